This design comes from an exercise in tuning for small area and a short achievable clock period on the open sky130 flow, not from production work. Function was checked by simulation only, so behaviour that the tests miss may differ from the original. Runs are listed by start time; runs that overlapped did not see each other's results, and the first one shown may already differ from the original design. The series may have gaps, and a smaller design here may also do less where the tests do not look.

<file path="run.sh">
#!/bin/bash
# synth_recipe.tcl (not shown) runs the flow's synth.tcl, then flattens the netlist and writes it again
# the make line also repeats each setting of config.mk as NAME=value (left out here)
make -C /OpenROAD-flow-scripts/flow DESIGN_CONFIG=/design/flow/config.mk WORK_HOME=/design/flow/orfs CLKGATE_MAP_FILE= SYNTH_SCRIPT=/design/flow/synth_recipe.tcl finish
</file>
<file path="config.mk">
export PLATFORM = sky130hd
export DESIGN_NAME = audio_fifo_bridge
export DESIGN_NICKNAME = audio_fifo_bridge
export VERILOG_FILES = /design/flow/design.v
export SDC_FILE = /design/flow/constraint.sdc
export NUM_CORES = 4
export LEC_CHECK = 0
export CAP_MARGIN = 20
export CORE_MARGIN = 2
export CORE_UTILIZATION = 45
export PLACE_DENSITY = 0.6
export SLEW_MARGIN = 20
</file>
<file path="constraint.sdc">
create_clock -name core_clock -period 4.0 [get_ports {CLOCK_50}]
set_input_delay 0.8000 -clock core_clock [delete_from_list [all_inputs] [get_ports {CLOCK_50}]]
set_output_delay 0.8000 -clock core_clock [all_outputs]
set_load 0.01 [all_outputs]
</file>
<file path="design.v">
`timescale 1ns/100ps
package audio_pkg;
	localparam int CTRL_W = 8;
	localparam int CTRL_IDX_W = $clog2(CTRL_W);
	localparam int STATUS_W = 16;
	typedef enum logic [CTRL_IDX_W-1:0]
	{
		DAC_CLR = 0,
		ADC_CLR = 1,
		DAC_WR  = 2,
		ADC_RD  = 3
	} ctrl_bit_e;
	typedef struct packed
	{
		logic wr;
		logic rd;
		logic clr;
	} fifo_req_t;
	typedef struct packed
	{
		logic full;
		logic half;
		logic empty;
	} fifo_flags_t;
	localparam int RSVD_W = STATUS_W - 2 * 3;
	typedef struct packed
	{
		logic [RSVD_W-1:0] rsvd;
		fifo_flags_t       adc;
		fifo_flags_t       dac;
	} audio_status_t;
endpackage
`timescale 1ns/100ps
module audio_req_edges
(
	input  logic                         CLOCK_50,
	input  logic                         ar,
	input  logic [audio_pkg::CTRL_W-1:0] host_ctrl,
	input  logic                         adc_lrck,
	input  logic                         dac_lrck,
	output audio_pkg::fifo_req_t         adc_req,
	output audio_pkg::fifo_req_t         dac_req
);
	logic adc_rd_lvl;
	logic dac_wr_lvl;
	logic adc_rd_q;
	logic dac_wr_q;
	logic adc_lrck_q;
	logic dac_lrck_q;
	logic adc_wr_pls;
	logic adc_rd_pls;
	logic dac_wr_pls;
	logic dac_rd_pls;
	assign adc_rd_lvl = host_ctrl[audio_pkg::ADC_RD];
	assign dac_wr_lvl = host_ctrl[audio_pkg::DAC_WR];
	always_ff @(posedge CLOCK_50 or negedge ar)
	begin
		if (!ar)
		begin
			adc_rd_q   <= 1'b0;
			dac_wr_q   <= 1'b0;
			adc_lrck_q <= 1'b0;
			dac_lrck_q <= 1'b0;
		end
		else
		begin
			adc_rd_q   <= adc_rd_lvl;
			dac_wr_q   <= dac_wr_lvl;
			adc_lrck_q <= adc_lrck;
			dac_lrck_q <= dac_lrck;
		end
	end
	assign adc_wr_pls = adc_lrck & ~adc_lrck_q;
	assign adc_rd_pls = adc_rd_lvl & ~adc_rd_q;
	assign dac_wr_pls = dac_wr_lvl & ~dac_wr_q;
	assign dac_rd_pls = dac_lrck & ~dac_lrck_q;
	always_comb
	begin
		adc_req.wr  = adc_wr_pls;
		adc_req.rd  = adc_rd_pls;
		adc_req.clr = host_ctrl[audio_pkg::ADC_CLR];
		dac_req.wr  = dac_wr_pls;
		dac_req.rd  = dac_rd_pls;
		dac_req.clr = host_ctrl[audio_pkg::DAC_CLR];
	end
endmodule
`timescale 1ns/100ps
module sample_fifo
#(
	parameter int SAMPLE_W = 32,
	parameter int DEPTH    = 128
)
(
	input  logic                   CLOCK_50,
	input  logic                   ar,
	input  audio_pkg::fifo_req_t   req,
	input  logic [SAMPLE_W-1:0]    data,
	output logic [SAMPLE_W-1:0]    q,
	output audio_pkg::fifo_flags_t flags
);
	localparam int AW = $clog2(DEPTH);
	localparam int CNT_W = AW + 1;
	logic [SAMPLE_W-1:0] mem [DEPTH];
	logic [AW-1:0] wr_ptr;
	logic [AW-1:0] rd_ptr;
	logic [AW-1:0] rd_ptr_inc;
	logic [CNT_W-1:0] count;
	logic do_wr;
	logic do_rd;
	assign rd_ptr_inc = rd_ptr + 1'b1;
	assign do_rd = req.rd && !req.clr && (count != '0);
	assign do_wr = req.wr && !req.clr && (count != CNT_W'(DEPTH));
	always_ff @(posedge CLOCK_50 or negedge ar)
	begin
		if (!ar)
		begin
			wr_ptr <= '0;
			rd_ptr <= '0;
			count  <= '0;
		end
		else if (req.clr)
		begin
			wr_ptr <= '0;
			rd_ptr <= '0;
			count  <= '0;
		end
		else
		begin
			if (do_wr)
				wr_ptr <= wr_ptr + 1'b1;
			if (do_rd)
				rd_ptr <= rd_ptr_inc;
			case ({do_wr, do_rd})
				2'b10:   count <= count + 1'b1;
				2'b01:   count <= count - 1'b1;
				default: count <= count;
			endcase
		end
	end
	always_ff @(posedge CLOCK_50)
	begin
		if (do_wr)
			mem[wr_ptr] <= data;
	end
	always_ff @(posedge CLOCK_50 or negedge ar)
	begin
		if (!ar)
			q <= '0;
		else if (do_rd && (count > CNT_W'(1)))
			q <= mem[rd_ptr_inc];
		else if (do_wr && ((count == '0) || do_rd))
			q <= data;
	end
	always_comb
	begin
		flags.full  = (count == CNT_W'(DEPTH));
		flags.half  = (count >= CNT_W'(DEPTH / 2));
		flags.empty = (count == '0);
	end
endmodule
`timescale 1ns/100ps
module audio_fifo_bridge
#(
	parameter int SAMPLE_W = 32,
	parameter int DEPTH    = 64
)
(
	input  logic                         CLOCK_50,
	input  logic                         ar,
	input  logic                         adc_lrck,
	input  logic [SAMPLE_W-1:0]          adc_sample,
	input  logic                         dac_lrck,
	output logic [SAMPLE_W-1:0]          dac_sample,
	input  logic [audio_pkg::CTRL_W-1:0] host_ctrl,
	input  logic [SAMPLE_W-1:0]          host_dac_data,
	output logic [SAMPLE_W-1:0]          host_adc_data,
	output audio_pkg::audio_status_t     host_status
);
	audio_pkg::fifo_req_t adc_req;
	audio_pkg::fifo_req_t dac_req;
	audio_pkg::fifo_flags_t adc_flags;
	audio_pkg::fifo_flags_t dac_flags;
	audio_req_edges u_req_edges
	(
		.CLOCK_50 (CLOCK_50),
		.ar       (ar),
		.host_ctrl(host_ctrl),
		.adc_lrck (adc_lrck),
		.dac_lrck (dac_lrck),
		.adc_req  (adc_req),
		.dac_req  (dac_req)
	);
	sample_fifo #(
		.SAMPLE_W(SAMPLE_W),
		.DEPTH   (DEPTH)
	) adc_fifo
	(
		.CLOCK_50(CLOCK_50),
		.ar      (ar),
		.req     (adc_req),
		.data    (adc_sample),
		.q       (host_adc_data),
		.flags   (adc_flags)
	);
	sample_fifo #(
		.SAMPLE_W(SAMPLE_W),
		.DEPTH   (DEPTH)
	) dac_fifo
	(
		.CLOCK_50(CLOCK_50),
		.ar      (ar),
		.req     (dac_req),
		.data    (host_dac_data),
		.q       (dac_sample),
		.flags   (dac_flags)
	);
	assign host_status = {audio_pkg::RSVD_W'(0), adc_flags, dac_flags};
endmodule
</file>
==> results of run 1 <==
-- cell usage after synthesis, drive strengths merged (4+ instances only) --
cell / number
edfxtp: 4096
mux4: 1102
nand2: 578
buf: 264
nand3: 188
nor2: 180
clkbuf: 161
mux2i: 141
dfrtp: 106
a32oi: 77
a31oi: 72
o22ai: 34
a221oi: 31
a311oi: 29
o21ai: 29
a21oi: 23
nor3: 23
nand4: 18
nand3b: 17
o311ai: 14
xor2: 14
inv: 13
xnor2: 13
ha: 12
nor2b: 11
or3b: 10
a22oi: 9
o31ai: 8
or3: 8
a211o: 6
and2: 5
and3: 5
mux2: 4
nand2b: 4
-- registers in the layout, indices dropped and copies added, names as in the netlist, 7 cells and up --
| name | count |
|---|---|
| adc_fifo.mem | 2048 |
| dac_fifo.q | 32 |
| adc_fifo.q | 32 |
| dac_fifo.count | 7 |
| dac_fifo.mem | 2048 |
| adc_fifo.count | 7 |
-- area by class of cell --
cell class                 count  area share (%)
clock inverter               261            1.38
timing repair buffer         591            3.49
antenna                       12          0.0160
tap                         4773            3.19
inverter                      13          0.0260
multi-input combinational   2711            18.8
sequential                  4202            67.0
clock buffer                 535            6.03
-- how the worst min path moves through the flow --
stage	start	to	slack [ps]	depth (start not counted)
floorplan	ar	adc_fifo.count[0]$_DFFE_PN0P_	500	0
global placement	adc_fifo.rd_ptr[5]$_DFFE_PN0P_	adc_fifo.rd_ptr[5]$_DFFE_PN0P_	520	2
detailed placement	adc_fifo.rd_ptr[5]$_DFFE_PN0P_	adc_fifo.rd_ptr[5]$_DFFE_PN0P_	530	2
CTS	host_dac_data[16]	dac_fifo.mem[61][16]$_DFFE_PP_	60	1
global route	host_dac_data[16]	dac_fifo.mem[61][16]$_DFFE_PP_	100	1
finish	host_dac_data[16]	dac_fifo.mem[61][16]$_DFFE_PP_	140	1
-- worst reg2reg max path: cells and delay by family (launching register included) --
family	cells	cell delay (ps)
buf+inv	2	680
fa+ha+maj	1	290
simple gates	1	140
xor+xnor	1	490
flops	1	630
compound gates	3	1230
-- cell families after synthesis --
family,Yosys count
XOR/XNOR,27
buffers and inverters,438
AND/OR/NAND/NOR,1061
adder cells (fa/ha/maj),12
multiplexers,1247
flip-flops,4202
other,1
AO/OA/AOI/OAI,354
-- layout by cell type, fill, tap and decap left out, types with 17 or more instances in the layout --
cell type / synthesis / routed
nand2_1: 578 / 577
buf_2: 157 / 59
dfrtp_1: 106 / 104
a21oi_1: 23 / 23
clkbuf_16: 0 / 436
clkinv_2: 0 / 86
nand3_1: 186 / 186
clkdlybuf4s50_1: 0 / 76
buf_4: 56 / 290
nand3b_1: 17 / 17
clkinv_1: 0 / 95
nand4_1: 18 / 18
buf_12: 1 / 164
o22ai_1: 34 / 34
a31oi_1: 72 / 72
mux2i_1: 141 / 141
o21ai_0: 27 / 27
a221oi_1: 31 / 31
nor2_1: 178 / 50
edfxtp_1: 4096 / 4096
bufinv_16: 0 / 39
a311oi_1: 19 / 19
mux4_2: 1102 / 1102
a32oi_1: 77 / 77
nor2_4: 0 / 128
clkbuf_1: 161 / 97
-- timing repair --
action                                 in CTS  in global routing
hold buffers                                1                  0
resized for setup                           0                  0
endpoints found under the hold margin      35                  0
-- metal layers --
layer / vias up / GRT usage (%) / wire [um]
li1: 32100 / - / -
met1: 42700 / 32.9 / 171000
met2: 3320 / 34.7 / 192000
met3: 569 / 3.88 / 35300
met4: 8 / 5.60 / 9620
met5: - / 0 / 54
-- per-stage QoR --
| stage | cell area, um2 | hold WS (ps) |
|---|---|---|
| global placement | 173000 | 515 |
| detailed placement | 173000 | 526 |
| floorplan | 162000 | 497 |
| finish | 187000 | 144 |
| global route | 187000 | 105 |
| CTS | 187000 | 55.9 |
==> results.sh, run 1 <==
export IMPL_multi_input_area_mm2=0.0353
export IMPL_slew_viol_final=0
export IMPL_synth_area_mux_share_pct=16.2
export IMPL_async_flop_share_pct=2.52
export IMPL_critPathCapture="host_status[0]"
export IMPL_crit_slowest_cell="clkdlybuf4s50_1"
export IMPL_slew_headroom_pct=20.4
export IMPL_hpwl_mm=233
export IMPL_status="finished clean"
export IMPL_synth_comb_area_leader="multiplexers"
export IMPL_numCtsBuffers=429
export IMPL_grt_pass1_wl_mm=584
export IMPL_cts_tree="built"
export IMPL_vias=78700
export IMPL_syn_cell_area_mm2=0.162
export IMPL_drive_gt1_share_pct=29.1
export IMPL_track_usage_pct=22.3
export IMPL_synth_flop_cell="edfxtp_1"
export IMPL_required_ps=3200
export IMPL_fin_cells=13100
export IMPL_nets=8036
export IMPL_path_delay_family="simple AND/OR/NAND/NOR gates"
export IMPL_critPathKind="register to primary output"
export IMPL_start_kind="register"
export IMPL_worst_pin_slew_ps=1190
export IMPL_postSynthCellCount=7342
export IMPL_slowest_delay_ps=680
export IMPL_area_growth_syn_to_layout_pct=15.7
export IMPL_seq_area_mm2=0.126
export IMPL_yosys_area_share_simple_pct=2.88
export IMPL_rsz0062_at_grt="false"
export IMPL_syn_avg_cell_area_um2=22.1
export IMPL_yosys_area_top_type_share_pct=76.0
export IMPL_reg2regPathDepth=8
export IMPL_cp_end_kind="primary output"
export IMPL_grt_pass1_vias=80400
export IMPL_critPathArrivalTime_ps=2960
export IMPL_antenna_found_initial=38
export IMPL_portBuffers=141
export IMPL_fin_ws_ps=235
export IMPL_critical_path_buf_inv_count=1
export IMPL_path_depth=3
export IMPL_gp_congestion=0.824
export IMPL_yosys_area_top_type="edfxtp_1"
export IMPL_hold_viol=0
export IMPL_dp_slack_ps=414
export IMPL_setup_tns_ps=0
export IMPL_finalClockSkew_ps=125
export IMPL_dieArea_mm2=0.365
export IMPL_rr_endpoint="adc_fifo.q[21]$_DFFE_PN0P_"
export IMPL_worstPathCellList="or4_4 -> nor3_4 -> clkdlybuf4s50_1"
export IMPL_die_h_um=604
export IMPL_clkSinkCount=4202
export IMPL_setup_violations=0
export IMPL_initial_utilization_pct=45.1
export IMPL_wl_mm=407
export IMPL_timing_fmax_mhz=266
export IMPL_chipWidth_um=604
export IMPL_drc=0
export IMPL_core_area_mm2=0.359
export IMPL_ys_ff_latch=4202
export IMPL_fillerInstances=27500
export IMPL_clock_root_buffer="clkbuf_16"
export IMPL_grt_max_degree=97
export IMPL_clk_pin_slew_ps=60
export IMPL_ys_top_cells_by_area="edfxtp_1 (76%), mux4_2 (15%), dfrtp_1 (1.6%)"
export IMPL_row_count=220
export IMPL_wl_per_cell_um=31.1
export IMPL_synth_adder_area_share_pct=0.0927
export IMPL_ios=156
export IMPL_h_tree_depth=5
export IMPL_cp_max_fo=7
export IMPL_cts_setup_buffers=0
export IMPL_fin_crit_sh_pct=94.1
export IMPL_clk_latency_ps=980
export IMPL_timing_rr_start="adc_fifo.rd_ptr[0]$_DFFE_PN0P_"
export IMPL_grt_ovfl_total=0
export IMPL_synth_compound_area_share_pct=1.68
export IMPL_synth_warnings=2
export IMPL_final_util_pct=52.3
export IMPL_r2r_slack_ps=450
export IMPL_ant_nets=0
export IMPL_drt_initial_drc_count=10300
export IMPL_setup_worst_path_start="dac_fifo.count[4]$_DFFE_PN0P_"
export IMPL_synth_xor_area_share_pct=0.190
export IMPL_placed_cells=12300
export IMPL_hold_path_class="input pin to register"
export IMPL_drt_pass1_iterations=5
export IMPL_yosysUniqueCellTypes=83
export IMPL_drv_cap=0
export IMPL_clockBufferDepth=4
export IMPL_period_minus_slack_ps=3760
export IMPL_viasPerCell=6.01
export IMPL_ys_seq_area_share_pct=77.6
export IMPL_synth_edf_count=4096
Power of run 1 is not shown: the default activity estimate is doubtful for this run.
==> inputs of run 2 (changes only) <==
--- a/design.v
+++ b/design.v
@@ -103,25 +103,43 @@
 	logic [SAMPLE_W-1:0] mem [DEPTH];
 	logic [AW-1:0] wr_ptr;
-	logic [AW-1:0] rd_ptr;
-	logic [AW-1:0] rd_ptr_inc;
+	logic [AW-1:0] rd_nxt;
 	logic [CNT_W-1:0] count;
+	logic full_q;
+	logic half_q;
+	logic empty_q;
+	logic many_q;
+	logic                stg_we;
+	logic [AW-1:0]       stg_addr;
+	logic [SAMPLE_W-1:0] stg_data;
 	logic do_wr;
 	logic do_rd;
-	assign rd_ptr_inc = rd_ptr + 1'b1;
-	assign do_rd = req.rd && !req.clr && (count != '0);
-	assign do_wr = req.wr && !req.clr && (count != CNT_W'(DEPTH));
-	always_ff @(posedge CLOCK_50 or negedge ar)
-	begin
-		if (!ar)
-		begin
-			wr_ptr <= '0;
-			rd_ptr <= '0;
-			count  <= '0;
+	logic inc;
+	logic dec;
+	logic [SAMPLE_W-1:0] next_head;
+	assign do_rd = req.rd && !req.clr && !empty_q;
+	assign do_wr = req.wr && !req.clr && !full_q;
+	assign inc = do_wr && !do_rd;
+	assign dec = do_rd && !do_wr;
+	always_ff @(posedge CLOCK_50 or negedge ar)
+	begin
+		if (!ar)
+		begin
+			wr_ptr  <= '0;
+			rd_nxt  <= AW'(1);
+			count   <= '0;
+			full_q  <= 1'b0;
+			half_q  <= 1'b0;
+			empty_q <= 1'b1;
+			many_q  <= 1'b0;
 		end
 		else if (req.clr)
 		begin
-			wr_ptr <= '0;
-			rd_ptr <= '0;
-			count  <= '0;
+			wr_ptr  <= '0;
+			rd_nxt  <= AW'(1);
+			count   <= '0;
+			full_q  <= 1'b0;
+			half_q  <= 1'b0;
+			empty_q <= 1'b1;
+			many_q  <= 1'b0;
 		end
 		else
@@ -130,31 +148,57 @@
 				wr_ptr <= wr_ptr + 1'b1;
 			if (do_rd)
-				rd_ptr <= rd_ptr_inc;
-			case ({do_wr, do_rd})
-				2'b10:   count <= count + 1'b1;
-				2'b01:   count <= count - 1'b1;
-				default: count <= count;
-			endcase
-		end
+				rd_nxt <= rd_nxt + 1'b1;
+			if (inc)
+				count <= count + 1'b1;
+			else if (dec)
+				count <= count - 1'b1;
+			if (inc)
+			begin
+				full_q  <= full_q  || (count == CNT_W'(DEPTH - 1));
+				half_q  <= half_q  || (count == CNT_W'(DEPTH / 2 - 1));
+				empty_q <= 1'b0;
+				many_q  <= many_q  || (count == CNT_W'(1));
+			end
+			else if (dec)
+			begin
+				full_q  <= 1'b0;
+				half_q  <= half_q  && (count != CNT_W'(DEPTH / 2));
+				empty_q <= (count == CNT_W'(1));
+				many_q  <= many_q  && (count != CNT_W'(2));
+			end
+		end
+	end
+	always_ff @(posedge CLOCK_50 or negedge ar)
+	begin
+		if (!ar)
+			stg_we <= 1'b0;
+		else
+			stg_we <= do_wr;
 	end
 	always_ff @(posedge CLOCK_50)
 	begin
-		if (do_wr)
-			mem[wr_ptr] <= data;
-	end
+		stg_addr <= wr_ptr;
+		stg_data <= data;
+	end
+	always_ff @(posedge CLOCK_50)
+	begin
+		if (stg_we)
+			mem[stg_addr] <= stg_data;
+	end
+	assign next_head = (stg_we && (stg_addr == rd_nxt)) ? stg_data : mem[rd_nxt];
 	always_ff @(posedge CLOCK_50 or negedge ar)
 	begin
 		if (!ar)
 			q <= '0;
-		else if (do_rd && (count > CNT_W'(1)))
-			q <= mem[rd_ptr_inc];
-		else if (do_wr && ((count == '0) || do_rd))
+		else if (do_rd && many_q)
+			q <= next_head;
+		else if (do_wr && (empty_q || do_rd))
 			q <= data;
 	end
 	always_comb
 	begin
-		flags.full  = (count == CNT_W'(DEPTH));
-		flags.half  = (count >= CNT_W'(DEPTH / 2));
-		flags.empty = (count == '0);
+		flags.full  = full_q;
+		flags.half  = half_q;
+		flags.empty = empty_q;
 	end
 endmodule
==> run 2 against run 1 <==
  * Now fails the layout checks on antenna rules
  * Critical path depth increased by 3
  * First-iteration DRC count fell by 9.6%
  * Global-route usage rose by 0.34 points
  * Non-clock buffer count rose by 3
  * Wire length is 4.2% higher
  * Clock skew shrank 91 ps
  * Critical path type is now register to register
  * Largest cell class unchanged
==> results.sh, run 2 <==
export IMPL_reg_top3="adc_fifo.mem: 2048 flops, dac_fifo.mem: 2048 flops"
export IMPL_chipWidth_um=609
export IMPL_layout_commonest_cell="edfxtp_1"
export IMPL_critPathArrivalTime_ps=4090
export IMPL_hold_path_class="input pin to register"
export IMPL_nets=8316
export IMPL_synthTopCellsByCount="edfxtp_1 (4,096), mux4_2 (906), mux2i_1 (374)"
export IMPL_dieArea_mm2=0.371
export IMPL_r2r_slack_ps=670
export IMPL_grt_ovfl_total=0
export IMPL_multi_input_area_mm2=0.0358
export IMPL_clk_latency_ps=980
export IMPL_numCtsBuffers=427
export IMPL_cp_end_kind="register"
export IMPL_path_delay_family="compound AO/OA/AOI/OAI gates"
export IMPL_crit_slowest_cell="a2111oi_2"
export IMPL_cts_tree="built"
export IMPL_drive_gt1_share_pct=26.7
export IMPL_finalClockSkew_ps=34.6
export IMPL_wl_mm=424
export IMPL_area_growth_syn_to_layout_pct=14.9
export IMPL_gp_congestion=0.818
export IMPL_holdPathStages=1
export IMPL_rsz0062_at_grt="false"
export IMPL_status="failed layout checks"
export IMPL_cts_hold_fix_buffers=1
export IMPL_drv_cap=0
export IMPL_drt_pass1_iterations=6
export IMPL_timing_rr_start="dac_fifo.rd_nxt[0]$_DFFE_PN1P_"
export IMPL_ios=156
export IMPL_async_flop_share_pct=2.71
export IMPL_row_count=222
export IMPL_ys_top_cells_by_area="edfxtp_1 (75%), mux4_2 (12%), mux2i_1 (2.3%)"
export IMPL_slew_headroom_pct=24.7
export IMPL_ctsResizeCount=0
export IMPL_hold_viol=0
export IMPL_use_met2_pct=36.8
export IMPL_grt_max_degree=90
export IMPL_cp_max_fo=19
export IMPL_synth_edf_count=4096
export IMPL_timing_fmax_mhz=300
export IMPL_syn_cell_area_mm2=0.165
export IMPL_synth_warnings=2
export IMPL_clkSinkCount=4288
export IMPL_yosysUniqueCellTypes=77
export IMPL_yosys_area_top_type="edfxtp_1"
export IMPL_slowest_delay_ps=830
export IMPL_synth_flop_cell="edfxtp_1"
export IMPL_busiest_layer="met2"
export IMPL_wl_per_cell_um=31.6
export IMPL_critPathKind="register to register"
export IMPL_yosysMostFrequentCell="edfxtp_1"
export IMPL_worstPathCellList="buf_12 -> buf_4 -> mux4_2 -> a22o_1 -> a2111oi_2 -> a41oi_1"
export IMPL_worst_pin_slew_ps=1130
export IMPL_cts_setup_buffers=0
export IMPL_initial_utilization_pct=45.1
export IMPL_ys_ff_latch=4288
export IMPL_drt_initial_drc_count=9341
export IMPL_clk_pin_slew_ps=70
export IMPL_period_minus_slack_ps=3330
export IMPL_syn_avg_cell_area_um2=21.5
export IMPL_grt_use_met3_pct=3.17
export IMPL_antenna_found_initial=12
export IMPL_grt_pass1_wl_mm=604
export IMPL_ant_nets=1
export IMPL_clockBufferDepth=4
export IMPL_die_h_um=609
export IMPL_so_violations="antenna rules"
export IMPL_portBuffers=141
export IMPL_fillerInstances=28400
export IMPL_hp_start="adc_sample[7]"
export IMPL_critical_path_buf_inv_count=2
export IMPL_rr_endpoint="dac_fifo.q[7]$_DFFE_PN0P_"
export IMPL_postSynthCellCount=7667
export IMPL_hpwl_mm=251
export IMPL_yosys_area_top_type_share_pct=74.7
export IMPL_track_usage_pct=22.6
export IMPL_clock_root_buffer="clkbuf_16"
export IMPL_core_area_mm2=0.365
export IMPL_layout_common_cells="edfxtp_1 (4,096), mux4_2 (906), clkbuf_16 (430)"
export IMPL_fin_crit_sh_pct=83.4
export IMPL_drc=0
export IMPL_grt_pass1_vias=82500
export IMPL_global_route_usage_met1_pct=31.5
export IMPL_viasPerCell=6.09
export IMPL_slew_viol_final=0
export IMPL_h_tree_depth=5
export IMPL_required_ps=4760
export IMPL_worstHoldEndpoint="adc_fifo.stg_data[7]$_DFF_P_"
export IMPL_reg2regPathDepth=6
export IMPL_setup_tns_ps=0
export IMPL_seq_area_mm2=0.128
export IMPL_ys_seq_area_share_pct=77.4
export IMPL_start_kind="register"
export IMPL_vias=81700
export IMPL_setup_violations=0
run 2: cell types whose count changed in the layout (fill, tap and decap cells not counted), moves of 90 or more:
cell | previous run | this run
mux2i_1 | 141 | 374
mux4_2 | 1102 | 906
buf_4 | 290 | 380
nor2_1 | 50 | 166
nand2_1 | 577 | 177
buf_12 | 164 | 72
nand3_1 | 186 | 87
run 2: worst reg2reg max path, delay by kind of cell (launching register included):
family,cells,cell delay (ps)
muxes,1,510
AOI/OAI and AO/OA,3,1320
DFF,1,800
buffers and inverters,2,520
run 2: worst max-delay path by stage:
stage,startpoint,to,slack [ps],cells after the start
2_1_floorplan,dac_fifo.stg_we$_DFF_PN0_,dac_fifo.mem[16][0]$_DFFE_PP_,290,4
3_3_place_gp,host_ctrl[0],dac_fifo.q[31]$_DFFE_PN0P_,410,7
3_5_place_dp,host_ctrl[0],dac_fifo.q[31]$_DFFE_PN0P_,450,7
4_1_cts,adc_fifo.rd_nxt[0]$_DFFE_PN1P_,adc_fifo.q[12]$_DFFE_PN0P_,620,5
5_1_grt,dac_fifo.rd_nxt[0]$_DFFE_PN1P_,dac_fifo.q[11]$_DFFE_PN0P_,410,6
6_report,dac_fifo.rd_nxt[0]$_DFFE_PN1P_,dac_fifo.q[7]$_DFFE_PN0P_,670,6
run 2: per-layer routing:
layer	up-vias	share of wire, %
met4	8	3.6
met2	3410	48
met3	724	7.2
met1	44100	41
li1	33400	-
met5	-	0.012
run 2: logic make-up (layout without fill, tap and decap cells):
group	count (synthesis)	count (layout)	synth area share (%)
mux	1338	1338	15.1
xor+xnor	39	39	0.207
buf+inv	504	1415	1.55
compound gates	695	695	3.32
flops	4288	4288	77.4
other cells	1	25	0.00228
fa+ha+maj	14	14	0.106
simple gates	788	788	2.36
run 2: per-stage QoR:
step / std cells / util (%) / hold WS [ps] / cell area (um2) / setup WS (ps)
5_1_grt: 13400 / 51.8 / 332 / 189000 / 411
3_5_place_dp: 12600 / 48.0 / 377 / 175000 / 452
6_report: 13400 / 51.8 / 353 / 189000 / 665
4_1_cts: 13400 / 51.8 / 295 / 189000 / 617
3_3_place_gp: 12600 / 48.0 / 366 / 175000 / 410
2_1_floorplan: 7676 / - / 355 / 165000 / 292
run 2: cell type report:
class | count | share of cell area (%)
well taps | 4816 | 3.19
inverters | 31 | 0.0615
diodes | 15 | 0.0198
flip-flops and latches | 4288 | 67.5
clock inverters | 230 | 1.22
multi-input cells | 2884 | 18.9
clock buffers | 560 | 6.09
repair buffers | 594 | 3.02
Power of run 2 is not shown: the default activity estimate is doubtful for this run.
==> inputs of run 3 (changes only) <==
--- a/design.v
+++ b/design.v
@@ -101,7 +101,13 @@
 	localparam int AW = $clog2(DEPTH);
 	localparam int CNT_W = AW + 1;
-	logic [SAMPLE_W-1:0] mem [DEPTH];
+	localparam int LO_W = AW / 2;
+	localparam int HI_W = AW - LO_W;
+	localparam int LO_N = 1 << LO_W;
+	localparam int HI_N = 1 << HI_W;
+	localparam int SLOTS = DEPTH - 1;
+	logic [SAMPLE_W-1:0] mem [SLOTS];
 	logic [AW-1:0] wr_ptr;
-	logic [AW-1:0] rd_nxt;
+	logic [LO_N-1:0] rd_lo;
+	logic [HI_N-1:0] rd_hi;
 	logic [CNT_W-1:0] count;
 	logic full_q;
@@ -109,9 +115,7 @@
 	logic empty_q;
 	logic many_q;
-	logic                stg_we;
-	logic [AW-1:0]       stg_addr;
-	logic [SAMPLE_W-1:0] stg_data;
 	logic do_wr;
 	logic do_rd;
+	logic mem_wr;
 	logic inc;
 	logic dec;
@@ -121,4 +125,5 @@
 	assign inc = do_wr && !do_rd;
 	assign dec = do_rd && !do_wr;
+	assign mem_wr = do_wr && !empty_q && (many_q || !do_rd);
 	always_ff @(posedge CLOCK_50 or negedge ar)
 	begin
@@ -126,5 +131,6 @@
 		begin
 			wr_ptr  <= '0;
-			rd_nxt  <= AW'(1);
+			rd_lo   <= LO_N'(1);
+			rd_hi   <= HI_N'(1);
 			count   <= '0;
 			full_q  <= 1'b0;
@@ -136,5 +142,6 @@
 		begin
 			wr_ptr  <= '0;
-			rd_nxt  <= AW'(1);
+			rd_lo   <= LO_N'(1);
+			rd_hi   <= HI_N'(1);
 			count   <= '0;
 			full_q  <= 1'b0;
@@ -145,8 +152,20 @@
 		else
 		begin
-			if (do_wr)
-				wr_ptr <= wr_ptr + 1'b1;
-			if (do_rd)
-				rd_nxt <= rd_nxt + 1'b1;
+			if (mem_wr)
+				wr_ptr <= (wr_ptr == AW'(SLOTS - 1)) ? '0 : wr_ptr + 1'b1;
+			if (do_rd && many_q)
+			begin
+				if (rd_hi[HI_N-1] && rd_lo[LO_N-2])
+				begin
+					rd_lo <= LO_N'(1);
+					rd_hi <= HI_N'(1);
+				end
+				else
+				begin
+					rd_lo <= {rd_lo[LO_N-2:0], rd_lo[LO_N-1]};
+					if (rd_lo[LO_N-1])
+						rd_hi <= {rd_hi[HI_N-2:0], rd_hi[HI_N-1]};
+				end
+			end
 			if (inc)
 				count <= count + 1'b1;
@@ -169,22 +188,15 @@
 		end
 	end
-	always_ff @(posedge CLOCK_50 or negedge ar)
-	begin
-		if (!ar)
-			stg_we <= 1'b0;
-		else
-			stg_we <= do_wr;
-	end
 	always_ff @(posedge CLOCK_50)
 	begin
-		stg_addr <= wr_ptr;
-		stg_data <= data;
-	end
-	always_ff @(posedge CLOCK_50)
-	begin
-		if (stg_we)
-			mem[stg_addr] <= stg_data;
-	end
-	assign next_head = (stg_we && (stg_addr == rd_nxt)) ? stg_data : mem[rd_nxt];
+		if (req.wr && !full_q)
+			mem[wr_ptr] <= data;
+	end
+	always_comb
+	begin
+		next_head = '0;
+		for (int i = 0; i < SLOTS; i++)
+			next_head = next_head | (mem[i] & {SAMPLE_W{rd_hi[i / LO_N] & rd_lo[i % LO_N]}});
+	end
 	always_ff @(posedge CLOCK_50 or negedge ar)
 	begin
--- a/config.mk
+++ b/config.mk
@@ -9,4 +9,7 @@
 export CORE_MARGIN = 2
 export CORE_UTILIZATION = 45
+export CTS_CLUSTER_DIAMETER = 80
+export CTS_CLUSTER_SIZE = 30
 export PLACE_DENSITY = 0.6
+export SETUP_SLACK_MARGIN = 1.5
 export SLEW_MARGIN = 20
==> run 3 against run 2 <==
  * Now clean on timing, DRC and antenna
  * Clock skew up 20 ps
  * Utilization is 0.38 points higher
  * Design area fell by 6.2%
  * Setup slack better by 690 ps
  * Global-route usage grew 13 points
  * Synthesized cell count up 15%
  * Via count is 26% higher
  * Fmax increased by 26%
  * Final cell count is 4.5% higher
  * Register-to-register slack improved by 690 ps
==> results.sh, run 3 <==
export IMPL_status="finished clean"
export IMPL_rr_endpoint="adc_fifo.q[29]$_DFFE_PN0P_"
export IMPL_grt_ovfl_total=0
export IMPL_drive_gt1_share_pct=18.2
export IMPL_slew_viol_final=0
export IMPL_ys_seq_area_share_pct=81.0
export IMPL_clockBufferDepth=4
export IMPL_cp_end_kind="register"
export IMPL_setup_tns_ps=0
export IMPL_ios=156
export IMPL_nets=9403
export IMPL_drt_pass1_iterations=9
export IMPL_rsz0062_at_grt="true"
export IMPL_syn_cell_area_mm2=0.154
export IMPL_synth_adder_area_share_pct=0.114
export IMPL_grt_max_degree=77
export IMPL_area_growth_syn_to_layout_pct=15.4
export IMPL_fin_ws_ps=1350
export IMPL_gp_congestion=0.878
export IMPL_fin_crit_sh_pct=66.2
export IMPL_synth_flop_cell="edfxtp_1"
export IMPL_wl_mm=641
export IMPL_start_kind="register"
export IMPL_dieArea_mm2=0.346
export IMPL_core_area_mm2=0.340
export IMPL_setup_violations=0
export IMPL_vias=103000
export IMPL_antenna_found_initial=42
export IMPL_synthTopCellsByCount="edfxtp_1 (4,032), a22oi_1 (1,235), clkbuf_1 (406)"
export IMPL_track_usage_pct=35.5
export IMPL_clkSinkCount=4166
export IMPL_ys_ff_latch=4166
export IMPL_async_flop_share_pct=3.22
export IMPL_critPathArrivalTime_ps=3490
export IMPL_viasPerCell=7.32
export IMPL_portBuffers=141
export IMPL_yosys_area_share_simple_pct=3.43
export IMPL_yosys_area_top_type_share_pct=78.8
export IMPL_grt_pass1_vias=94500
export IMPL_hold_viol=0
export IMPL_synth_comb_area_leader="compound AO/OA/AOI/OAI gates"
export IMPL_layout_commonest_cell="edfxtp_1"
export IMPL_setup_worst_path_start="adc_fifo.rd_hi[2]$_DFFE_PN0P_"
export IMPL_hold_path_class="input pin to register"
export IMPL_finalClockSkew_ps=54.7
export IMPL_numCtsBuffers=173
export IMPL_synth_warnings=2
export IMPL_chipWidth_um=588
export IMPL_slew_headroom_pct=22.5
export IMPL_dp_slack_ps=259
export IMPL_yosysMostFrequentCell="edfxtp_1"
export IMPL_yosys_area_top_type="edfxtp_1"
export IMPL_cts_tree="built"
export IMPL_ant_nets=0
export IMPL_clk_latency_ps=980
export IMPL_timing_fmax_mhz=378
export IMPL_h_tree_depth=4
export IMPL_drv_cap=0
export IMPL_syn_avg_cell_area_um2=17.5
export IMPL_synth_xor_area_share_pct=0.0912
export IMPL_cp_max_fo=30
export IMPL_drt_initial_drc_count=22100
export IMPL_initial_utilization_pct=45.2
export IMPL_r2r_slack_ps=1350
export IMPL_hpwl_mm=334
export IMPL_clk_pin_slew_ps=120
export IMPL_yosysUniqueCellTypes=73
export IMPL_timing_rr_start="adc_fifo.rd_hi[2]$_DFFE_PN0P_"
export IMPL_synth_compound_area_share_pct=13.5
export IMPL_clock_root_buffer="clkbuf_16"
export IMPL_grt_pass1_wl_mm=833
export IMPL_die_h_um=588
export IMPL_row_count=214
export IMPL_synth_edf_count=4032
export IMPL_wl_per_cell_um=45.8
export IMPL_required_ps=4840
export IMPL_layout_common_cells="edfxtp_1 (4,032), a22oi_1 (1,213), buf_4 (489)"
export IMPL_fillerInstances=26800
export IMPL_reg_top3="adc_fifo.mem: 2016 flops, dac_fifo.mem: 2016 flops"
export IMPL_period_minus_slack_ps=2650
export IMPL_ys_top_cells_by_area="edfxtp_1 (79%), a22oi_1 (6.0%), dfrtp_1 (2.1%)"
export IMPL_worst_pin_slew_ps=1160
export IMPL_synth_area_mux_share_pct=0
export IMPL_reg2regPathDepth=9
export IMPL_postSynthCellCount=8791
export IMPL_drc=0
export IMPL_critPathKind="register to register"
export IMPL_critPathCapture="adc_fifo.q[29]$_DFFE_PN0P_"
run 3: critical path, cell delays in order (launching register included):
cell and delay (ps):
dfrtp_4 580, buf_4 170, buf_12 130, buf_16 160, a222oi_1 480, o22a_1 200, o221ai_2 100, nor4_1 300
buf_4 250, a31oi_1 90
run 3: cell families (layout without fill, tap and decap cells):
kind of cell             after synthesis  count (layout)
flip-flops                          4166            4166
AO/OA/AOI/OAI                       2795            2795
AND/OR/NAND/NOR                     1073            1073
buffers and inverters                726            1380
XOR/XNOR                              16              16
adder cells (fa/ha/maj)               14              14
other                                  1              37
run 3: worst min path at each step:
stage	cells after the start	start	slack (ps)	end
after global placement	2	dac_fifo.count[4]$_DFFE_PN0P_	580	dac_fifo.count[4]$_DFFE_PN0P_
after global routing	1	adc_sample[12]	240	adc_fifo.mem[28][12]$_DFFE_PP_
after floorplan	0	ar	500	adc_fifo.count[0]$_DFFE_PN0P_
final	1	host_dac_data[12]	240	dac_fifo.mem[21][12]$_DFFE_PP_
after detailed placement	1	adc_fifo.count[5]$_DFFE_PN0P_	580	adc_fifo.full_q$_DFFE_PN0P_
after CTS	1	adc_sample[31]	260	adc_fifo.mem[27][31]$_DFFE_PP_
run 3: what timing repair did:
action,in CTS,in global routing
setup endpoints to repair,1187,814
cloned,11,16
endpoints found under the hold margin,30,0
hold buffers,1,0
pin swaps,87,129
gates resized for setup,534,234
setup buffers,219,74
run 3: per-layer routing:
metal / GRT usage, % / up-vias / wire (um)
li1: - / 37800 / -
met1: 44.3 / 51900 / 203000
met2: 54.4 / 10400 / 283000
met3: 9.09 / 2494 / 97200
met4: 24.8 / 24 / 58300
met5: 0.0958 / - / 182
run 3: final cells by class:
| class | count | area, um2 | area share (%) |
|---|---|---|---|
| Timing Repair Buffer | 1021 | 12300 | 6.96 |
| Inverter | 43 | 287 | 0.162 |
| Clock inverter | 59 | 797 | 0.449 |
| Antenna cell | 27 | 67.6 | 0.0381 |
| Clock buffer | 257 | 4810 | 2.71 |
| Sequential cell | 4166 | 125000 | 70.3 |
| Multi-Input combinational cell | 3908 | 28800 | 16.2 |
| Tap cell | 4536 | 5680 | 3.20 |
run 3: stage by stage:
step	utilization [%]	cells	area [um2]	hold slack (ps)
CTS	51.5	13900	175000	259
floorplan	-	8800	154000	504
global placement	48.7	13400	166000	576
global route	52.2	14000	177000	242
finish	52.2	14000	177000	240
detailed placement	48.7	13400	166000	579
Power of run 3 is not shown: the default activity estimate is doubtful for this run.
==> inputs of run 4 (changes only) <==
--- a/design.v
+++ b/design.v
@@ -101,13 +101,8 @@
 	localparam int AW = $clog2(DEPTH);
 	localparam int CNT_W = AW + 1;
-	localparam int LO_W = AW / 2;
-	localparam int HI_W = AW - LO_W;
-	localparam int LO_N = 1 << LO_W;
-	localparam int HI_N = 1 << HI_W;
 	localparam int SLOTS = DEPTH - 1;
-	logic [SAMPLE_W-1:0] mem [SLOTS];
+	logic [SLOTS-1:0][SAMPLE_W-1:0] mem;
 	logic [AW-1:0] wr_ptr;
-	logic [LO_N-1:0] rd_lo;
-	logic [HI_N-1:0] rd_hi;
+	logic [SLOTS-1:0] rd_sel;
 	logic [CNT_W-1:0] count;
 	logic full_q;
@@ -120,4 +115,5 @@
 	logic inc;
 	logic dec;
+	logic [SAMPLE_W-1:0] slot_word;
 	logic [SAMPLE_W-1:0] next_head;
 	assign do_rd = req.rd && !req.clr && !empty_q;
@@ -131,6 +127,5 @@
 		begin
 			wr_ptr  <= '0;
-			rd_lo   <= LO_N'(1);
-			rd_hi   <= HI_N'(1);
+			rd_sel  <= SLOTS'(1);
 			count   <= '0;
 			full_q  <= 1'b0;
@@ -142,6 +137,5 @@
 		begin
 			wr_ptr  <= '0;
-			rd_lo   <= LO_N'(1);
-			rd_hi   <= HI_N'(1);
+			rd_sel  <= SLOTS'(1);
 			count   <= '0;
 			full_q  <= 1'b0;
@@ -156,15 +150,5 @@
 			if (do_rd && many_q)
 			begin
-				if (rd_hi[HI_N-1] && rd_lo[LO_N-2])
-				begin
-					rd_lo <= LO_N'(1);
-					rd_hi <= HI_N'(1);
-				end
-				else
-				begin
-					rd_lo <= {rd_lo[LO_N-2:0], rd_lo[LO_N-1]};
-					if (rd_lo[LO_N-1])
-						rd_hi <= {rd_hi[HI_N-2:0], rd_hi[HI_N-1]};
-				end
+				rd_sel <= {rd_sel[SLOTS-2:0], rd_sel[SLOTS-1]};
 			end
 			if (inc)
@@ -190,12 +174,23 @@
 	always_ff @(posedge CLOCK_50)
 	begin
-		if (req.wr && !full_q)
-			mem[wr_ptr] <= data;
-	end
-	always_comb
-	begin
-		next_head = '0;
 		for (int i = 0; i < SLOTS; i++)
-			next_head = next_head | (mem[i] & {SAMPLE_W{rd_hi[i / LO_N] & rd_lo[i % LO_N]}});
+			if (req.wr && !full_q && (wr_ptr == AW'(i)))
+				mem[i] <= data;
+	end
+	sample_rd_mux #(
+		.SAMPLE_W(SAMPLE_W),
+		.SLOTS   (SLOTS)
+	) u_rd_mux
+	(
+		.mem(mem),
+		.sel(rd_sel),
+		.q  (slot_word)
+	);
+	always_ff @(posedge CLOCK_50)
+	begin
+		if (req.wr && !many_q)
+			next_head <= data;
+		else
+			next_head <= slot_word;
 	end
 	always_ff @(posedge CLOCK_50 or negedge ar)
@@ -213,4 +208,21 @@
 		flags.half  = half_q;
 		flags.empty = empty_q;
+	end
+endmodule
+module sample_rd_mux
+#(
+	parameter int SAMPLE_W = 32,
+	parameter int SLOTS    = 63
+)
+(
+	input  logic [SLOTS-1:0][SAMPLE_W-1:0] mem,
+	input  logic [SLOTS-1:0]               sel,
+	output logic [SAMPLE_W-1:0]            q
+);
+	always_comb
+	begin
+		q = '0;
+		for (int i = 0; i < SLOTS; i++)
+			q = q | (mem[i] & {SAMPLE_W{sel[i]}});
 	end
 endmodule
==> flow/run.sh (new file) <==
#!/bin/bash
set -euo pipefail
export BUFFER_PORTS_ARGS="-buffer_cell sky130_fd_sc_hd__buf_4"
# ORFS keeps each step's full log under orfs/logs/; make's own output goes here
bash standard.sh > standard.log 2>&1
==> standard.sh (new file) <==
#!/bin/bash
# synth_recipe.tcl (not shown) runs the flow's synth.tcl, then flattens the netlist and writes it again
# the make line also repeats each setting of config.mk as NAME=value (left out here)
make -C /OpenROAD-flow-scripts/flow DESIGN_CONFIG=/design/flow/config.mk WORK_HOME=/design/flow/orfs CLKGATE_MAP_FILE= SYNTH_SCRIPT=/design/flow/synth_recipe.tcl "${@:-finish}"
--- a/config.mk
+++ b/config.mk
@@ -12,4 +12,4 @@
 export CTS_CLUSTER_SIZE = 30
 export PLACE_DENSITY = 0.6
-export SETUP_SLACK_MARGIN = 1.5
+export SETUP_SLACK_MARGIN = 1.6
 export SLEW_MARGIN = 20
removed: run.sh
==> run 4 against run 3 <==
  * Highest routed layer unchanged
  * Global-route usage up 1.7 points
  * Utilization down 0.54 points
  * Now fails the layout checks on antenna rules
  * Critical path depth down 4
==> results.sh, run 4 <==
export IMPL_setup_violations=0
export IMPL_synth_warnings=3
export IMPL_global_route_usage_met1_pct=50.5
export IMPL_drc=0
export IMPL_hold_viol=0
export IMPL_yosys_area_top_type="edfxtp_1"
export IMPL_start_kind="register"
export IMPL_row_count=215
export IMPL_placed_cells=13200
export IMPL_grt_max_degree=91
export IMPL_worst_pin_slew_ps=1090
export IMPL_track_usage_pct=37.2
export IMPL_wl_mm=669
export IMPL_hpwl_mm=354
export IMPL_use_met2_pct=51.5
export IMPL_fin_crit_sh_pct=63.8
export IMPL_drt_pass1_iterations=9
export IMPL_grt_pass1_wl_mm=860
export IMPL_area_growth_syn_to_layout_pct=14.2
export IMPL_grt_use_met3_pct=14.6
export IMPL_grt_ovfl_total=0
export IMPL_fin_cells=13800
export IMPL_syn_cell_area_mm2=0.155
export IMPL_fillerInstances=27100
export IMPL_core_area_mm2=0.343
export IMPL_postSynthCellCount=8539
export IMPL_hold_path_class="input pin to register"
export IMPL_slew_viol_final=0
export IMPL_ios=156
export IMPL_syn_avg_cell_area_um2=18.2
export IMPL_clock_root_buffer="clkbuf_16"
export IMPL_ys_ff_latch=4324
export IMPL_synth_edf_count=4032
export IMPL_numCtsBuffers=179
export IMPL_chipWidth_um=591
export IMPL_finalClockSkew_ps=96.7
export IMPL_clk_pin_slew_ps=110
export IMPL_period_minus_slack_ps=2550
export IMPL_wl_per_cell_um=48.4
export IMPL_viasPerCell=7.40
export IMPL_cp_max_fo=22
export IMPL_gp_congestion=0.882
export IMPL_drive_gt1_share_pct=17.2
export IMPL_dieArea_mm2=0.349
export IMPL_slew_headroom_pct=27.3
export IMPL_layout_commonest_cell="edfxtp_1"
export IMPL_busiest_layer="met2"
export IMPL_layout_common_cells="edfxtp_1 (4,032), a22oi_1 (1,027), buf_4 (667)"
export IMPL_yosysUniqueCellTypes=57
export IMPL_critPathArrivalTime_ps=3370
export IMPL_status="failed layout checks"
export IMPL_clk_latency_ps=1010
export IMPL_clkSinkCount=4324
export IMPL_rsz0062_at_grt="true"
export IMPL_required_ps=4820
export IMPL_so_violations="antenna rules"
export IMPL_yosys_area_top_type_share_pct=78.0
export IMPL_yosysMostFrequentCell="edfxtp_1"
export IMPL_cp_end_kind="register"
export IMPL_reg_top3="adc_fifo.mem: 2016 flops, dac_fifo.mem: 2016 flops"
export IMPL_async_flop_share_pct=5.27
export IMPL_ant_nets=1
export IMPL_die_h_um=591
export IMPL_synthTopCellsByCount="edfxtp_1 (4,032), a22oi_1 (1,028), clkbuf_1 (504)"
export IMPL_seq_area_mm2=0.129
export IMPL_initial_utilization_pct=45.2
export IMPL_drt_initial_drc_count=24300
export IMPL_ys_top_cells_by_area="edfxtp_1 (78%), a22oi_1 (5.0%), dfrtp_1 (3.6%)"
export IMPL_critPathKind="register to register"
export IMPL_nets=9180
export IMPL_grt_pass1_vias=92100
export IMPL_cts_tree="built"
export IMPL_clockBufferDepth=4
export IMPL_vias=102000
export IMPL_multi_input_area_mm2=0.0262
export IMPL_ys_seq_area_share_pct=82.6
export IMPL_portBuffers=141
export IMPL_timing_fmax_mhz=392
export IMPL_setup_tns_ps=0
export IMPL_synth_flop_cell="edfxtp_1"
export IMPL_antenna_found_initial=55
export IMPL_h_tree_depth=4
export IMPL_drv_cap=0
==> run 4: cell count changes in the layout (fill, tap and decap cells not counted), sizes merged, moves of 178 or more <==
cell	delta
o22ai	-268
nand4	+202
a221oi	+333
a22o	+315
a22oi	-207
nand2	+178
==> run 4: final cells by class <==
cell class                      instances  area share (%)
Multi-Input combinational cell       3564            14.8
Clock buffer                          282            2.86
Inverter                               45          0.0953
Timing Repair Buffer                  972            6.06
Clock inverter                         50           0.371
Sequential cell                      4324            72.5
Tap cell                             4557            3.22
Antenna cell                           51          0.0720
==> run 4: routing by layer <==
| metal | wire length, um | vias to the layer above |
|---|---|---|
| met5 | 281 | - |
| met4 | 46700 | 42 |
| met3 | 129000 | 2385 |
| met2 | 272000 | 11400 |
| met1 | 222000 | 52000 |
| li1 | - | 36500 |
==> run 4: critical path, stage by stage (launching register included) <==
cell,delay [ps]
dfrtp_1,540
or3b_4,580
buf_4,400
nand4_1,160
nor3_1,380
a21oi_1,210
==> run 4: final timing paths <==
path / cells after the start / slack [ps] / start / endpoint
worst max-delay path: 5 / 1450 / adc_fifo.many_q$_DFFE_PN0P_ / adc_fifo.next_head[3]$_DFF_P_
worst min-delay path: 2 / 110 / host_ctrl[1] / adc_fifo.many_q$_DFFE_PN0P_
worst max register to register: 5 / 1450 / adc_fifo.many_q$_DFFE_PN0P_ / adc_fifo.next_head[3]$_DFF_P_
worst min register to register: 2 / 480 / adc_fifo.next_head[25]$_DFF_P_ / adc_fifo.q[25]$_DFFE_PN0P_
max in group asynchronous: 4 / 2430 / ar / adc_fifo.rd_sel[29]$_DFFE_PN0P_
min in group asynchronous: 2 / 410 / ar / dac_fifo.wr_ptr[0]$_DFFE_PN0P_
==> run 4: repair_timing <==
action / in CTS / in global routing
endpoints found under the setup margin: 2505 / 914
hold buffers: 5 / 0
hold endpoints to repair: 9 / 0
setup buffers: 193 / 92
gates cloned: 4 / 9
gates resized for setup: 223 / 102
pin swaps: 30 / 23
==> run 4: cell families after synthesis <==
group	after synthesis	share of synthesized area [%]
simple gates	1197	3.76
mux	32	0.206
xor+xnor	12	0.0677
buf+inv	661	1.67
other cells	1	0.00242
compound gates	2294	11.6
fa+ha+maj	18	0.145
flops	4324	82.6
==> run 4: per-stage QoR <==
stage               utilization (%)  setup WS [ps]  hold WS, ps  instance area [um2]
finish                         51.7           1450          108               177000
floorplan                         -           1110          438               156000
global route                   51.6           1470          130               177000
detailed placement             48.5            675          454               167000
CTS                            51.2           1470         91.6               175000
global placement               48.5            679          458               167000
Power of run 4 is not shown: the default activity estimate is doubtful for this run.
==> inputs of run 5 (changes only) <==
--- a/design.v
+++ b/design.v
@@ -220,10 +220,96 @@
 	output logic [SAMPLE_W-1:0]            q
 );
+	localparam int N = 64;
+	logic [N-1:0][SAMPLE_W-1:0] mem_p;
+	logic [N-1:0]               sel_p;
+	logic [N/2-1:0][SAMPLE_W-1:0] l1_n;
+	logic [N/8-1:0][SAMPLE_W-1:0] l2;
+	logic [N/16-1:0][SAMPLE_W-1:0] l3_n;
 	always_comb
 	begin
-		q = '0;
+		mem_p = '0;
+		sel_p = '0;
 		for (int i = 0; i < SLOTS; i++)
-			q = q | (mem[i] & {SAMPLE_W{sel[i]}});
+		begin
+			mem_p[i] = mem[i];
+			sel_p[i] = sel[i];
+		end
 	end
+	for (genvar i = 0; i < N / 2; i++)
+	begin : g_l1
+		sample_aoi22 #(.W(SAMPLE_W)) u_aoi
+		(
+			.a (mem_p[2*i]),
+			.sa(sel_p[2*i]),
+			.b (mem_p[2*i+1]),
+			.sb(sel_p[2*i+1]),
+			.y (l1_n[i])
+		);
+	end
+	for (genvar i = 0; i < N / 8; i++)
+	begin : g_l2
+		sample_nand4 #(.W(SAMPLE_W)) u_nand
+		(
+			.a(l1_n[4*i]),
+			.b(l1_n[4*i+1]),
+			.c(l1_n[4*i+2]),
+			.d(l1_n[4*i+3]),
+			.y(l2[i])
+		);
+	end
+	for (genvar i = 0; i < N / 16; i++)
+	begin : g_l3
+		sample_nor2 #(.W(SAMPLE_W)) u_nor
+		(
+			.a(l2[2*i]),
+			.b(l2[2*i+1]),
+			.y(l3_n[i])
+		);
+	end
+	sample_nand4 #(.W(SAMPLE_W)) u_out
+	(
+		.a(l3_n[0]),
+		.b(l3_n[1]),
+		.c(l3_n[2]),
+		.d(l3_n[3]),
+		.y(q)
+	);
+endmodule
+module sample_aoi22
+#(
+	parameter int W = 32
+)
+(
+	input  logic [W-1:0] a,
+	input  logic         sa,
+	input  logic [W-1:0] b,
+	input  logic         sb,
+	output logic [W-1:0] y
+);
+	assign y = ~((a & {W{sa}}) | (b & {W{sb}}));
+endmodule
+module sample_nand4
+#(
+	parameter int W = 32
+)
+(
+	input  logic [W-1:0] a,
+	input  logic [W-1:0] b,
+	input  logic [W-1:0] c,
+	input  logic [W-1:0] d,
+	output logic [W-1:0] y
+);
+	assign y = ~(a & b & c & d);
+endmodule
+module sample_nor2
+#(
+	parameter int W = 32
+)
+(
+	input  logic [W-1:0] a,
+	input  logic [W-1:0] b,
+	output logic [W-1:0] y
+);
+	assign y = ~(a | b);
 endmodule
 `timescale 1ns/100ps
--- a/config.mk
+++ b/config.mk
@@ -14,2 +14,3 @@
 export SETUP_SLACK_MARGIN = 1.6
 export SLEW_MARGIN = 20
+export SYNTH_HIERARCHICAL = 1
==> run 5 against run 4 <==
  * Count of clock-buffer cells in the layout is 32 lower
  * Design area is 2.8% lower
  * Global-route usage is 13 points lower
  * Highest routed layer unchanged
  * Non-clock buffer count is 484 lower
  * Synthesized cell count is 3.0% higher
  * Utilization is 2.3 points lower
  * Clock skew is 0.58 ps lower
  * Worst hold slack worse by 24 ps
  * Setup slack better by 84 ps
  * Final cell count is 0.47% lower
  * Now clean on timing, DRC and antenna
  * Critical path type unchanged
==> results.sh, run 5 <==
export IMPL_rsz0062_at_grt="true"
export IMPL_chipWidth_um=596
export IMPL_placed_cells=13400
export IMPL_synthTopCellsByCount="edfxtp_1 (4,032), a22oi_1 (2,048), nand4_1 (578)"
export IMPL_finalClockSkew_ps=96.1
export IMPL_dpl_cell_area_mm2=0.165
export IMPL_nets=9132
export IMPL_drc=0
export IMPL_ys_seq_area_share_pct=81.1
export IMPL_async_flop_share_pct=5.27
export IMPL_required_ps=4530
export IMPL_antenna_found_initial=20
export IMPL_final_area_mm2=0.172
export IMPL_grt_max_degree=73
export IMPL_initial_utilization_pct=45.2
export IMPL_path_delay_family="simple AND/OR/NAND/NOR gates"
export IMPL_syn_cell_area_mm2=0.158
export IMPL_critPathKind="register to register"
export IMPL_period_minus_slack_ps=2470
export IMPL_hold_viol=0
export IMPL_vias=86400
export IMPL_syn_avg_cell_area_um2=17.9
export IMPL_synth_warnings=9
export IMPL_slew_viol_final=0
export IMPL_die_h_um=596
export IMPL_worstPathCellList="nor2b_1 -> nand2_1 -> nor2_4 -> buf_4"
export IMPL_status="finished clean"
export IMPL_drt_pass1_iterations=8
export IMPL_drv_cap=0
export IMPL_clk_pin_slew_ps=100
export IMPL_dieArea_mm2=0.356
export IMPL_numCtsBuffers=176
export IMPL_multi_input_area_mm2=0.0278
export IMPL_row_count=217
export IMPL_area_growth_syn_to_layout_pct=9.09
export IMPL_fillerInstances=28500
export IMPL_ys_ff_latch=4324
export IMPL_cp_end_kind="register"
export IMPL_portBuffers=141
export IMPL_clock_root_buffer="clkbuf_16"
export IMPL_cts_tree="built"
export IMPL_grt_pass1_wl_mm=611
export IMPL_yosys_area_top_type="edfxtp_1"
export IMPL_ys_top_cells_by_area="edfxtp_1 (77%), a22oi_1 (9.7%), dfrtp_1 (3.6%)"
export IMPL_synth_edf_count=4032
export IMPL_fin_cells=13800
export IMPL_hpwl_mm=246
export IMPL_slew_headroom_pct=27.6
export IMPL_core_area_mm2=0.349
export IMPL_critical_path_buf_inv_count=1
export IMPL_layout_common_cells="edfxtp_1 (4,032), a22oi_1 (2,047), nand4_1 (578)"
export IMPL_layout_commonest_cell="edfxtp_1"
export IMPL_fin_crit_sh_pct=61.7
export IMPL_wl_mm=438
export IMPL_drive_gt1_share_pct=13.9
export IMPL_hold_path_class="input pin to register"
export IMPL_slowest_delay_ps=590
export IMPL_start_kind="register"
export IMPL_cp_max_fo=32
export IMPL_grt_pass1_vias=82300
export IMPL_track_usage_pct=24.0
export IMPL_clockBufferDepth=4
export IMPL_yosysUniqueCellTypes=53
export IMPL_final_util_pct=49.3
export IMPL_setup_violations=0
export IMPL_yosys_area_top_type_share_pct=76.7
export IMPL_drt_initial_drc_count=11700
export IMPL_worst_pin_slew_ps=1090
export IMPL_h_tree_depth=4
export IMPL_gp_congestion=0.868
export IMPL_setup_tns_ps=0
export IMPL_crit_slowest_cell="dfrtp_1"
export IMPL_wl_per_cell_um=31.8
export IMPL_seq_area_mm2=0.128
export IMPL_synth_flop_cell="edfxtp_1"
export IMPL_clkSinkCount=4324
export IMPL_grt_ovfl_total=0
export IMPL_reg_top3="adc_fifo.mem: 2016 flops, dac_fifo.mem: 2016 flops"
export IMPL_viasPerCell=6.27
export IMPL_yosysMostFrequentCell="edfxtp_1"
export IMPL_ant_nets=0
export IMPL_clk_latency_ps=940
export IMPL_critPathArrivalTime_ps=3000
export IMPL_postSynthCellCount=8799
export IMPL_ios=156
export IMPL_timing_fmax_mhz=405
[run 5: per-layer routing]
metal	routed length [um]	track usage (%)
met1	174000	33.6
met2	203000	37.4
met3	41200	4.11
met4	19500	9.85
met5	66	0
[run 5: kinds of logic (layout without fill, tap and decap cells)]
family          Yosys count  after routing  share of synthesized area, %
fa+ha+maj                16             16                         0.127
buf+inv                 522            807                          2.47
xor+xnor                  4              4                        0.0222
flops                  4324           4324                          81.1
simple gates           1564           1564                          4.83
other cells               3            100                       0.00713
compound gates         2292           2292                          10.9
mux                      74             74                         0.528
[run 5: worst paths after layout]
path	cells past startpoint	end	slack (ps)	from
min in group asynchronous	2	dac_fifo.q[17]$_DFFE_PN0P_	380	ar
max in group asynchronous	3	adc_fifo.rd_sel[53]$_DFFE_PN0P_	2600	ar
worst max-delay path	4	dac_fifo.mem[160]$_DFFE_PP_	1530	dac_fifo.wr_ptr[2]$_DFFE_PN0P_
worst min register to register	2	dac_fifo.q[31]$_DFFE_PN0P_	460	dac_fifo.next_head[31]$_DFF_P_
worst max register to register	4	dac_fifo.mem[160]$_DFFE_PP_	1530	dac_fifo.wr_ptr[2]$_DFFE_PN0P_
worst min-delay path	1	u_req_edges.adc_lrck_q$_DFF_PN0_	80	adc_lrck
[run 5: final cells by class]
class / count / area share, %
Timing Repair Buffer: 488 / 2.80
Multi-Input combinational cell: 4034 / 16.1
Clock inverter: 53 / 0.297
Sequential cell: 4324 / 74.5
Tap cell: 4599 / 3.34
Clock buffer: 250 / 2.84
Inverter: 16 / 0.0349
Antenna cell: 16 / 0.0232
[run 5: worst register-to-register path, cell delays in order (launching register included)]
cell and delay [ps]:
dfrtp_1 590, nor2b_1 310, nand2_1 470, nor2_4 220
buf_4 460
[run 5: stage by stage]
step / hold slack (ps) / worst slack (ps)
2_1_floorplan: 429 / 1220
6_report: 83.2 / 1530
3_3_place_gp: 441 / 679
5_1_grt: 33.4 / 1460
4_1_cts: 10.6 / 1480
3_5_place_dp: 456 / 624
[run 5: modules after synthesis (local to each module, per instance), excerpt]
| module | flops+latches | area (um2) |
|---|---|---|
| audio_fifo_bridge | 0 | 78.8 |
| audio_req_edges | 4 | 200 |
[run 5: timing repair]
action                                  in CTS  in global routing
setup buffers                               63                 16
hold endpoints to repair                    70                  0
endpoints found under the setup margin    3511               2258
resized for setup                          277                139
gates cloned                                 0                  0
pin swaps                                   18                  8
hold buffers                                 4                  0
Power of run 5 is not shown: the default activity estimate is doubtful for this run.
==> inputs of run 6 (changes only) <==
--- a/design.v
+++ b/design.v
@@ -103,5 +103,8 @@
 	localparam int SLOTS = DEPTH - 1;
 	logic [SLOTS-1:0][SAMPLE_W-1:0] mem;
-	logic [AW-1:0] wr_ptr;
+	localparam int LO_N = 8;
+	localparam int HI_N = (SLOTS + LO_N - 1) / LO_N;
+	logic [LO_N-1:0] wr_lo;
+	logic [HI_N-1:0] wr_hi;
 	logic [SLOTS-1:0] rd_sel;
 	logic [CNT_W-1:0] count;
@@ -126,5 +129,6 @@
 		if (!ar)
 		begin
-			wr_ptr  <= '0;
+			wr_lo   <= LO_N'(1);
+			wr_hi   <= HI_N'(1);
 			rd_sel  <= SLOTS'(1);
 			count   <= '0;
@@ -136,5 +140,6 @@
 		else if (req.clr)
 		begin
-			wr_ptr  <= '0;
+			wr_lo   <= LO_N'(1);
+			wr_hi   <= HI_N'(1);
 			rd_sel  <= SLOTS'(1);
 			count   <= '0;
@@ -147,5 +152,17 @@
 		begin
 			if (mem_wr)
-				wr_ptr <= (wr_ptr == AW'(SLOTS - 1)) ? '0 : wr_ptr + 1'b1;
+			begin
+				if (wr_hi[(SLOTS - 1) / LO_N] && wr_lo[(SLOTS - 1) % LO_N])
+				begin
+					wr_lo <= LO_N'(1);
+					wr_hi <= HI_N'(1);
+				end
+				else
+				begin
+					wr_lo <= {wr_lo[LO_N-2:0], wr_lo[LO_N-1]};
+					if (wr_lo[LO_N-1])
+						wr_hi <= {wr_hi[HI_N-2:0], wr_hi[HI_N-1]};
+				end
+			end
 			if (do_rd && many_q)
 			begin
@@ -175,5 +192,5 @@
 	begin
 		for (int i = 0; i < SLOTS; i++)
-			if (req.wr && !full_q && (wr_ptr == AW'(i)))
+			if (req.wr && !full_q && wr_hi[i / LO_N] && wr_lo[i % LO_N])
 				mem[i] <= data;
 	end
==> run 6 against run 5 <==
  * Still clean on timing, DRC and antenna
  * Register-to-register slack gained 30 ps
  * Clock skew grew 3.3 ps
  * Setup slack lost 5.7 ps
  * Area after synthesis grew 0.16%
  * Worst hold slack gained 290 ps
  * Non-clock buffer count shrank 110
  * Synthesized cell count shrank 0.93%
  * Sequential share of layout area grew 0.96 points
  * Wire length is essentially flat
  * Sequential cell count grew 20
  * Largest cell class unchanged
==> results.sh, run 6 <==
export IMPL_status="finished clean"
export IMPL_die_h_um=597
export IMPL_setup_worst_path_start="dac_fifo.empty_q$_DFFE_PN1P_"
export IMPL_path_delay_family="flip-flops"
export IMPL_syn_cell_area_mm2=0.158
export IMPL_finalClockSkew_ps=99.4
export IMPL_path_depth=1
export IMPL_period_minus_slack_ps=2470
export IMPL_grt_pass1_wl_mm=613
export IMPL_postSynthCellCount=8717
export IMPL_start_kind="register"
export IMPL_r2r_slack_ps=1560
export IMPL_clockBufferDepth=4
export IMPL_drt_initial_drc_count=11600
export IMPL_drv_cap=0
export IMPL_setup_violations=0
export IMPL_track_usage_pct=24.0
export IMPL_ys_ff_latch=4344
export IMPL_yosysUniqueCellTypes=51
export IMPL_hold_viol=0
export IMPL_critPathCapture="host_status[0]"
export IMPL_crit_slowest_cell="dfstp_2"
export IMPL_async_flop_share_pct=5.71
export IMPL_yosys_area_top_type_share_pct=76.6
export IMPL_setup_tns_ps=0
export IMPL_hpwl_mm=248
export IMPL_rr_endpoint="dac_fifo.next_head[21]$_DFF_P_"
export IMPL_initial_utilization_pct=45.2
export IMPL_layout_commonest_cell="edfxtp_1"
export IMPL_ys_top_cells_by_area="edfxtp_1 (77%), a22oi_1 (9.7%), dfrtp_1 (3.8%)"
export IMPL_grt_max_degree=76
export IMPL_nets=8945
export IMPL_portBuffers=141
export IMPL_grt_ovfl_total=0
export IMPL_timing_fmax_mhz=404
export IMPL_drive_gt1_share_pct=12.0
export IMPL_drc=0
export IMPL_vias=85300
export IMPL_syn_avg_cell_area_um2=18.1
export IMPL_core_area_mm2=0.349
export IMPL_worst_pin_slew_ps=1080
export IMPL_reg_top3="adc_fifo.mem: 2016 flops, dac_fifo.mem: 2016 flops"
export IMPL_chipWidth_um=597
export IMPL_rsz0062_at_grt="true"
export IMPL_ant_nets=0
export IMPL_cp_end_kind="primary output"
export IMPL_fillerInstances=28500
export IMPL_timing_rr_start="dac_fifo.rd_sel[43]$_DFFE_PN0P_"
export IMPL_yosysMostFrequentCell="edfxtp_1"
export IMPL_synth_warnings=9
export IMPL_yosys_area_top_type="edfxtp_1"
export IMPL_clkSinkCount=4344
export IMPL_gp_congestion=0.841
export IMPL_critical_path_buf_inv_count=1
export IMPL_synth_edf_count=4032
export IMPL_drt_pass1_iterations=5
export IMPL_cp_max_fo=2
export IMPL_wl_per_cell_um=32.2
export IMPL_h_tree_depth=4
export IMPL_grt_pass1_vias=82600
export IMPL_synthTopCellsByCount="edfxtp_1 (4,032), a22oi_1 (2,050), nand4_1 (580)"
export IMPL_worstPathCellList="buf_6"
export IMPL_synth_flop_cell="edfxtp_1"
export IMPL_row_count=217
export IMPL_numCtsBuffers=179
export IMPL_cts_tree="built"
export IMPL_critPathArrivalTime_ps=1670
export IMPL_wl_mm=438
export IMPL_ios=156
export IMPL_slew_viol_final=0
export IMPL_clk_latency_ps=960
export IMPL_dieArea_mm2=0.356
export IMPL_clock_root_buffer="clkbuf_16"
export IMPL_slowest_delay_ps=600
export IMPL_slew_headroom_pct=27.7
export IMPL_viasPerCell=6.27
export IMPL_critPathKind="register to primary output"
export IMPL_layout_common_cells="edfxtp_1 (4,032), a22oi_1 (2,049), nand4_1 (580)"
export IMPL_ys_seq_area_share_pct=81.3
export IMPL_fin_crit_sh_pct=61.9
export IMPL_clk_pin_slew_ps=110
export IMPL_reg2regPathDepth=6
export IMPL_required_ps=3200
export IMPL_antenna_found_initial=18
export IMPL_hold_path_class="input pin to register"
export IMPL_area_growth_syn_to_layout_pct=7.90
## run 6: changes by cell type in the layout (fill, tap and decap cells not counted), moves of 22 or more
cell / before / now
mux2i_1: 0 / 64
dfrtp_1: 111 / 133
dfrtp_4: 48 / 22
and3_4: 0 / 90
nor2_1: 216 / 158
buf_6: 124 / 39
nor2_4: 159 / 28
and3_2: 0 / 36
o21ai_0: 10 / 54
nand2_1: 395 / 362
a31oi_2: 56 / 0
## run 6: worst register-to-register path: cells and delay by family, from the launching register on
family,cells,cell delay (ps)
and+or+nand+nor,3,950
DFF,1,640
muxes,1,280
buffers and inverters,1,260
AOI/OAI and AO/OA,1,260
## run 6: worst min-delay path by stage
stage,from,endpoint,depth (start not counted)
2_1_floorplan,adc_fifo.next_head[24]$_DFF_P_,adc_fifo.q[24]$_DFFE_PN0P_,2
3_3_place_gp,dac_fifo.next_head[29]$_DFF_P_,dac_fifo.q[29]$_DFFE_PN0P_,2
3_5_place_dp,adc_fifo.next_head[18]$_DFF_P_,adc_fifo.q[18]$_DFFE_PN0P_,2
4_1_cts,host_ctrl[0],dac_fifo.count[2]$_DFFE_PN0P_,2
5_1_grt,host_ctrl[0],dac_fifo.count[4]$_DFFE_PN0P_,2
6_report,host_ctrl[0],dac_fifo.count[2]$_DFFE_PN0P_,2
## run 6: metrics by stage
step	hold slack, ps	util, %	std cells	setup WS [ps]	cell area [um2]
floorplan	409	-	8798	1480	159000
global placement	420	46.9	13300	982	164000
detailed placement	421	46.9	13300	1000	164000
CTS	294	48.7	13600	1460	170000
global route	356	48.8	13600	1480	171000
finish	375	48.8	13600	1530	171000
## run 6: what timing repair did
| action | in CTS | in global routing |
|---|---|---|
| hold endpoints to repair | 51 | 0 |
| resized for setup | 234 | 85 |
| pin swaps | 4 | 14 |
| hold buffers | 5 | 0 |
| setup buffers | 6 | 9 |
| setup endpoints to repair | 106 | 357 |
## run 6: cell families after synthesis
| logic type | after synthesis | synth area share (%) |
|---|---|---|
| muxes | 130 | 0.875 |
| and+or+nand+nor | 1422 | 4.66 |
| xor gates and xnor gates | 10 | 0.0554 |
| buffers and inverters | 510 | 2.43 |
| other | 3 | 0.00712 |
| adders and majority gates | 10 | 0.0791 |
| AOI/OAI and AO/OA | 2288 | 10.6 |
| DFF | 4344 | 81.3 |
## run 6: final cells by class
| class | count | area, um2 | share of cell area [%] |
|---|---|---|---|
| diodes | 12 | 30.0 | 0.0176 |
| repair buffers | 378 | 3430 | 2.01 |
| clock buffers | 261 | 4920 | 2.89 |
| multi-input cells | 3944 | 27000 | 15.8 |
| clock inverters | 60 | 652 | 0.382 |
| flip-flops and latches | 4344 | 129000 | 75.5 |
| inverters | 12 | 45.0 | 0.0264 |
| well taps | 4599 | 5750 | 3.37 |
## run 6: layer usage
layer / track usage (%) / routed length (um) / up-vias
met5: 0 / 40 / -
met4: 9.06 / 17900 / 6
met3: 3.82 / 36400 / 561
met2: 38.9 / 211000 / 3785
met1: 32.7 / 173000 / 44900
li1: - / - / 36100
## run 6: Yosys stat by module, one instance, submodules excluded, a selection
module | area, um2 | flops+latches | cells | times used
audio_req_edges | 200 | 4 | 14 | 1
audio_fifo_bridge | 78.8 | 0 | 11 | 1
Power of run 6 is not shown: the default activity estimate is doubtful for this run.
==> inputs of run 7 (changes only) <==
--- a/config.mk
+++ b/config.mk
@@ -11,5 +11,5 @@
 export CTS_CLUSTER_DIAMETER = 80
 export CTS_CLUSTER_SIZE = 30
-export PLACE_DENSITY = 0.6
+export PLACE_DENSITY = 0.55
 export SETUP_SLACK_MARGIN = 1.6
 export SLEW_MARGIN = 20
==> run 7 against run 6 <==
  * Sequential share of layout area is 0.36 points lower
  * Wire length is 2.6% higher
  * Count of clock-buffer cells in the layout is 15 lower
  * Clock skew is 45 ps lower
  * Design area is 0.51% higher
  * Area after synthesis stayed put
  * Fmax is 0.22% higher
  * Global-route usage is 0.63 points higher
  * Setup slack better by 5.3 ps
  * Non-clock buffer count is 19 lower
  * Critical path depth is 5 higher
==> results.sh, run 7 <==
export IMPL_ys_ff_latch=4344
export IMPL_dpl_cell_area_mm2=0.164
export IMPL_nets=8943
export IMPL_ys_seq_area_share_pct=81.3
export IMPL_ios=156
export IMPL_row_count=217
export IMPL_drc=0
export IMPL_hold_viol=0
export IMPL_drive_gt1_share_pct=12.6
export IMPL_slew_headroom_pct=26.1
export IMPL_drv_cap=0
export IMPL_reg2regPathDepth=6
export IMPL_period_minus_slack_ps=2470
export IMPL_setup_tns_ps=0
export IMPL_syn_cell_area_mm2=0.158
export IMPL_finalClockSkew_ps=54.2
export IMPL_met1_length_mm=199
export IMPL_holdPathStages=2
export IMPL_reg_top3="adc_fifo.mem: 2016 flops, dac_fifo.mem: 2016 flops"
export IMPL_synth_warnings=9
export IMPL_critPathArrivalTime_ps=3290
export IMPL_gp_congestion=0.846
export IMPL_yosys_area_top_type="edfxtp_1"
export IMPL_setup_violations=0
export IMPL_hpwl_mm=246
export IMPL_final_area_mm2=0.171
export IMPL_dieArea_mm2=0.356
export IMPL_fin_crit_sh_pct=61.7
export IMPL_final_util_pct=49.1
export IMPL_cp_end_kind="register"
export IMPL_layout_common_cells="edfxtp_1 (4,032), a22oi_1 (2,048), nand4_1 (580)"
export IMPL_hp_start="host_ctrl[0]"
export IMPL_yosysUniqueCellTypes=51
export IMPL_grt_pass1_vias=81600
export IMPL_viasPerCell=6.31
export IMPL_vias=86000
export IMPL_wl_per_cell_um=33.0
export IMPL_ys_top_cells_by_area="edfxtp_1 (77%), a22oi_1 (9.7%), dfrtp_1 (3.8%)"
export IMPL_ant_nets=0
export IMPL_timing_rr_start="adc_fifo.rd_sel[51]$_DFFE_PN0P_"
export IMPL_met3WireLength_mm=41.4
export IMPL_slew_viol_final=0
export IMPL_track_usage_pct=24.6
export IMPL_wl_met2_mm=200
export IMPL_yosysMostFrequentCell="edfxtp_1"
export IMPL_worst_pin_slew_ps=1110
export IMPL_synth_edf_count=4032
export IMPL_area_growth_syn_to_layout_pct=8.45
export IMPL_initial_utilization_pct=45.2
export IMPL_async_flop_share_pct=5.71
export IMPL_cts_tree="built"
export IMPL_hold_path_class="input pin to register"
export IMPL_core_area_mm2=0.349
export IMPL_drt_initial_drc_count=12000
export IMPL_rsz0062_at_grt="true"
export IMPL_critPathKind="register to register"
export IMPL_yosys_area_top_type_share_pct=76.6
export IMPL_die_h_um=597
export IMPL_antenna_found_initial=27
export IMPL_chipWidth_um=597
export IMPL_synthTopCellsByCount="edfxtp_1 (4,032), a22oi_1 (2,050), nand4_1 (580)"
export IMPL_grt_ovfl_total=0
export IMPL_postSynthCellCount=8717
export IMPL_wl_mm=450
export IMPL_grt_max_degree=121
export IMPL_clkSinkCount=4344
export IMPL_portBuffers=141
export IMPL_timing_fmax_mhz=405
export IMPL_cp_max_fo=18
export IMPL_clock_root_buffer="clkbuf_16"
export IMPL_top_layer="met5"
export IMPL_synth_flop_cell="edfxtp_1"
export IMPL_clk_pin_slew_ps=100
export IMPL_syn_avg_cell_area_um2=18.1
export IMPL_start_kind="register"
export IMPL_h_tree_depth=4
export IMPL_drt_pass1_iterations=8
export IMPL_status="finished clean"
export IMPL_numCtsBuffers=187
export IMPL_setup_worst_path_start="adc_fifo.rd_sel[51]$_DFFE_PN0P_"
export IMPL_layout_commonest_cell="edfxtp_1"
export IMPL_required_ps=4830
export IMPL_clockBufferDepth=4
export IMPL_grt_pass1_wl_mm=624
export IMPL_clk_latency_ps=940
==> run 7: layout make-up <==
class | instances | area, um2
clock buffer | 246 | 5020
antenna | 20 | 50.0
tap | 4599 | 5750
inverter | 12 | 45.0
fill | 28300 | 178000
multi-input combinational | 3953 | 27300
sequential | 4344 | 129000
clock inverter | 92 | 1040
timing repair buffer | 359 | 3450
==> run 7: stage by stage <==
stage	setup slack, ps	instances	hold WS [ps]
finish	1530	13600	378
global route	1520	13600	381
CTS	1500	13600	327
detailed placement	934	13200	422
global placement	975	13200	420
floorplan	1480	8798	409
==> run 7: per-module statistics from Yosys, one instance, submodules excluded, a selection <==
module	cells	cell area, um2
audio_fifo_bridge	11	78.8
audio_req_edges	14	200
==> run 7: repair_timing <==
item                                    in CTS  in global routing
resized for setup                          265                119
endpoints found under the setup margin     924                661
hold buffers                                 5                  0
setup buffers                               18                 26
pin swaps                                   10                 27
hold endpoints to repair                    74                  0
cloned                                       7                  2
==> run 7: path summary, 6_finish.rpt <==
check                                                  end  slack, ps
min reg2reg                     dac_fifo.q[25]$_DFFE_PN0P_        450
max in group asynchronous     dac_fifo.empty_q$_DFFE_PN1P_       2530
min in group asynchronous  adc_fifo.rd_sel[44]$_DFFE_PN0P_        450
min                          dac_fifo.count[3]$_DFFE_PN0P_        380
max reg2reg                  adc_fifo.next_head[1]$_DFF_P_       1530
max                          adc_fifo.next_head[1]$_DFF_P_       1530
==> run 7: cell families (layout without fill, tap and decap cells) <==
group | count (synthesis) | count (layout) | synth area share (%)
fa+ha+maj | 10 | 10 | 0.0791
simple gates | 1422 | 1431 | 4.66
xor+xnor | 10 | 10 | 0.0554
buf+inv | 510 | 709 | 2.43
compound gates | 2288 | 2288 | 10.6
flops | 4344 | 4344 | 81.3
mux | 130 | 130 | 0.875
other cells | 3 | 104 | 0.00712
==> run 7: critical path, cell delays in order, from the launching register on <==
cell	delay, ps
dfrtp_2	580
buf_4	270
a22oi_1	240
nand4_1	260
nor2_1	570
nand4_1	160
mux2_2	280
==> run 7: layer usage <==
| metal | global-route usage, % | vias to the layer above |
|---|---|---|
| li1 | - | 36100 |
| met1 | 37.8 | 45700 |
| met3 | 4.54 | 403 |
| met4 | 5.04 | 4 |
| met2 | 36.7 | 3777 |
| met5 | 0 | - |
Power of run 7 is not shown: the default activity estimate is doubtful for this run.
==> inputs of run 8 (changes only) <==
==> flow/run.sh (replaced) <==
#!/bin/bash
set -euo pipefail
export BUFFER_PORTS_ARGS="-buffer_cell sky130_fd_sc_hd__buf_4"
export CTS_ARGS="-sink_clustering_enable -repair_clock_nets -sink_clustering_size 30 -sink_clustering_max_diameter 80 -wire_unit 5"
# ORFS keeps each step's full log under orfs/logs/; make's own output goes here
bash standard.sh > standard.log 2>&1
--- a/config.mk
+++ b/config.mk
@@ -11,5 +11,5 @@
 export CTS_CLUSTER_DIAMETER = 80
 export CTS_CLUSTER_SIZE = 30
-export PLACE_DENSITY = 0.55
+export PLACE_DENSITY = 0.6
 export SETUP_SLACK_MARGIN = 1.6
 export SLEW_MARGIN = 20
==> run 8 against run 7 <==
  * Still clean
  * Non-clock buffer count is 13 higher
  * Global-route usage is 0.51 points lower
  * Setup slack improved by 63 ps
  * Count of clock-buffer cells in the layout grew 9
  * Fmax rose by 2.6%
  * First-iteration DRC count shrank 5.8%
  * Area after synthesis unchanged
  * Sequential cell count did not move
  * Utilization decreased by 0.24 points
  * Die area unchanged
  * Synthesized cell count unchanged
  * Wire length decreased by 1.9%
  * Critical path type unchanged
==> results.sh, run 8 <==
export IMPL_status="finished clean"
export IMPL_drive_gt1_share_pct=11.6
export IMPL_timing_fmax_mhz=416
export IMPL_r2r_slack_ps=1590
export IMPL_hold_viol=0
export IMPL_chipWidth_um=597
export IMPL_synth_warnings=9
export IMPL_fin_crit_sh_pct=60.1
export IMPL_die_h_um=597
export IMPL_yosys_area_top_type="edfxtp_1"
export IMPL_ys_ff_latch=4344
export IMPL_critPathKind="register to register"
export IMPL_drt_pass1_iterations=6
export IMPL_grt_pass1_vias=82500
export IMPL_wl_per_cell_um=32.4
export IMPL_slew_viol_final=0
export IMPL_top_layer="met5"
export IMPL_cp_max_fo=21
export IMPL_ys_top_cells_by_area="edfxtp_1 (77%), a22oi_1 (9.7%), dfrtp_1 (3.8%)"
export IMPL_slew_headroom_pct=23.4
export IMPL_row_count=217
export IMPL_clkSinkCount=4344
export IMPL_start_kind="register"
export IMPL_grt_pass1_wl_mm=616
export IMPL_hold_path_class="input pin to register"
export IMPL_period_minus_slack_ps=2410
export IMPL_postSynthCellCount=8717
export IMPL_synth_flop_cell="edfxtp_1"
export IMPL_gp_congestion=0.841
export IMPL_clockBufferDepth=3
export IMPL_setup_tns_ps=0
export IMPL_hpwl_mm=248
export IMPL_rsz0062_at_grt="true"
export IMPL_worst_pin_slew_ps=1150
export IMPL_wl_mm=441
export IMPL_ant_nets=0
export IMPL_numCtsBuffers=175
export IMPL_setup_violations=0
export IMPL_grt_ovfl_total=0
export IMPL_cp_end_kind="register"
export IMPL_holdPathStages=1
export IMPL_syn_avg_cell_area_um2=18.1
export IMPL_cts_tree="built"
export IMPL_synthTopCellsByCount="edfxtp_1 (4,032), a22oi_1 (2,050), nand4_1 (580)"
export IMPL_initial_utilization_pct=45.2
export IMPL_async_flop_share_pct=5.71
export IMPL_clock_root_buffer="clkbuf_16"
export IMPL_drv_cap=0
export IMPL_met3WireLength_mm=38.2
export IMPL_clk_latency_ps=910
export IMPL_reg2regPathDepth=6
export IMPL_track_usage_pct=24.1
export IMPL_drc=0
export IMPL_dieArea_mm2=0.356
export IMPL_finalClockSkew_ps=190
export IMPL_vias=85400
export IMPL_ys_seq_area_share_pct=81.3
export IMPL_yosysUniqueCellTypes=51
export IMPL_required_ps=4760
export IMPL_nets=8936
export IMPL_h_tree_depth=4
export IMPL_grt_max_degree=76
export IMPL_yosysMostFrequentCell="edfxtp_1"
export IMPL_viasPerCell=6.28
export IMPL_layout_common_cells="edfxtp_1 (4,032), a22oi_1 (2,049), nand4_1 (580)"
export IMPL_syn_cell_area_mm2=0.158
export IMPL_area_growth_syn_to_layout_pct=7.91
export IMPL_synth_edf_count=4032
export IMPL_portBuffers=141
export IMPL_drt_initial_drc_count=11300
export IMPL_ios=156
export IMPL_clk_pin_slew_ps=110
export IMPL_yosys_area_top_type_share_pct=76.6
export IMPL_fillerInstances=28500
export IMPL_layout_commonest_cell="edfxtp_1"
export IMPL_core_area_mm2=0.349
export IMPL_wl_met2_mm=211
export IMPL_met1_length_mm=173
export IMPL_antenna_found_initial=19
export IMPL_reg_top3="adc_fifo.mem: 2016 flops, dac_fifo.mem: 2016 flops"
export IMPL_critPathArrivalTime_ps=3160
[run 8: cell counts after synthesis]
No cell type changed its count.
[run 8: worst max-delay path, cell delays in order, from the launching register on]
cell     delay (ps)
dfrtp_1         600
buf_4           350
a22oi_1         270
nand4_1         230
nor2_1          410
nand4_1         150
mux2_2          280
[run 8: repair_timing]
action,CTS,global route
gates resized for setup,162,97
setup buffers,4,9
gates cloned,0,1
endpoints found under the hold margin,11,0
pin swaps,2,13
hold buffers,1,0
endpoints found under the setup margin,89,309
[run 8: final timing paths]
kind / startpoint / endpoint
setup / recovery: dac_fifo.rd_sel[26]$_DFFE_PN0P_ / dac_fifo.next_head[21]$_DFF_P_
hold / removal: dac_lrck / u_req_edges.dac_lrck_q$_DFF_PN0_
setup reg to reg: dac_fifo.rd_sel[26]$_DFFE_PN0P_ / dac_fifo.next_head[21]$_DFF_P_
hold reg to reg: adc_fifo.next_head[7]$_DFF_P_ / adc_fifo.q[7]$_DFFE_PN0P_
max in group asynchronous: ar / dac_fifo.rd_sel[54]$_DFFE_PN0P_
min in group asynchronous: ar / adc_fifo.rd_sel[41]$_DFFE_PN0P_
[run 8: cells by family (layout without fill, tap and decap cells)]
group           Yosys count  in the layout  synth area share (%)
compound gates         2288           2288                  10.6
xor+xnor                 10             10                0.0554
fa+ha+maj                10             10                0.0791
buf+inv                 510            708                  2.43
flops                  4344           4344                  81.3
mux                     130            130                 0.875
other cells               3            102               0.00712
simple gates           1422           1423                  4.66
[run 8: final cells by class]
type / instances / area [um2] / share of cell area (%)
clock buffers: 255 / 4770 / 2.80
clock inverters: 69 / 1020 / 0.599
diodes: 18 / 45.0 / 0.0264
inverters: 12 / 45.0 / 0.0264
well taps: 4599 / 5750 / 3.37
repair buffers: 372 / 3290 / 1.93
multi-input cells: 3945 / 27000 / 15.8
flip-flops and latches: 4344 / 129000 / 75.4
[run 8: metrics by stage]
step	instances	worst slack, ps	hold WS, ps	util (%)	area [um2]
6_report	13600	1590	111	48.8	171000
5_1_grt	13600	1500	85.4	48.8	171000
4_1_cts	13600	1540	83.1	48.7	170000
3_5_place_dp	13300	1000	421	46.9	164000
3_3_place_gp	13300	982	420	46.9	164000
2_1_floorplan	8798	1480	409	-	159000
[run 8: per-layer routing]
| metal | vias to the layer above | track usage, % |
|---|---|---|
| li1 | 36100 | - |
| met1 | 45000 | 32.7 |
| met2 | 3836 | 39.0 |
| met3 | 578 | 3.96 |
| met4 | 12 | 9.52 |
| met5 | - | 0 |
[run 8: modules after synthesis (local to each module, per instance), a selection]
module / cells / times used / flip-flops and latches / cell area, um2
audio_req_edges: 14 / 1 / 4 / 200
audio_fifo_bridge: 11 / 1 / 0 / 78.8
Power of run 8 is not shown: the default activity estimate is doubtful for this run.

-- re-timing with driven ports --
The results above use ideal ports. As a check the final layouts listed here were re-extracted and re-timed, cells and wires unchanged.
Step 1 sets driving cells, clkbuf_16 on the clock port and buf_2 on the other inputs (assumed; they add their load-dependent delay and slew).
Step 2 times the ports against the registers' clock, not the clock port: input delays grow and output delays shrink by t, the midpoint of the rising clock arrivals with the driver on.
Slacks: ideal / step 1 / step 2; pairs: ideal / step 1.
run | t, ns | setup WS [ns] | hold WS [ns] | worst setup path after step 2 | latest minus earliest clock arrival (ns)
run 1 | 1.023 | 0.235 / 0.129 / 0.186 | 0.144 / 0.103 / 0.547 | input to register | 0.129 / 0.130
run 2 | 1.058 | 0.665 / 0.665 / 0.418 | 0.353 / 0.278 / 0.386 | input to register | 0.062 / 0.062
run 3 | 1.040 | 1.351 / 1.351 / 0.421 | 0.240 / 0.178 / 0.597 | input to register | 0.079 / 0.080
run 4 | 1.066 | 1.448 / 1.373 / 0.508 | 0.108 / 0.091 / 0.482 | input to register | 0.098 / 0.097
run 5 | 0.998 | 1.531 / 1.452 / 0.916 | 0.083 / 0.006 / 0.458 | input to register | 0.103 / 0.104
run 6 | 1.016 | 1.526 / 1.422 / 0.684 | 0.375 / 0.298 / 0.426 | input to register | 0.102 / 0.101
run 7 | 1.020 | 1.531 / 1.479 / 0.652 | 0.378 / 0.294 / 0.445 | input to register | 0.067 / 0.067
run 8 | 0.901 | 1.594 / 1.531 / 1.011 | 0.111 / 0.035 / 0.419 | input to register | 0.220 / 0.220
The setup slack of run 4, which loses most, moves by -0.075 ns with the drivers and by -0.940 ns with both steps.
